This is an optimization exercise on Yosys and OpenROAD, whose aim is small area, a short achievable clock period and few clock cycles per item, not a production implementation. Only simulation tests tie the RTL to the original design; equivalence was not proved. Runs are listed by start time; runs that overlapped did not see each other's results, and the first one shown may already differ from the original design. Not every run is shown, and edits may drop behaviour that the tests do not exercise. Power figures rest on the tool's default switching activity, not on a simulated workload.

--- flow/run.sh ---
#!/bin/bash
# synth_recipe.tcl (not shown) runs the flow's synth.tcl, then flattens the netlist and writes it again
# the make line also repeats each setting of config.mk as NAME=value (left out here)
make -C /OpenROAD-flow-scripts/flow DESIGN_CONFIG=/design/flow/config.mk WORK_HOME=/design/flow/orfs CLKGATE_MAP_FILE= SYNTH_SCRIPT=/design/flow/synth_recipe.tcl finish
--- flow/config.mk ---
export PLATFORM = sky130hd
export DESIGN_NAME = rvfpm
export DESIGN_NICKNAME = rvfpm
export VERILOG_FILES = /design/flow/design.v
export SDC_FILE = /design/flow/constraint.sdc
export NUM_CORES = 4
export LEC_CHECK = 0
export CAP_MARGIN = 20
export CORE_MARGIN = 2
export CORE_UTILIZATION = 30
export SLEW_MARGIN = 20
--- flow/constraint.sdc ---
create_clock -name core_clock -period 6.0 [get_ports {uin_rvfpm}]
set_input_delay 1.2000 -clock core_clock [delete_from_list [all_inputs] [get_ports {uin_rvfpm}]]
set_output_delay 1.2000 -clock core_clock [all_outputs]
set_load 0.01 [all_outputs]
--- flow/design.v ---
`default_nettype none
package fp_pkg;
  localparam int unsigned flen  = 32;
  localparam int unsigned exp_w = 8;
  localparam int unsigned man_w = 23;
  typedef struct packed {
    logic             sign;
    logic [exp_w-1:0] exponent;
    logic [man_w-1:0] mantissa;
  } fp_word_t;
  localparam fp_word_t canonical_nan = 32'h7fc0_0000;
  localparam int unsigned cls_w            = 10;
  localparam int unsigned cls_neg_inf      = 0;
  localparam int unsigned cls_neg_normal   = 1;
  localparam int unsigned cls_neg_subnorm  = 2;
  localparam int unsigned cls_neg_zero     = 3;
  localparam int unsigned cls_pos_zero     = 4;
  localparam int unsigned cls_pos_subnorm  = 5;
  localparam int unsigned cls_pos_normal   = 6;
  localparam int unsigned cls_pos_inf      = 7;
  localparam int unsigned cls_snan         = 8;
  localparam int unsigned cls_qnan         = 9;
endpackage
`default_nettype wire
`default_nettype none
package xif_pkg;
  localparam int unsigned id_w = 4;
  localparam int unsigned xlen = 32;
  typedef logic [4:0] reg_idx_t;
  typedef enum logic [3:0] {
    op_fsgnj,
    op_fsgnjn,
    op_fsgnjx,
    op_fmin,
    op_fmax,
    op_feq,
    op_flt,
    op_fle,
    op_fclass,
    op_fmv_w_x,
    op_fmv_x_w
  } fp_op_e;
  typedef struct packed {
    fp_op_e          op;
    logic [id_w-1:0] id;
    reg_idx_t        rd;
    reg_idx_t        rs1;
    reg_idx_t        rs2;
    logic [xlen-1:0] int_operand;
  } issue_t;
  typedef struct packed {
    logic [id_w-1:0]          id;
    reg_idx_t                 rd;
    logic                     fp_write;
    logic [31:0]              data;
  } result_t;
endpackage
`default_nettype wire
`timescale 1ns/1ns
`default_nettype none
module fp_regfile #(
  parameter int unsigned num_f_regs = 32
) (
  input  wire                uin_rvfpm,
  input  wire                arst_n,
  input  xif_pkg::reg_idx_t  rs1,
  input  xif_pkg::reg_idx_t  rs2,
  output fp_pkg::fp_word_t   rs1_value,
  output fp_pkg::fp_word_t   rs2_value,
  input  wire                we,
  input  xif_pkg::reg_idx_t  waddr,
  input  fp_pkg::fp_word_t   wdata
);
  localparam int unsigned idx_w = $clog2(num_f_regs);
  logic [fp_pkg::flen-1:0] regs [0:num_f_regs-1];
  always_ff @(posedge uin_rvfpm or negedge arst_n) begin
    if (!arst_n) begin
      for (int i = 0; i < num_f_regs; i++) begin
        regs[i] <= '0;
      end
    end else if (we) begin
      regs[waddr[idx_w-1:0]] <= wdata;
    end
  end
  assign rs1_value = regs[rs1[idx_w-1:0]];
  assign rs2_value = regs[rs2[idx_w-1:0]];
endmodule
`default_nettype wire
`timescale 1ns/1ns
`default_nettype none
module fp_exec_unit (
  input  wire               uin_rvfpm,
  input  wire               arst_n,
  input  wire               capture,
  input  xif_pkg::issue_t   issue,
  input  fp_pkg::fp_word_t  rs1_value,
  input  fp_pkg::fp_word_t  rs2_value,
  output xif_pkg::result_t  result,
  output logic              fp_write
);
  xif_pkg::fp_op_e          op_q;
  logic [xif_pkg::id_w-1:0] id_q;
  xif_pkg::reg_idx_t        rd_q;
  fp_pkg::fp_word_t        a_q;
  fp_pkg::fp_word_t        b_q;
  logic a_nan;
  logic b_nan;
  logic any_nan;
  logic a_zero;
  logic both_zero;
  logic a_inf;
  logic a_subnorm;
  logic a_normal;
  logic a_lt_b;
  logic a_below_b;
  logic feq_r;
  logic flt_r;
  logic fle_r;
  fp_pkg::fp_word_t         minmax_r;
  logic [fp_pkg::cls_w-1:0] class_mask;
  logic [fp_pkg::flen-1:0]  data_r;
  always_ff @(posedge uin_rvfpm or negedge arst_n) begin
    if (!arst_n) begin
      op_q <= xif_pkg::op_fsgnj;
      id_q <= '0;
      rd_q <= '0;
      a_q  <= '0;
      b_q  <= '0;
    end else if (capture) begin
      op_q <= issue.op;
      id_q <= issue.id;
      rd_q <= issue.rd;
      a_q  <= (issue.op == xif_pkg::op_fmv_w_x) ? fp_pkg::fp_word_t'(issue.int_operand) : rs1_value;
      b_q  <= rs2_value;
    end
  end
  assign a_nan     = (a_q.exponent == '1) && (a_q.mantissa != '0);
  assign b_nan     = (b_q.exponent == '1) && (b_q.mantissa != '0);
  assign any_nan   = a_nan | b_nan;
  assign a_zero    = (a_q.exponent == '0) && (a_q.mantissa == '0);
  assign both_zero = a_zero & (b_q.exponent == '0) & (b_q.mantissa == '0);
  assign a_inf     = (a_q.exponent == '1) && (a_q.mantissa == '0);
  assign a_subnorm = (a_q.exponent == '0) && (a_q.mantissa != '0);
  assign a_normal  = (a_q.exponent != '0) && (a_q.exponent != '1);
  always_comb begin
    if (both_zero) begin
      a_lt_b = 1'b0;
    end else if (a_q.sign != b_q.sign) begin
      a_lt_b = a_q.sign;
    end else if (a_q.sign) begin
      a_lt_b = {a_q.exponent, a_q.mantissa} > {b_q.exponent, b_q.mantissa};
    end else begin
      a_lt_b = {a_q.exponent, a_q.mantissa} < {b_q.exponent, b_q.mantissa};
    end
  end
  assign a_below_b = both_zero ? (a_q.sign & ~b_q.sign) : a_lt_b;
  assign feq_r = ~any_nan & (both_zero | (a_q == b_q));
  assign flt_r = ~any_nan & a_lt_b;
  assign fle_r = flt_r | feq_r;
  always_comb begin
    if (a_nan && b_nan) begin
      minmax_r = fp_pkg::canonical_nan;
    end else if (a_nan) begin
      minmax_r = b_q;
    end else if (b_nan) begin
      minmax_r = a_q;
    end else if (op_q == xif_pkg::op_fmin) begin
      minmax_r = a_below_b ? a_q : b_q;
    end else begin
      minmax_r = a_below_b ? b_q : a_q;
    end
  end
  always_comb begin
    class_mask                  = '0;
    class_mask[fp_pkg::cls_neg_inf]     = a_q.sign & a_inf;
    class_mask[fp_pkg::cls_neg_normal]  = a_q.sign & a_normal;
    class_mask[fp_pkg::cls_neg_subnorm] = a_q.sign & a_subnorm;
    class_mask[fp_pkg::cls_neg_zero]    = a_q.sign & a_zero;
    class_mask[fp_pkg::cls_pos_zero]    = ~a_q.sign & a_zero;
    class_mask[fp_pkg::cls_pos_subnorm] = ~a_q.sign & a_subnorm;
    class_mask[fp_pkg::cls_pos_normal]  = ~a_q.sign & a_normal;
    class_mask[fp_pkg::cls_pos_inf]     = ~a_q.sign & a_inf;
    class_mask[fp_pkg::cls_snan]        = a_nan & ~a_q.mantissa[fp_pkg::man_w-1];
    class_mask[fp_pkg::cls_qnan]        = a_nan & a_q.mantissa[fp_pkg::man_w-1];
  end
  always_comb begin
    case (op_q)
      xif_pkg::op_fsgnj:   data_r = {b_q.sign, a_q.exponent, a_q.mantissa};
      xif_pkg::op_fsgnjn:  data_r = {~b_q.sign, a_q.exponent, a_q.mantissa};
      xif_pkg::op_fsgnjx:  data_r = {a_q.sign ^ b_q.sign, a_q.exponent, a_q.mantissa};
      xif_pkg::op_fmin,
      xif_pkg::op_fmax:    data_r = minmax_r;
      xif_pkg::op_feq:     data_r = {{(fp_pkg::flen-1){1'b0}}, feq_r};
      xif_pkg::op_flt:     data_r = {{(fp_pkg::flen-1){1'b0}}, flt_r};
      xif_pkg::op_fle:     data_r = {{(fp_pkg::flen-1){1'b0}}, fle_r};
      xif_pkg::op_fclass:  data_r = {{(fp_pkg::flen-fp_pkg::cls_w){1'b0}}, class_mask};
      xif_pkg::op_fmv_w_x,
      xif_pkg::op_fmv_x_w: data_r = a_q;
      default:    data_r = '0;
    endcase
  end
  assign fp_write = (op_q == xif_pkg::op_fsgnj) || (op_q == xif_pkg::op_fsgnjn) ||
                    (op_q == xif_pkg::op_fsgnjx) || (op_q == xif_pkg::op_fmin) ||
                    (op_q == xif_pkg::op_fmax) || (op_q == xif_pkg::op_fmv_w_x);
  assign result = {id_q, rd_q, fp_write, data_r};
endmodule
`default_nettype wire
`timescale 1ns/1ns
`default_nettype none
module exec_timer #(
  parameter int unsigned pipeline_stages = 3
) (
  input  wire  uin_rvfpm,
  input  wire  arst_n,
  input  wire  start,
  output logic done
);
  localparam int unsigned cnt_w = $clog2(pipeline_stages + 1);
  logic [cnt_w-1:0] count_q;
  always_ff @(posedge uin_rvfpm or negedge arst_n) begin
    if (!arst_n) begin
      count_q <= '0;
    end else if (start) begin
      count_q <= cnt_w'(pipeline_stages);
    end else if (count_q != '0) begin
      count_q <= count_q - 1'b1;
    end
  end
  assign done = (count_q == cnt_w'(1));
endmodule
`default_nettype wire
`timescale 1ns/1ns
`default_nettype none
module issue_ctrl (
  input  wire  uin_rvfpm,
  input  wire  arst_n,
  input  wire  issue_req,
  output logic issue_ack,
  input  wire  result_ack,
  output logic result_req,
  input  wire  timer_done,
  input  wire  fp_write,
  output logic capture,
  output logic timer_start,
  output logic rf_we
);
  typedef enum logic [2:0] {
    idle,
    wait_req_low,
    execute,
    respond,
    wait_ack_low
  } state_e;
  state_e state_q;
  state_e state_d;
  logic   issue_ack_d;
  assign capture     = (state_q == idle) && issue_req;
  assign timer_start = capture;
  always_comb begin
    issue_ack_d = issue_ack;
    if (capture) begin
      issue_ack_d = 1'b1;
    end else if (issue_ack && !issue_req) begin
      issue_ack_d = 1'b0;
    end
  end
  always_comb begin
    state_d = state_q;
    case (state_q)
      idle: begin
        if (capture) begin
          state_d = execute;
        end
      end
      execute: begin
        if (timer_done) begin
          state_d = respond;
        end
      end
      respond: begin
        if (result_ack) begin
          state_d = wait_ack_low;
        end
      end
      wait_ack_low: begin
        if (!result_ack) begin
          state_d = issue_ack_d ? wait_req_low : idle;
        end
      end
      wait_req_low: begin
        if (!issue_ack_d) begin
          state_d = idle;
        end
      end
      default: state_d = idle;
    endcase
  end
  always_ff @(posedge uin_rvfpm or negedge arst_n) begin
    if (!arst_n) begin
      state_q    <= idle;
      issue_ack  <= 1'b0;
      result_req <= 1'b0;
      rf_we      <= 1'b0;
    end else begin
      state_q    <= state_d;
      issue_ack  <= issue_ack_d;
      result_req <= (state_d == respond);
      rf_we      <= (state_q == execute) && timer_done && fp_write;
    end
  end
endmodule
`default_nettype wire
`timescale 1ns/1ns
`default_nettype none
module rvfpm #(
  parameter int unsigned num_f_regs      = 32,
  parameter int unsigned pipeline_stages = 3
) (
  input  wire         uin_rvfpm,
  input  wire         arst_n,
  input  wire         issue_req,
  output logic        issue_ack,
  input  wire  [3:0]  issue_op,
  input  wire  [3:0]  issue_id,
  input  wire  [4:0]  issue_rd,
  input  wire  [4:0]  issue_rs1,
  input  wire  [4:0]  issue_rs2,
  input  wire  [31:0] issue_int_operand,
  output logic        result_req,
  input  wire         result_ack,
  output logic [3:0]  result_id,
  output logic [4:0]  result_rd,
  output logic        result_fp_write,
  output logic [31:0] result_data
);
  logic             capture;
  logic             timer_start;
  logic             timer_done;
  logic             rf_we;
  logic             fp_write;
  xif_pkg::issue_t  issue;
  xif_pkg::result_t result;
  fp_pkg::fp_word_t rs1_value;
  fp_pkg::fp_word_t rs2_value;
  assign issue = {issue_op, issue_id, issue_rd, issue_rs1, issue_rs2, issue_int_operand};
  assign {result_id, result_rd, result_fp_write, result_data} = result;
  issue_ctrl i_issue_ctrl (
    .uin_rvfpm   (uin_rvfpm),
    .arst_n      (arst_n),
    .issue_req   (issue_req),
    .issue_ack   (issue_ack),
    .result_ack  (result_ack),
    .result_req  (result_req),
    .timer_done  (timer_done),
    .fp_write    (fp_write),
    .capture     (capture),
    .timer_start (timer_start),
    .rf_we       (rf_we)
  );
  exec_timer #(
    .pipeline_stages (pipeline_stages)
  ) i_exec_timer (
    .uin_rvfpm (uin_rvfpm),
    .arst_n    (arst_n),
    .start     (timer_start),
    .done      (timer_done)
  );
  fp_exec_unit i_fp_exec_unit (
    .uin_rvfpm (uin_rvfpm),
    .arst_n    (arst_n),
    .capture   (capture),
    .issue     (issue),
    .rs1_value (rs1_value),
    .rs2_value (rs2_value),
    .result    (result),
    .fp_write  (fp_write)
  );
  fp_regfile #(
    .num_f_regs (num_f_regs)
  ) i_fp_regfile (
    .uin_rvfpm (uin_rvfpm),
    .arst_n    (arst_n),
    .rs1       (issue.rs1),
    .rs2       (issue.rs2),
    .rs1_value (rs1_value),
    .rs2_value (rs2_value),
    .we        (rf_we),
    .waddr     (result.rd),
    .wdata     (result.data)
  );
endmodule
`default_nettype wire
==> results.toml, run 1 <==
[drt]
routed_wl_mm = 311
dr.max_layer_used = "met5"
dr.pass1.iters = 10
drt.antenna.violating_nets = 0
post_drt_wl_per_cell_um = 38.3
met2_wirelength_mm = 119
vias = 57500
drc = 0
met1Wirelength_mm = 110
wl_met3_mm = 50.5
vias_per_cell = 7.08
drt_iter0_markers = 11400

[floorplan]
initial_core_util_pct = 30.2
io_pins = 103
rows = 156
core_area_sq_mm = 0.181
die_h_um = 430
die-area_sq_mm = 0.185
die_width_um = 430

[hold_path]
hold_path_class = "input port to asynchronous set/reset pin"

[place]
numPortBuffers = 102
dp_cells = 7872
place_hpwl_mm = 185
gp_congestion = 1.01

[logic_synthesis]
synth_area_leader_cell = "dfrtp_1"
synth_area_per_cell_sq_um = 9.46
synth_area_leaders = "dfrtp_1 (51%), nor2_1 (8.0%), a221oi_1 (6.1%), a22o_1 (5.7%), a31oi_1 (5.6%)"
syn-num-nets = 5860
synth_most_common_cell = "nor2_1"
yosys.cell_types.count = 59
synthMuxAreaShare_pct = 0.0574
synth_comb_area_leader = "compound AO/OA/AOI/OAI gates"
synthCells = 5765
synthFlopType = "dfrtp_1"
synth_xor_area_share_pct = 0.0482
syn_area_sq_mm = 0.0545
synthTopCellsByCount = "nor2_1 (1,163), dfrtp_1 (1,109), clkbuf_1 (534)"
synth_top_area_share_pct = 50.9
yosysWarnings = 5
async_flop_share_pct = 100
synth.ff_latch_count = 1109
yosysSeqAreaShare_pct = 50.9
synth_edf_count = 0
synth_compound_area_share_pct = 30.4
synthAdderAreaFrac_pct = 0.826
yosys.area_share.simple_pct = 12.8

[global_routing]
grt_max_degree = 165
grt-ovfl-total = 0
grt_pass1_vias = 52900
antenna_found_initial = 16
grt_pass1_wl_mm = 427
grtUsageTotal_pct = 32.4

[timing]
hold_violations = 0
rsz0062_at_grt = "yes"
timing.fmax_mhz = 169
setup_violations = 0
relSlewSlack_pct = 10.7
clock_skew_ns = 0.0302
tightestPinTransition_ns = 1.34
setup_tns_ns = 0
finalCriticalPeriod_ns = 5.92
post-route-period-util_pct = 98.7
final_max_slew_viol_count = 0

[run_status]
status = "complete, no violations"

[setup_path]
critPathMaxFanout = 22
end_kind = "primary output"
worstPathArrival_ns = 4.72
critPathTopFamily = "compound AO/OA/AOI/OAI gates"
path_buf_inv = 3
start_kind = "register"
critical-path-max-stage-delay_ns = 0.52
crit_chain = "inv_1 -> ha_1 -> and4_1 -> nand3_1 -> or3_1 -> a31o_1 -> o21ai_2 -> a31oi_1 -> xor2_2 -> buf_8 -> a32oi_2 -> nand2_2 -> clkdlybuf4s50_1"
worstSetupPathType = "register to primary output"
cp_data_required_time_ns = 4.80
critPathSlowestCell = "clkdlybuf4s50_1"

[clock_tree]
path_clk_slew_ns = 0.06
cts-root-buf = "clkbuf_16"
htreeDepth = 3
cts_tree = "built"
cts.sinks = 1109
insertion_delay_ns = 0.78
cts_buffer_depth = 3
cts_made_buffers = 118

[pwr]
power_density_mw_per_mm2 = 451
peakVddDrop_mv = 0.307
power_leakage_nw = 26.5

[layout]
finalNonFillerCells = 8122
area_growth_pct = 17.1
drive_gt1_share_pct = 11.2
layout.nets = 5731
fill_cells = 18300

[run]
maxCapViolations = 0
[state kept, by name (all words and copies together), names as in the netlist]
register	count
i_exec_timer.count_q	2
i_issue_ctrl.issue_ack	1
i_fp_exec_unit.rd_q	5
i_fp_exec_unit.a_q	32
i_fp_exec_unit.op_q	4
i_issue_ctrl.result_req	1
i_issue_ctrl.rf_we	1
i_fp_exec_unit.id_q	4
i_fp_exec_unit.b_q	32
i_issue_ctrl.state_q	3
i_fp_regfile.regs	1024
[where the power goes]
part	internal (mW)	switching (mW)	leakage (nW)
Clock	4.47	3.35	2.00
Sequential	10.0	2.74	15.0
Combinational	2.96	5.23	9.57
[repair_timing]
action | 4_1_cts | 5_1_grt
gates resized for setup | 13 | 16
hold buffers | 0 | 0
setup buffers | 1 | 8
setup endpoints to repair | 31 | 29
pin swaps | 2 | 8
gates cloned | 0 | 0
[cells in the final DEF, fill, tap and decap left out, types with 8 or more instances in the layout]
master and instances:
a21oi_1 406, a221oi_1 377, a22o_1 356, a22oi_1 231, a22oi_2 11, a31oi_1 484, a41oi_1 222, buf_12 55
buf_4 222, bufinv_16 13, clkbuf_1 23, clkbuf_16 120, clkbuf_8 20, clkdlybuf4s50_1 98, clkinv_2 35, dfrtp_1 1109
diode_2 14, ha_1 36, inv_1 49, nand2_1 175, nand2_2 8, nand2b_1 10, nand3_1 61, nand3b_1 8
nand4_1 139, nor2_1 1075, nor2_4 88, nor3_1 29, nor3_2 10, nor4_1 12, o211ai_1 22, o21a_1 9
o21ai_0 65, o221ai_1 19, o32ai_1 33
[layout make-up]
type | instances | area (sq um) | share of cell area, %
diodes | 14 | 35.0 | 0.0549
clock buffers | 163 | 3360 | 5.27
clock inverters | 59 | 674 | 1.06
inverters | 49 | 184 | 0.288
multi-input cells | 3976 | 25000 | 39.2
flip-flops and latches | 1109 | 27800 | 43.5
well taps | 2370 | 2970 | 4.64
repair buffers | 382 | 3860 | 6.05
[worst paths after layout]
kind                       slack [ns]                         to                   start  cells after the start
max                              0.08             result_data[8]  i_fp_exec_unit.b_q[27]                     13
min                              0.48   i_fp_regfile.regs[15][5]                  arst_n                      1
max reg2reg                      2.03   i_fp_regfile.regs[10][8]  i_fp_exec_unit.b_q[27]                     13
min reg2reg                      0.48     i_fp_exec_unit.id_q[3]  i_fp_exec_unit.id_q[3]                      2
max in group asynchronous        3.93  i_fp_regfile.regs[13][25]                  arst_n                      2
min in group core_clock          0.48     i_fp_exec_unit.id_q[3]  i_fp_exec_unit.id_q[3]                      2
[layer usage]
| metal | vias to the layer above | global-route usage [%] |
|---|---|---|
| li1 | 21900 | - |
| met1 | 28000 | 40.3 |
| met2 | 5706 | 43.3 |
| met3 | 1903 | 14.8 |
| met4 | 22 | 24.7 |
| met5 | - | 0.677 |
[kinds of logic (layout without fill, tap and decap cells)]
kind of cell,count (synthesis),in the layout
flip-flops,1109,1109
AND/OR/NAND/NOR,1667,1667
XOR/XNOR,3,3
AO/OA/AOI/OAI,2267,2267
buffers and inverters,680,653
adder cells (fa/ha/maj),36,36
multiplexers,3,3
other,0,14
[per-stage QoR]
step | worst slack, ns | cell area (sq um) | util, % | hold WS (ns) | power (mW)
final | 0.0798 | 63900 | 35.3 | 0.481 | 28.8
after global routing | -0.0171 | 63800 | 35.3 | 0.507 | 29.9
after CTS | -0.0690 | 63500 | 35.2 | 0.487 | 28.2
after detailed placement | 0.392 | 59500 | 32.9 | 0.471 | 20.4
after global placement | 0.524 | 59400 | 32.9 | 0.456 | 20.2
after floorplan | 1.48 | 54500 | - | 0.470 | 16.8
Testbench counts, summed over its fixed seeds: cycles 71,992, items 12,000.
==> run 2: changes to the inputs <==
==> flow/design.v (replaced) <==
`default_nettype none
package fp_pkg;
  localparam int unsigned flen  = 32;
  localparam int unsigned exp_w = 8;
  localparam int unsigned man_w = 23;
  typedef struct packed {
    logic             sign;
    logic [exp_w-1:0] exponent;
    logic [man_w-1:0] mantissa;
  } fp_word_t;
  localparam fp_word_t canonical_nan = 32'h7fc0_0000;
  localparam int unsigned cls_w            = 10;
  localparam int unsigned cls_neg_inf      = 0;
  localparam int unsigned cls_neg_normal   = 1;
  localparam int unsigned cls_neg_subnorm  = 2;
  localparam int unsigned cls_neg_zero     = 3;
  localparam int unsigned cls_pos_zero     = 4;
  localparam int unsigned cls_pos_subnorm  = 5;
  localparam int unsigned cls_pos_normal   = 6;
  localparam int unsigned cls_pos_inf      = 7;
  localparam int unsigned cls_snan         = 8;
  localparam int unsigned cls_qnan         = 9;
endpackage
`default_nettype wire
`default_nettype none
package xif_pkg;
  localparam int unsigned id_w = 4;
  localparam int unsigned xlen = 32;
  typedef logic [4:0] reg_idx_t;
  typedef enum logic [3:0] {
    op_fsgnj,
    op_fsgnjn,
    op_fsgnjx,
    op_fmin,
    op_fmax,
    op_feq,
    op_flt,
    op_fle,
    op_fclass,
    op_fmv_w_x,
    op_fmv_x_w
  } fp_op_e;
  typedef struct packed {
    fp_op_e          op;
    logic [id_w-1:0] id;
    reg_idx_t        rd;
    reg_idx_t        rs1;
    reg_idx_t        rs2;
    logic [xlen-1:0] int_operand;
  } issue_t;
  typedef struct packed {
    logic [id_w-1:0]          id;
    reg_idx_t                 rd;
    logic                     fp_write;
    logic [31:0]              data;
  } result_t;
endpackage
`default_nettype wire
`timescale 1ns/1ns
`default_nettype none
module fp_regfile (
  input  wire         uin_rvfpm,
  input  wire         arst_n,
  input  wire  [4:0]  raddr,
  output logic [31:0] rdata,
  input  wire         we,
  input  wire  [4:0]  waddr,
  input  wire  [31:0] wdata
);
  logic [31:0] regs [0:31];
  logic [31:0] written_q;
  logic [31:0] wsel;
  logic [31:0] rsel;
  always_comb begin
    for (int i = 0; i < 32; i++) begin
      wsel[i] = we && (waddr == 5'(i));
    end
  end
  always_ff @(posedge uin_rvfpm) begin
    for (int i = 0; i < 32; i++) begin
      if (wsel[i]) begin
        regs[i] <= wdata;
      end
    end
  end
  always_ff @(posedge uin_rvfpm or negedge arst_n) begin
    if (!arst_n) begin
      written_q <= '0;
    end else begin
      written_q <= written_q | wsel;
    end
  end
  always_comb begin
    rdata = '0;
    for (int i = 0; i < 32; i++) begin
      rsel[i] = (raddr == 5'(i)) && written_q[i];
      rdata   = rdata | ({32{rsel[i]}} & regs[i]);
    end
  end
endmodule
`default_nettype wire
`timescale 1ns/1ns
`default_nettype none
module fp_exec_unit (
  input  wire  [3:0]  op,
  input  wire  [31:0] a,
  input  wire  [31:0] b,
  output logic [31:0] data,
  output logic        fp_write
);
  logic a_nan;
  logic b_nan;
  logic any_nan;
  logic a_zero;
  logic b_zero;
  logic both_zero;
  logic a_inf;
  logic a_subnorm;
  logic a_normal;
  logic mag_lt;
  logic mag_gt;
  logic a_below_b;
  logic lt;
  logic eq;
  logic feq_r;
  logic flt_r;
  logic fle_r;
  logic [9:0] class_mask;
  assign a_nan     = (a[30:23] == 8'hff) && (a[22:0] != '0);
  assign b_nan     = (b[30:23] == 8'hff) && (b[22:0] != '0);
  assign any_nan   = a_nan | b_nan;
  assign a_zero    = (a[30:0] == '0);
  assign b_zero    = (b[30:0] == '0);
  assign both_zero = a_zero & b_zero;
  assign a_inf     = (a[30:23] == 8'hff) && (a[22:0] == '0);
  assign a_subnorm = (a[30:23] == 8'h00) && (a[22:0] != '0);
  assign a_normal  = (a[30:23] != 8'h00) && (a[30:23] != 8'hff);
  assign mag_lt = a[30:0] < b[30:0];
  assign mag_gt = a[30:0] > b[30:0];
  assign a_below_b = (a[31] != b[31]) ? a[31] : (a[31] ? mag_gt : mag_lt);
  assign lt = a_below_b & ~both_zero;
  assign eq = both_zero | (a == b);
  assign feq_r = ~any_nan & eq;
  assign flt_r = ~any_nan & lt;
  assign fle_r = ~any_nan & (lt | eq);
  always_comb begin
    class_mask    = '0;
    class_mask[0] = a[31] & a_inf;
    class_mask[1] = a[31] & a_normal;
    class_mask[2] = a[31] & a_subnorm;
    class_mask[3] = a[31] & a_zero;
    class_mask[4] = ~a[31] & a_zero;
    class_mask[5] = ~a[31] & a_subnorm;
    class_mask[6] = ~a[31] & a_normal;
    class_mask[7] = ~a[31] & a_inf;
    class_mask[8] = a_nan & ~a[22];
    class_mask[9] = a_nan & a[22];
  end
  always_comb begin
    case (op)
      4'd0: data = {b[31], a[30:0]};
      4'd1: data = {~b[31], a[30:0]};
      4'd2: data = {a[31] ^ b[31], a[30:0]};
      4'd3, 4'd4: begin
        if (a_nan && b_nan) begin
          data = 32'h7fc0_0000;
        end else if (a_nan) begin
          data = b;
        end else if (b_nan) begin
          data = a;
        end else if (a_below_b == (op == 4'd3)) begin
          data = a;
        end else begin
          data = b;
        end
      end
      4'd5: data = {31'd0, feq_r};
      4'd6: data = {31'd0, flt_r};
      4'd7: data = {31'd0, fle_r};
      4'd8: data = {22'd0, class_mask};
      4'd9: data = b;
      4'd10: data = a;
      default: data = '0;
    endcase
  end
  assign fp_write = (op <= 4'd4) || (op == 4'd9);
endmodule
`default_nettype wire
`timescale 1ns/1ns
`default_nettype none
module rvfpm (
  input  wire         uin_rvfpm,
  input  wire         arst_n,
  input  wire         issue_req,
  output logic        issue_ack,
  input  wire  [3:0]  issue_op,
  input  wire  [3:0]  issue_id,
  input  wire  [4:0]  issue_rd,
  input  wire  [4:0]  issue_rs1,
  input  wire  [4:0]  issue_rs2,
  input  wire  [31:0] issue_int_operand,
  output logic        result_req,
  input  wire         result_ack,
  output logic [3:0]  result_id,
  output logic [4:0]  result_rd,
  output logic        result_fp_write,
  output logic [31:0] result_data
);
  logic        i_v_q;
  logic        i_ph1_q;
  logic [3:0]  i_op_q;
  logic [3:0]  i_id_q;
  logic [4:0]  i_rd_q;
  logic [4:0]  i_rs1_q;
  logic [4:0]  i_rs2_q;
  logic [31:0] i_iop_q;
  logic [4:0]  raddr_q;
  logic        e_v_q;
  logic [3:0]  e_op_q;
  logic [3:0]  e_id_q;
  logic [4:0]  e_rd_q;
  logic [31:0] a_q;
  logic [31:0] b_q;
  logic        r_full_q;
  logic        rf_we_q;
  logic [3:0]  r_id_q;
  logic [4:0]  r_rd_q;
  logic        r_fpw_q;
  logic [31:0] r_data_q;
  logic        i_free;
  logic        e_done;
  logic        e_free;
  logic        i_adv;
  logic        r_full_d;
  logic        i_fmv;
  logic        dep_a;
  logic        dep_b;
  logic [31:0] rdata;
  logic [31:0] ex_data;
  logic        ex_fpw;
  assign e_done = e_v_q & ~r_full_q;
  assign e_free = ~e_v_q | e_done;
  assign i_adv  = i_v_q & ~i_ph1_q & e_free;
  assign i_free = ~i_v_q | i_ph1_q;
  assign r_full_d = (r_full_q & ~(result_req & result_ack)) | e_done;
  assign i_fmv = (i_op_q == 4'd9);
  assign dep_a = r_fpw_q & (r_rd_q == i_rs1_q);
  assign dep_b = r_fpw_q & (r_rd_q == i_rs2_q);
  always_ff @(posedge uin_rvfpm or negedge arst_n) begin
    if (!arst_n) begin
      i_v_q      <= 1'b0;
      i_ph1_q    <= 1'b0;
      e_v_q      <= 1'b0;
      r_full_q   <= 1'b0;
      rf_we_q    <= 1'b0;
      r_fpw_q    <= 1'b0;
      issue_ack  <= 1'b0;
      result_req <= 1'b0;
    end else begin
      issue_ack  <= issue_req & (issue_ack | i_free);
      if (i_free) begin
        i_v_q   <= issue_req & ~issue_ack;
        i_ph1_q <= 1'b0;
      end else if (i_adv) begin
        i_ph1_q <= 1'b1;
      end
      e_v_q      <= (e_v_q & ~e_done) | (i_v_q & i_ph1_q);
      r_full_q   <= r_full_d;
      result_req <= r_full_d & ~result_ack;
      rf_we_q    <= e_done & ex_fpw;
      if (e_done) begin
        r_fpw_q <= ex_fpw;
      end
    end
  end
  always_ff @(posedge uin_rvfpm) begin
    if (i_free) begin
      i_op_q  <= issue_op;
      i_id_q  <= issue_id;
      i_rd_q  <= issue_rd;
      i_rs1_q <= issue_rs1;
      i_rs2_q <= issue_rs2;
      i_iop_q <= issue_int_operand;
      raddr_q <= issue_rs1;
    end else if (i_adv) begin
      raddr_q <= i_rs2_q;
    end
    if (i_adv) begin
      a_q <= rdata;
    end else if (i_v_q & i_ph1_q & dep_a) begin
      a_q <= r_data_q;
    end
    if (i_v_q & i_ph1_q) begin
      b_q    <= i_fmv ? i_iop_q : (dep_b ? r_data_q : rdata);
      e_op_q <= i_op_q;
      e_id_q <= i_id_q;
      e_rd_q <= i_rd_q;
    end
    if (e_done) begin
      r_id_q   <= e_id_q;
      r_rd_q   <= e_rd_q;
      r_data_q <= ex_data;
    end
  end
  fp_regfile i_fp_regfile (
    .uin_rvfpm (uin_rvfpm),
    .arst_n    (arst_n),
    .raddr     (raddr_q),
    .rdata     (rdata),
    .we        (rf_we_q),
    .waddr     (r_rd_q),
    .wdata     (r_data_q)
  );
  fp_exec_unit i_fp_exec_unit (
    .op       (e_op_q),
    .a        (a_q),
    .b        (b_q),
    .data     (ex_data),
    .fp_write (ex_fpw)
  );
  assign result_id       = r_id_q;
  assign result_rd       = r_rd_q;
  assign result_fp_write = r_fpw_q;
  assign result_data     = r_data_q;
endmodule
`default_nettype wire
==> results.toml, run 2 <==
[run_status]
status = "complete, no violations"

[timing]
hold_ws_ns = 0.418
clock_skew_ns = 0.0299
tightestPinTransition_ns = 1.11
timing.fmax_mhz = 254
hold_violations = 0
finalCriticalPeriod_ns = 3.94
setup_tns_ns = 0
setup_violations = 0
rsz0062_at_grt = "no"
final_max_slew_viol_count = 0
relSlewSlack_pct = 25.5
post-route-period-util_pct = 65.6

[setup_path]
worstSetupPathType = "register to register"
start_kind = "register"
cp_data_required_time_ns = 6.47
reg2reg_depth = 9
worstPathArrival_ns = 4.41
critPathMaxFanout = 20
end_kind = "register"

[clock_tree]
post_cts_buffers = 0
cts_made_buffers = 132
cts-root-buf = "clkbuf_16"
cts_buffer_depth = 3
postCtsHoldBufs = 0
path_clk_slew_ns = 0.06
cts.repair.resized = 0
htreeDepth = 4
cts.sinks = 1242
cts_tree = "built"
insertion_delay_ns = 0.74

[floorplan]
die_h_um = 398
core_area_sq_mm = 0.154
rows = 144
die_width_um = 398
io_pins = 103
initial_core_util_pct = 30.2
die-area_sq_mm = 0.158

[place]
numPortBuffers = 102
dp_cells = 4713
gp_congestion = 0.939
placed_area_sq_mm = 0.0505
place_hpwl_mm = 86.9

[logic_synthesis]
synth_area_per_cell_sq_um = 17.7
synth_area_leader_cell = "edfxtp_1"
synthFlopType = "edfxtp_1"
synth_edf_count = 1202
yosysWarnings = 4
synth_top_area_share_pct = 77.6
synth_area_leaders = "edfxtp_1 (78%), a22oi_1 (5.1%), dfrtp_1 (2.2%), a221oi_1 (1.9%), a22o_1 (1.9%)"
synth_most_common_cell = "edfxtp_1"
synthCells = 2624
yosysSeqAreaShare_pct = 79.8
syn-num-nets = 2714
synthTopCellsByCount = "edfxtp_1 (1,202), a22oi_1 (314), clkbuf_1 (130)"
async_flop_share_pct = 3.22
yosys.cell_types.count = 62
syn_area_sq_mm = 0.0465
synth.ff_latch_count = 1242

[drt]
routed_wl_mm = 161
drt_iter0_markers = 4806
vias = 28500
dr.pass1.iters = 8
vias_per_cell = 5.76
drc = 0
drt.antenna.violating_nets = 0
post_drt_wl_per_cell_um = 32.5

[global_routing]
grt_max_degree = 65
grt-ovfl-total = 0
antenna_found_initial = 6
grtUsageTotal_pct = 19.9
grt_pass1_wl_mm = 219
grt_pass1_vias = 26600

[layout]
area_growth_pct = 17.3
largest_register = "i_fp_regfile.regs"
mostFrequentLayoutCells = "edfxtp_1 (1,202), a22oi_1 (314), clkbuf_16 (136)"
finalNonFillerCells = 4952
final_common_cell = "edfxtp_1"
largest_reg_flops = 1024
layout.nets = 2898
fill_cells = 14300
postLayoutCellArea_sq_mm = 0.0546
drive_gt1_share_pct = 14.6

[pwr]
power_density_mw_per_mm2 = 409
peakVddDrop_mv = 0.328
power_leakage_nw = 17.5

[hold_path]
hold_depth = 0
hold_path_class = "register to register"

[run]
maxCapViolations = 0
## run 2: cell types whose count changed in the layout (fill, tap and decap cells not counted), sizes merged, moves of 72 or more
cell and change:
a21oi -391, a221oi -277, a22o -255, a22oi +72, a31oi -483, a41oi -222, buf -171, dfrtp -1069
edfxtp +1202, nand2 -110, nor2 -1111
## run 2: final cells by class
type / instances / area (sq um) / share of cell area [%]
Multi-Input combinational cell: 1179 / 8940 / 16.4
Inverter: 42 / 159 / 0.291
Clock inverter: 66 / 423 / 0.775
Timing Repair Buffer: 211 / 1870 / 3.43
Tap cell: 2044 / 2560 / 4.69
Sequential cell: 1242 / 37100 / 68.0
Antenna cell: 4 / 10.0 / 0.0183
Clock buffer: 164 / 3510 / 6.43
## run 2: cell families (layout without fill, tap and decap cells)
logic type	Yosys count	after routing	synth area share, %
AO/OA/AOI/OAI	637	637	10.7
AND/OR/NAND/NOR	422	422	5.04
other	0	4	0
flip-flops	1242	1242	79.8
buffers and inverters	203	483	1.70
multiplexers	76	76	1.72
XOR/XNOR	13	13	0.245
adder cells (fa/ha/maj)	31	31	0.834
## run 2: metal layers
metal / vias to the layer above / track usage, % / share of wire, %
met5: - / 0 / 0.0087
met4: 2 / 9.08 / 4.4
met3: 359 / 4.44 / 12
met2: 2067 / 31.2 / 46
met1: 14800 / 26.4 / 38
li1: 11300 / - / -
## run 2: critical path: stages, from the launching register on
cell and delay [ns]:
edfxtp_1 0.42, ha_1 0.38, nand4_2 0.16, nor4_2 0.37, nand2_1 0.17, a22o_1 0.25, or3b_4 0.41, a211oi_1 0.24
nand3_1 0.73, a32o_1 0.55
## run 2: path summary, 6_finish.rpt
path                           start  slack (ns)                    endpoint
max                          a_q[13]        2.06                r_data_q[13]
min                        e_rd_q[0]        0.42                   r_rd_q[0]
min reg2reg                e_rd_q[0]        0.42                   r_rd_q[0]
max in group asynchronous     arst_n        4.75  i_fp_regfile.written_q[11]
min in group asynchronous     arst_n        0.64  i_fp_regfile.written_q[27]
max reg2reg                  a_q[13]        2.06                r_data_q[13]
## run 2: per-stage QoR
stage          setup slack [ns]  total power [mW]  util (%)
4_1_cts                    2.06              22.3      35.4
3_3_place_gp               2.15              14.8      32.8
2_1_floorplan              2.98              13.3         -
3_5_place_dp               2.09              14.8      32.8
6_report                   2.06              22.3      35.4
5_1_grt                    1.78              23.0      35.4
## run 2: report_power, final
group	internal (mW)	switching, mW	total [mW]
clock network	4.23	3.34	7.58
registers	10.8	0.547	11.4
logic	1.12	2.24	3.35
Testbench counts for the RTL of run 2, summed over its fixed seeds: cycles 24,024, items 12,000.
==> run 3: changes to the inputs <==
--- a/flow/design.v
+++ b/flow/design.v
@@ -62,14 +62,18 @@
   input  wire         uin_rvfpm,
   input  wire         arst_n,
-  input  wire  [4:0]  raddr,
-  output logic [31:0] rdata,
   input  wire         we,
   input  wire  [4:0]  waddr,
-  input  wire  [31:0] wdata
+  input  wire  [31:0] wdata,
+  output logic [31:0] written_next,
+  input  wire  [31:0] rsel,
+  input  wire         xsel0,
+  input  wire  [31:0] xdata0,
+  input  wire         xsel1,
+  input  wire  [31:0] xdata1,
+  output logic [31:0] rdata
 );
   logic [31:0] regs [0:31];
   logic [31:0] written_q;
   logic [31:0] wsel;
-  logic [31:0] rsel;
   always_comb begin
     for (int i = 0; i < 32; i++) begin
@@ -77,4 +81,5 @@
     end
   end
+  assign written_next = written_q | wsel;
   always_ff @(posedge uin_rvfpm) begin
     for (int i = 0; i < 32; i++) begin
@@ -88,13 +93,28 @@
       written_q <= '0;
     end else begin
-      written_q <= written_q | wsel;
+      written_q <= written_next;
     end
   end
+  logic [31:0] lv0 [0:63];
+  logic [31:0] lv1 [0:31];
+  logic [31:0] lv2 [0:15];
+  logic [31:0] lv3 [0:7];
+  logic [31:0] lv4 [0:3];
+  logic [31:0] lv5 [0:1];
   always_comb begin
-    rdata = '0;
+    for (int i = 0; i < 64; i++) begin
+      lv0[i] = '0;
+    end
     for (int i = 0; i < 32; i++) begin
-      rsel[i] = (raddr == 5'(i)) && written_q[i];
-      rdata   = rdata | ({32{rsel[i]}} & regs[i]);
+      lv0[2*i] = {32{rsel[i]}} & regs[i];
     end
+    lv0[1] = {32{xsel0}} & xdata0;
+    lv0[3] = {32{xsel1}} & xdata1;
+    for (int i = 0; i < 32; i++) lv1[i] = lv0[2*i] | lv0[2*i+1];
+    for (int i = 0; i < 16; i++) lv2[i] = lv1[2*i] | lv1[2*i+1];
+    for (int i = 0; i < 8; i++)  lv3[i] = lv2[2*i] | lv2[2*i+1];
+    for (int i = 0; i < 4; i++)  lv4[i] = lv3[2*i] | lv3[2*i+1];
+    for (int i = 0; i < 2; i++)  lv5[i] = lv4[2*i] | lv4[2*i+1];
+    rdata = lv5[0] | lv5[1];
   end
 endmodule
@@ -111,8 +131,6 @@
   logic a_nan;
   logic b_nan;
-  logic any_nan;
   logic a_zero;
   logic b_zero;
-  logic both_zero;
   logic a_inf;
   logic a_subnorm;
@@ -121,67 +139,135 @@
   logic mag_gt;
   logic a_below_b;
-  logic lt;
-  logic eq;
-  logic feq_r;
-  logic flt_r;
-  logic fle_r;
+  logic both_zero;
+  logic eq_word;
+  logic no_nan;
+  logic [31:0] word_hi;
+  logic [31:0] word_lo;
+  logic bit0_hi;
+  logic bit0_lo;
   logic [9:0] class_mask;
   assign a_nan     = (a[30:23] == 8'hff) && (a[22:0] != '0);
   assign b_nan     = (b[30:23] == 8'hff) && (b[22:0] != '0);
-  assign any_nan   = a_nan | b_nan;
   assign a_zero    = (a[30:0] == '0);
   assign b_zero    = (b[30:0] == '0);
-  assign both_zero = a_zero & b_zero;
   assign a_inf     = (a[30:23] == 8'hff) && (a[22:0] == '0);
   assign a_subnorm = (a[30:23] == 8'h00) && (a[22:0] != '0);
   assign a_normal  = (a[30:23] != 8'h00) && (a[30:23] != 8'hff);
-  assign mag_lt = a[30:0] < b[30:0];
-  assign mag_gt = a[30:0] > b[30:0];
-  assign a_below_b = (a[31] != b[31]) ? a[31] : (a[31] ? mag_gt : mag_lt);
-  assign lt = a_below_b & ~both_zero;
-  assign eq = both_zero | (a == b);
-  assign feq_r = ~any_nan & eq;
-  assign flt_r = ~any_nan & lt;
-  assign fle_r = ~any_nan & (lt | eq);
+  logic [31:0] g_l0;
+  logic [31:0] l_l0;
+  logic [15:0] g_l1;
+  logic [15:0] l_l1;
+  logic [7:0]  g_l2;
+  logic [7:0]  l_l2;
+  logic [3:0]  g_l3;
+  logic [3:0]  l_l3;
+  logic [1:0]  g_l4;
+  logic [1:0]  l_l4;
+  assign g_l0 = {1'b0, a[30:0] & ~b[30:0]};
+  assign l_l0 = {1'b0, ~a[30:0] & b[30:0]};
   always_comb begin
-    class_mask    = '0;
-    class_mask[0] = a[31] & a_inf;
-    class_mask[1] = a[31] & a_normal;
-    class_mask[2] = a[31] & a_subnorm;
-    class_mask[3] = a[31] & a_zero;
-    class_mask[4] = ~a[31] & a_zero;
-    class_mask[5] = ~a[31] & a_subnorm;
-    class_mask[6] = ~a[31] & a_normal;
-    class_mask[7] = ~a[31] & a_inf;
-    class_mask[8] = a_nan & ~a[22];
-    class_mask[9] = a_nan & a[22];
+    for (int i = 0; i < 16; i++) begin
+      g_l1[i] = g_l0[2*i+1] | (~l_l0[2*i+1] & g_l0[2*i]);
+      l_l1[i] = l_l0[2*i+1] | (~g_l0[2*i+1] & l_l0[2*i]);
+    end
+    for (int i = 0; i < 8; i++) begin
+      g_l2[i] = g_l1[2*i+1] | (~l_l1[2*i+1] & g_l1[2*i]);
+      l_l2[i] = l_l1[2*i+1] | (~g_l1[2*i+1] & l_l1[2*i]);
+    end
+    for (int i = 0; i < 4; i++) begin
+      g_l3[i] = g_l2[2*i+1] | (~l_l2[2*i+1] & g_l2[2*i]);
+      l_l3[i] = l_l2[2*i+1] | (~g_l2[2*i+1] & l_l2[2*i]);
+    end
+    for (int i = 0; i < 2; i++) begin
+      g_l4[i] = g_l3[2*i+1] | (~l_l3[2*i+1] & g_l3[2*i]);
+      l_l4[i] = l_l3[2*i+1] | (~g_l3[2*i+1] & l_l3[2*i]);
+    end
   end
+  assign mag_gt = g_l4[1] | (~l_l4[1] & g_l4[0]);
+  assign mag_lt = l_l4[1] | (~g_l4[1] & l_l4[0]);
+  assign a_below_b = (a[31] & ~b[31]) | (a[31] & b[31] & mag_gt) | (~a[31] & ~b[31] & mag_lt);
+  assign eq_word = (a[31] == b[31]) & ~mag_gt & ~mag_lt;
+  assign both_zero = a_zero & b_zero;
+  assign class_mask[0] = a[31] & a_inf;
+  assign class_mask[1] = a[31] & a_normal;
+  assign class_mask[2] = a[31] & a_subnorm;
+  assign class_mask[3] = a[31] & a_zero;
+  assign class_mask[4] = ~a[31] & a_zero;
+  assign class_mask[5] = ~a[31] & a_subnorm;
+  assign class_mask[6] = ~a[31] & a_normal;
+  assign class_mask[7] = ~a[31] & a_inf;
+  assign class_mask[8] = a_nan & ~a[22];
+  assign class_mask[9] = a_nan & a[22];
+  assign no_nan = ~a_nan & ~b_nan;
   always_comb begin
+    word_hi = '0;
+    word_lo = '0;
+    bit0_hi = 1'b0;
+    bit0_lo = 1'b0;
     case (op)
-      4'd0: data = {b[31], a[30:0]};
-      4'd1: data = {~b[31], a[30:0]};
-      4'd2: data = {a[31] ^ b[31], a[30:0]};
+      4'd0: begin
+        word_hi = {b[31], a[30:0]};
+        word_lo = {b[31], a[30:0]};
+      end
+      4'd1: begin
+        word_hi = {~b[31], a[30:0]};
+        word_lo = {~b[31], a[30:0]};
+      end
+      4'd2: begin
+        word_hi = {a[31] ^ b[31], a[30:0]};
+        word_lo = {a[31] ^ b[31], a[30:0]};
+      end
       4'd3, 4'd4: begin
         if (a_nan && b_nan) begin
-          data = 32'h7fc0_0000;
+          word_hi = 32'h7fc0_0000;
+          word_lo = 32'h7fc0_0000;
         end else if (a_nan) begin
-          data = b;
+          word_hi = b;
+          word_lo = b;
         end else if (b_nan) begin
-          data = a;
-        end else if (a_below_b == (op == 4'd3)) begin
-          data = a;
+          word_hi = a;
+          word_lo = a;
+        end else if (op == 4'd3) begin
+          word_hi = a;
+          word_lo = b;
         end else begin
-          data = b;
+          word_hi = b;
+          word_lo = a;
         end
       end
-      4'd5: data = {31'd0, feq_r};
-      4'd6: data = {31'd0, flt_r};
-      4'd7: data = {31'd0, fle_r};
-      4'd8: data = {22'd0, class_mask};
-      4'd9: data = b;
-      4'd10: data = a;
-      default: data = '0;
+      4'd8: begin
+        word_hi = {22'd0, class_mask};
+        word_lo = {22'd0, class_mask};
+      end
+      4'd9: begin
+        word_hi = b;
+        word_lo = b;
+      end
+      4'd10: begin
+        word_hi = a;
+        word_lo = a;
+      end
+      default: ;
+    endcase
+    case (op)
+      4'd5: begin
+        bit0_hi = no_nan & (both_zero | eq_word);
+        bit0_lo = no_nan & (both_zero | eq_word);
+      end
+      4'd6: begin
+        bit0_hi = no_nan & ~both_zero;
+        bit0_lo = 1'b0;
+      end
+      4'd7: begin
+        bit0_hi = no_nan;
+        bit0_lo = no_nan & (both_zero | eq_word);
+      end
+      default: begin
+        bit0_hi = word_hi[0];
+        bit0_lo = word_lo[0];
+      end
     endcase
   end
+  assign data = a_below_b ? {word_hi[31:1], bit0_hi} : {word_lo[31:1], bit0_lo};
   assign fp_write = (op <= 4'd4) || (op == 4'd9);
 endmodule
@@ -215,5 +301,7 @@
   logic [4:0]  i_rs2_q;
   logic [31:0] i_iop_q;
-  logic [4:0]  raddr_q;
+  logic [31:0] rsel_q;
+  logic        rsel_r_q;
+  logic        rsel_i_q;
   logic        e_v_q;
   logic [3:0]  e_op_q;
@@ -234,6 +322,10 @@
   logic        r_full_d;
   logic        i_fmv;
+  logic        e_fpw;
   logic        dep_a;
-  logic        dep_b;
+  logic        dep_b_next;
+  logic [4:0]  rsrc;
+  logic [31:0] rsel_d;
+  logic [31:0] written_next;
   logic [31:0] rdata;
   logic [31:0] ex_data;
@@ -245,6 +337,21 @@
   assign r_full_d = (r_full_q & ~(result_req & result_ack)) | e_done;
   assign i_fmv = (i_op_q == 4'd9);
+  assign e_fpw = (e_op_q <= 4'd4) || (e_op_q == 4'd9);
   assign dep_a = r_fpw_q & (r_rd_q == i_rs1_q);
-  assign dep_b = r_fpw_q & (r_rd_q == i_rs2_q);
+  assign dep_b_next = e_done ? (e_fpw & (e_rd_q == i_rs2_q))
+                             : (r_fpw_q & (r_rd_q == i_rs2_q));
+  always_comb begin
+    if (i_free) begin
+      rsrc = issue_rs1;
+    end else if (i_adv) begin
+      rsrc = i_rs2_q;
+    end else begin
+      rsrc = i_rs1_q;
+    end
+    for (int i = 0; i < 32; i++) begin
+      rsel_d[i] = (rsrc == 5'(i)) & written_next[i] &
+                  ~(i_adv & (dep_b_next | i_fmv));
+    end
+  end
   always_ff @(posedge uin_rvfpm or negedge arst_n) begin
     if (!arst_n) begin
@@ -282,8 +389,8 @@
       i_rs2_q <= issue_rs2;
       i_iop_q <= issue_int_operand;
-      raddr_q <= issue_rs1;
-    end else if (i_adv) begin
-      raddr_q <= i_rs2_q;
     end
+    rsel_q   <= rsel_d;
+    rsel_r_q <= i_adv & dep_b_next & ~i_fmv;
+    rsel_i_q <= i_adv & i_fmv;
     if (i_adv) begin
       a_q <= rdata;
@@ -292,5 +399,5 @@
     end
     if (i_v_q & i_ph1_q) begin
-      b_q    <= i_fmv ? i_iop_q : (dep_b ? r_data_q : rdata);
+      b_q    <= rdata;
       e_op_q <= i_op_q;
       e_id_q <= i_id_q;
@@ -304,11 +411,16 @@
   end
   fp_regfile i_fp_regfile (
-    .uin_rvfpm (uin_rvfpm),
-    .arst_n    (arst_n),
-    .raddr     (raddr_q),
-    .rdata     (rdata),
-    .we        (rf_we_q),
-    .waddr     (r_rd_q),
-    .wdata     (r_data_q)
+    .uin_rvfpm    (uin_rvfpm),
+    .arst_n       (arst_n),
+    .we           (rf_we_q),
+    .waddr        (r_rd_q),
+    .wdata        (r_data_q),
+    .written_next (written_next),
+    .rsel         (rsel_q),
+    .xsel0        (rsel_r_q),
+    .xdata0       (r_data_q),
+    .xsel1        (rsel_i_q),
+    .xdata1       (i_iop_q),
+    .rdata        (rdata)
   );
   fp_exec_unit i_fp_exec_unit (
--- a/flow/config.mk
+++ b/flow/config.mk
@@ -8,4 +8,7 @@
 export CAP_MARGIN = 20
 export CORE_MARGIN = 2
-export CORE_UTILIZATION = 30
+export CORE_UTILIZATION = 60
+export CTS_CLUSTER_DIAMETER = 100
+export CTS_CLUSTER_SIZE = 25
+export SETUP_SLACK_MARGIN = 3.5
 export SLEW_MARGIN = 20
==> results.toml, run 3 <==
[run_status]
status = "complete, no violations"

[layout]
area_growth_pct = 18.0
largest_reg_flops = 1024
layout.nets = 3071
drive_gt1_share_pct = 22.7
final_common_cell = "edfxtp_1"
mostFrequentLayoutCells = "edfxtp_1 (1,197), a22oi_1 (358), buf_4 (205)"
largest_register = "i_fp_regfile.regs"

[drt]
dr.pass1.iters = 6
post_drt_wl_per_cell_um = 42.3
vias = 30600
drt_iter0_markers = 5759
drt.antenna.violating_nets = 0
drc = 0
routed_wl_mm = 172
vias_per_cell = 7.49

[pwr]
clock_power_share_pct = 20.8
swShare_pct = 30.3
p_switching_mw = 6.53
total_power_mw = 21.6
seq_power_share_pct = 53.4
power_leakage_nw = 18.1
power_density_mw_per_mm2 = 391
peakVddDrop_mv = 0.415
p_int_mw = 15.0
p_comb_share_pct = 25.8

[timing]
tightestPinTransition_ns = 1.12
final_max_slew_viol_count = 0
timing.fmax_mhz = 316
rsz0062_at_grt = "yes"
finalCriticalPeriod_ns = 3.17
hold_violations = 0
setup_tns_ns = 0
post-route-period-util_pct = 52.8
setup_violations = 0
relSlewSlack_pct = 24.2
clock_skew_ns = 0.0242

[logic_synthesis]
synth.ff_latch_count = 1271
syn_area_sq_mm = 0.0467
synthCells = 2626
synthFlopType = "edfxtp_1"
yosysSeqAreaShare_pct = 80.6
yosysWarnings = 10
syn-num-nets = 2688
synth_area_leader_cell = "edfxtp_1"
async_flop_share_pct = 3.15
synth_top_area_share_pct = 77.0
synthTopCellsByCount = "edfxtp_1 (1,197), a22oi_1 (361), a22o_1 (108)"
yosys.cell_types.count = 67
synth_edf_count = 1197
synth_area_leaders = "edfxtp_1 (77%), a22oi_1 (5.8%), dfrtp_1 (2.1%), a22o_1 (2.0%), a221oi_1 (1.8%)"
synth_most_common_cell = "edfxtp_1"
synth_area_per_cell_sq_um = 17.8

[clock_tree]
cts-root-buf = "clkbuf_16"
path_clk_slew_ns = 0.10
htreeDepth = 2
cts_tree = "built"
cts.sinks = 1271
postCtsHoldBufs = 0
insertion_delay_ns = 0.69
cts_buffer_depth = 3
cts_made_buffers = 57

[floorplan]
die_width_um = 283
core_area_sq_mm = 0.0772
rows = 102
initial_core_util_pct = 60.5
io_pins = 103
die_h_um = 283
die-area_sq_mm = 0.0801

[hold_path]
hold_path_class = "register to register"
min_from = "i_rd_q[3]"

[place]
place_hpwl_mm = 86.0
gp_congestion = 0.901
numPortBuffers = 102

[run]
maxCapViolations = 0

[setup_path]
critPathMaxFanout = 5
end_kind = "register"
crit_chain = "buf_4 -> nand2b_1 -> a311oi_1 -> nor2_1 -> a21oi_2 -> o21ai_2 -> a221oi_2 -> buf_4 -> nand3_4 -> a21oi_4 -> buf_6 -> o21ai_4 -> a221o_1"
start_kind = "register"
r2r_start = "a_q[29]"
worstPathArrival_ns = 3.60
cp_data_required_time_ns = 6.43
crit_path_frequent_cell = "buf_4"
critical-path-max-stage-delay_ns = 0.37
worstSetupPathType = "register to register"
critPathSlowestCell = "edfxtp_1"
crit_path_start = "a_q[29]"
r2r_slack_ns = 2.83

[global_routing]
grt_pass1_wl_mm = 232
grt-ovfl-total = 0
grt_pass1_vias = 28900
grtUsageTotal_pct = 42.4
grt_max_degree = 47
antenna_found_initial = 7
run 3: changes by cell type after synthesis, sizes merged, moves of 19 or more:
cell	before	now
nor3	8	38
a32o	20	0
ha	31	3
nor3b	4	32
a22oi	314	361
nand2b	4	23
o21ai	49	19
dfxtp	0	34
and3	33	5
clkbuf	130	99
mux2i	43	4
nor2	52	72
run 3: final cells by class:
cell class	instances	area (sq um)
multi-input cells	1216	9450
inverters	24	93.8
clock buffers	82	1520
clock inverters	5	76.3
repair buffers	439	4950
well taps	1040	1300
flip-flops and latches	1271	37700
diodes	4	10.0
fillers	4932	22100
run 3: repair_timing:
action / 4_1_cts / 5_1_grt
pin swaps: 60 / 61
setup buffers: 145 / 63
cloned: 27 / 4
gates resized for setup: 443 / 119
endpoints found under the setup margin: 645 / 184
run 3: final timing paths:
kind,endpoint,cells past startpoint
min in group asynchronous,r_fpw_q,1
hold reg to reg,e_rd_q[3],0
max in group asynchronous,i_fp_regfile.written_q[23],1
hold / removal,e_rd_q[3],0
setup reg to reg,r_data_q[2],13
setup / recovery,r_data_q[2],13
run 3: logic make-up after synthesis:
group,after synthesis,synth area share [%]
adder cells (fa/ha/maj),4,0.105
multiplexers,36,0.858
flip-flops,1271,80.6
AND/OR/NAND/NOR,474,5.56
buffers and inverters,145,1.21
XOR/XNOR,15,0.281
AO/OA/AOI/OAI,681,11.4
run 3: routing by layer:
metal | track usage (%) | vias up | share of wire [%]
li1 | - | 11700 | -
met1 | 57.7 | 15600 | 34
met2 | 62.7 | 2738 | 44
met3 | 10.7 | 599 | 14
met4 | 24.8 | 8 | 7.3
met5 | 0 | - | 0.068
run 3: worst max-delay path: cells and delay by family (launching register included):
family / cells / cell delay (ns)
and+or+nand+nor: 3 / 0.43
AOI/OAI and AO/OA: 7 / 1.59
DFF: 1 / 0.37
buffers and inverters: 3 / 0.52
run 3: stage by stage:
stage	setup slack, ns	util, %	instances	cell area (sq um)	hold WS, ns
floorplan	3.08	-	2626	46700	0.400
global placement	2.46	64.3	3750	49600	0.403
detailed placement	2.39	64.3	3751	49700	0.405
CTS	2.93	70.1	4010	54100	0.428
global route	2.74	71.4	4077	55100	0.432
finish	2.83	71.4	4081	55100	0.428
run 3: power groups by stage:
stage	logic [mW]	clock network (mW)	registers [mW]
finish	5.56	4.48	11.5
global route	5.72	4.77	11.6
CTS	4.97	4.46	11.5
detailed placement	3.52	0	11.8
global placement	3.43	0	11.8
floorplan	1.78	0	11.8
Testbench counts for the RTL of run 3, summed over its fixed seeds: cycles 24,024, items 12,000.
==> run 4: changes to the inputs <==
==> flow/flow/run.sh (new file) <==
#!/bin/bash
# Layout flow: the standard ORFS flow (standard.sh) with
#  - a delay-driven ABC script in synthesis (synth_wrap.tcl),
#  - plain buf_4 port buffers instead of the default delay cells,
#  - cell resizing not limited to the same footprint.
# Each tool's log stays under orfs/logs/; make's output goes to
# standard.log in this folder.
set -uo pipefail
HERE=$(pwd)
sed -e "s#@ABC_SCRIPT@#$HERE/flow/abc_delay.script#" \
    -e "s#@FLOW_SYNTH@#$HERE/synth_recipe.tcl#" \
    flow/synth_wrap.tcl > synth_wrap.tcl
bash standard.sh SYNTH_SCRIPT="$HERE/synth_wrap.tcl" MATCH_CELL_FOOTPRINT=0 \
  BUFFER_PORTS_ARGS="-buffer_cell sky130_fd_sc_hd__buf_4" finish > standard.log 2>&1
==> flow/flow/abc_delay.script (new file) <==
strash
dch
map -D 1500
topo
buffer -c
upsize -c -D 1500
dnsize -c -D 1500
stime -c
==> flow/flow/synth_wrap.tcl (new file) <==
# Synthesis wrapper: the standard flow's synthesis script unchanged, except that
# the ABC mapping step runs a delay-driven script (abc_delay.script)
# in place of ORFS's default one. Flip-flops are mapped before ABC,
# so the registers are those of the standard synthesis.
proc abc {args} {
  set i [lsearch $args -script]
  set args [lreplace $args [expr {$i + 1}] [expr {$i + 1}] @ABC_SCRIPT@]
  yosys abc {*}$args
}
source @FLOW_SYNTH@
==> flow/standard.sh (new file) <==
#!/bin/bash
# synth_recipe.tcl (not shown) runs the flow's synth.tcl, then flattens the netlist and writes it again
# the make line also repeats each setting of config.mk as NAME=value (left out here)
make -C /OpenROAD-flow-scripts/flow DESIGN_CONFIG=/design/flow/config.mk WORK_HOME=/design/flow/orfs CLKGATE_MAP_FILE= SYNTH_SCRIPT=/design/flow/synth_recipe.tcl "${@:-finish}"
removed: flow/run.sh
==> results.toml, run 4 <==
[run_status]
status = "complete, no violations"

[floorplan]
die_h_um = 287
die-area_sq_mm = 0.0824
rows = 103
core_area_sq_mm = 0.0791
die_width_um = 287
io_pins = 103
initial_core_util_pct = 60.7

[timing]
setup_violations = 0
finalCriticalPeriod_ns = 3.04
final_max_slew_viol_count = 0
setup_tns_ns = 0
rsz0062_at_grt = "yes"
relSlewSlack_pct = 28.0
tightestPinTransition_ns = 1.08
post-route-period-util_pct = 50.7
clock_skew_ns = 0.0238
timing.fmax_mhz = 328
hold_violations = 0

[logic_synthesis]
synth.ff_latch_count = 1271
yosysWarnings = 10
async_flop_share_pct = 3.15
syn_area_sq_mm = 0.0481
synthTopCellsByCount = "edfxtp_1 (1,197), nand2_1 (365), a22oi_1 (294)"
yosys.cell_types.count = 59
synth_area_per_cell_sq_um = 15.2
synthCells = 3160
synthFlopType = "edfxtp_1"
synth_area_leader_cell = "edfxtp_1"
synth_most_common_cell = "edfxtp_1"
syn-num-nets = 3222
synth_area_leaders = "edfxtp_1 (75%), a22oi_1 (4.6%), nand2_1 (2.9%), dfrtp_1 (2.1%), a221oi_1 (1.9%)"
synth_edf_count = 1197
yosysSeqAreaShare_pct = 78.3
synth_top_area_share_pct = 74.8

[clock_tree]
postCtsHoldBufs = 0
cts.sinks = 1271
insertion_delay_ns = 0.70
htreeDepth = 2
path_clk_slew_ns = 0.11
cts-root-buf = "clkbuf_16"
cts_made_buffers = 57
cts_tree = "built"
cts_buffer_depth = 3

[layout]
area_growth_pct = 18.2
drive_gt1_share_pct = 22.7
largest_register = "i_fp_regfile.regs"
layout.nets = 3642
regArea_sq_mm = 0.0377
multi_input_area_sq_mm = 0.0102
largest_reg_flops = 1024
fill_cells = 5082
mostFrequentLayoutCells = "edfxtp_1 (1,197), nand2_1 (348), buf_4 (336)"
final_common_cell = "edfxtp_1"
utilization_pct = 71.8

[pwr]
seq_power_share_pct = 51.1
power_leakage_nw = 19.6
peakVddDrop_mv = 0.308
swShare_pct = 32.6
power_density_mw_per_mm2 = 395
p_comb_share_pct = 28.9
clock_power_share_pct = 20.0
p_int_mw = 15.1
total_power_mw = 22.4
p_switching_mw = 7.30

[place]
place_hpwl_mm = 90.3
gp_congestion = 0.945
numPortBuffers = 102

[setup_path]
crit_chain = "nor4_1 -> nand4_1 -> nor3_4 -> nor2_4 -> o21ai_4 -> buf_12 -> clkinvlp_4 -> buf_8 -> buf_4 -> a211oi_2 -> o21ai_1"
critPathMaxFanout = 8
path_buf_inv = 4
end_kind = "register"
worstSetupPathType = "register to register"
critical-path-max-stage-delay_ns = 0.49
cp_data_required_time_ns = 6.44
start_kind = "register"
worstPathArrival_ns = 3.49
critPathTopFamily = "simple AND/OR/NAND/NOR gates"
critPathSlowestCell = "edfxtp_1"

[global_routing]
grt-ovfl-total = 0
antenna_found_initial = 9
grt_max_degree = 53
grt_pass1_vias = 30900
grtUsageTotal_pct = 44.2
grt_pass1_wl_mm = 246

[drt]
drt.antenna.violating_nets = 0
drt_iter0_markers = 6425
vias_per_cell = 7.20
vias = 33500
drc = 0
dr.pass1.iters = 7
post_drt_wl_per_cell_um = 39.3
routed_wl_mm = 183

[run]
maxCapViolations = 0

[hold_path]
hold_path_class = "register to register"
==> run 4: cell types whose count changed in the layout (fill, tap and decap cells not counted), moves of 31 or more <==
cell,before,now
clkbuf_16,60,91
nand2_1,59,348
nor2_1,36,124
buf_4,205,336
clkdlybuf4s50_1,57,0
inv_1,23,171
nand3_1,44,75
o21ai_0,10,45
o21ai_1,5,43
a22oi_1,358,294
==> run 4: final timing paths <==
check                      startpoint                         end  slack [ns]  cells after the start
max in group asynchronous      arst_n                    r_full_q        5.07                      1
min                         i_id_q[3]                   e_id_q[3]        0.43                      0
min reg2reg                 i_id_q[3]                   e_id_q[3]        0.43                      0
max reg2reg                    b_q[8]                r_data_q[17]        2.96                     11
min in group asynchronous      arst_n  i_fp_regfile.written_q[21]        0.49                      1
max                            b_q[8]                r_data_q[17]        2.96                     11
==> run 4: layout make-up <==
type	instances	share of cell area, %
Timing Repair inverter	2	0.0264
Clock buffer	77	2.68
Multi-Input combinational cell	1557	18.0
Timing Repair Buffer	490	9.04
Inverter	201	1.42
Tap cell	1050	2.31
Antenna cell	6	0.0264
Sequential cell	1271	66.4
Clock inverter	4	0.101
==> run 4: power groups by stage <==
stage	clock (mW)	combinational, mW	sequential (mW)
floorplan	0	2.04	11.8
global placement	0	3.80	11.6
detailed placement	0	3.89	11.6
CTS	4.43	5.71	11.4
global route	4.72	6.67	11.5
finish	4.47	6.48	11.5
==> run 4: cells by family after synthesis <==
group | after synthesis | share of synthesized area (%)
multiplexers | 1 | 0.0208
flip-flops | 1271 | 78.3
XOR/XNOR | 4 | 0.0729
AO/OA/AOI/OAI | 727 | 11.2
adder cells (fa/ha/maj) | 3 | 0.0781
AND/OR/NAND/NOR | 816 | 7.54
buffers and inverters | 338 | 2.74
==> run 4: timing repair <==
item	CTS	global route
gates cloned	46	0
setup buffers	181	49
pin swaps	103	64
resized for setup	326	108
setup endpoints to repair	275	147
==> run 4: through the flow <==
step	hold WS, ns	setup slack, ns	instances	area, sq um
6_report	0.434	2.96	4658	56800
5_1_grt	0.437	2.90	4652	56800
4_1_cts	0.434	3.24	4603	56000
3_5_place_dp	0.411	2.43	4295	50800
3_3_place_gp	0.405	2.39	4294	50800
2_1_floorplan	0.400	3.25	3160	48100
==> run 4: per-layer routing <==
metal | vias to the layer above | share of wire (%) | GRT usage, %
li1 | 13100 | - | -
met1 | 16600 | 33 | 60.0
met2 | 3076 | 43 | 65.0
met3 | 712 | 17 | 14.6
met4 | 8 | 6.8 | 21.6
met5 | - | 0.027 | 0
==> run 5: changes to the inputs <==
==> flow/flow/abc_delay.script (replaced) <==
strash
balance
dc2
dch -f
map -D 1000
topo
buffer -c
upsize -c -D 1000
dnsize -c -D 1000
stime -c
--- a/flow/config.mk
+++ b/flow/config.mk
@@ -11,4 +11,4 @@
 export CTS_CLUSTER_DIAMETER = 100
 export CTS_CLUSTER_SIZE = 25
-export SETUP_SLACK_MARGIN = 3.5
+export SETUP_SLACK_MARGIN = 3.25
 export SLEW_MARGIN = 20
==> results.toml, run 5 <==
[run_status]
status = "complete, no violations"

[timing]
setup_tns_ns = 0
post-route-period-util_pct = 48.9
relSlewSlack_pct = 28.6
tightestPinTransition_ns = 1.06
timing.fmax_mhz = 341
rsz0062_at_grt = "yes"
setup_slack_ns = 3.07
clock_skew_ns = 0.0283
setup_violations = 0
hold_violations = 0
final_max_slew_viol_count = 0
finalCriticalPeriod_ns = 2.93

[clock_tree]
cts_made_buffers = 57
insertion_delay_ns = 0.69
postCtsHoldBufs = 0
cts-root-buf = "clkbuf_16"
htreeDepth = 2
cts.sinks = 1271
cts_tree = "built"
cts_buffer_depth = 3
path_clk_slew_ns = 0.11

[run]
maxCapViolations = 0

[layout]
layout.nets = 3357
largest_register = "i_fp_regfile.regs"
final_common_cell = "edfxtp_1"
utilization_pct = 68.3
drive_gt1_share_pct = 17.2
area_growth_pct = 13.0
mostFrequentLayoutCells = "edfxtp_1 (1,197), a22oi_1 (412), nand2_1 (365)"
fill_cells = 5328
largest_reg_flops = 1024

[global_routing]
antenna_found_initial = 10
grt-ovfl-total = 0
grtUsageTotal_pct = 37.9
grt_pass1_vias = 28800
grt_pass1_wl_mm = 215
grt_max_degree = 64

[place]
gp_congestion = 0.932
pre_cts_slack_ns = 2.30
place_hpwl_mm = 85.4
numPortBuffers = 102

[logic_synthesis]
syn-num-nets = 3111
synth_top_area_share_pct = 75.6
yosysWarnings = 10
synth_edf_count = 1197
synthFlopType = "edfxtp_1"
syn_area_sq_mm = 0.0476
synth_most_common_cell = "edfxtp_1"
synth_area_per_cell_sq_um = 15.6
synth_area_leader_cell = "edfxtp_1"
synthTopCellsByCount = "edfxtp_1 (1,197), a22oi_1 (412), nand2_1 (383)"
yosys.cell_types.count = 59
synth_area_leaders = "edfxtp_1 (76%), a22oi_1 (6.5%), nand2_1 (3.0%), dfrtp_1 (2.1%), nand4_1 (1.7%)"
synthCells = 3049
async_flop_share_pct = 3.15
synth.ff_latch_count = 1271
yosysSeqAreaShare_pct = 79.1

[pwr]
peakVddDrop_mv = 0.356
power_density_mw_per_mm2 = 407
power_leakage_nw = 18.0

[setup_path]
critPathSlowestCell = "edfxtp_1"
worstSetupPathType = "register to register"
r2r_start = "a_q[11]"
r2r_slack_ns = 3.07
crit_chain = "o211ai_2 -> nand2_1 -> a31oi_1 -> o21a_1 -> o21ai_2 -> a21oi_4 -> o21bai_4 -> o21ai_4 -> buf_12 -> nand3_2 -> nor2_1 -> o21ai_1"
critical-path-max-stage-delay_ns = 0.49
end_kind = "register"
start_kind = "register"
worstPathArrival_ns = 3.36
cp_data_required_time_ns = 6.43
reg2reg_depth = 12
r2r-end = "r_data_q[19]"
critPathMaxFanout = 6

[floorplan]
die_h_um = 286
io_pins = 103
die-area_sq_mm = 0.0816
rows = 103
die_width_um = 286
core_area_sq_mm = 0.0787
initial_core_util_pct = 60.4

[drt]
drt_iter0_markers = 4932
drc = 0
vias = 30400
routed_wl_mm = 157
drt.antenna.violating_nets = 0
dr.pass1.iters = 6
post_drt_wl_per_cell_um = 35.9
vias_per_cell = 6.96

[hold_path]
hold_path_class = "register to register"
hold_depth = 0
min_from = "i_rd_q[1]"
worstHoldEndpoint = "e_rd_q[1]"
## run 5: through the flow
step / instances / power (mW) / hold WS, ns / area [sq um]
after floorplan: 3049 / 14.2 / 0.400 / 47600
final: 4368 / 21.9 / 0.424 / 53800
after CTS: 4321 / 21.1 / 0.422 / 52900
after global placement: 4184 / 16.0 / 0.402 / 50300
after detailed placement: 4184 / 16.2 / 0.407 / 50300
after global routing: 4367 / 22.5 / 0.429 / 53800
## run 5: cells by family (layout without fill, tap and decap cells)
family | count (synthesis) | after routing | share of synthesized area (%)
buffers and inverters | 281 | 543 | 2.35
adders and majority gates | 3 | 3 | 0.0789
other | 0 | 1 | 0
AOI/OAI and AO/OA | 681 | 681 | 10.7
and+or+nand+nor | 805 | 811 | 7.60
DFF | 1271 | 1271 | 79.1
xor gates and xnor gates | 8 | 8 | 0.147
## run 5: repair_timing
item | in CTS | in global routing
gates cloned | 8 | 9
setup endpoints to repair | 109 | 95
pin swaps | 17 | 33
setup buffers | 48 | 37
resized for setup | 126 | 101
## run 5: cell type report
type                       instances  area (sq um)  share of cell area (%)
timing repair inverter             1          7.51                  0.0140
timing repair buffer             310          2890                    5.37
multi-input combinational       1503          9720                    18.1
clock buffer                      76          1540                    2.86
tap                             1050          1310                    2.44
inverter                         151           587                    1.09
sequential                      1271         37700                    70.0
antenna                            1          2.50                 0.00465
clock inverter                     5          70.1                   0.130
## run 5: layer usage
layer / vias up / track usage (%) / wire length (um)
li1: 12400 / - / -
met1: 15400 / 52.2 / 55600
met2: 2178 / 59.7 / 71800
met3: 415 / 7.89 / 20700
met4: 6 / 16.3 / 8660
met5: - / 0 / 36
## run 5: power by group
group | internal (mW) | switching (mW) | leakage, nW
combinational | 1.80 | 3.94 | 5.51
clock | 1.81 | 2.62 | 0.782
sequential | 11.1 | 0.579 | 11.7
## run 5: worst max path at each step
stage | startpoint | to | depth (start not counted)
2_1_floorplan | i_ph1_q | a_q[0] | 4
3_5_place_dp | a_q[6] | r_data_q[25] | 12
6_report | a_q[11] | r_data_q[19] | 12
4_1_cts | a_q[23] | r_data_q[25] | 14
5_1_grt | a_q[11] | r_data_q[14] | 12
3_3_place_gp | a_q[7] | r_data_q[13] | 12
## run 5: worst max-delay path: cells and delay by family, from the launching register on
kind / cells / cell delay [ns]
compound gates: 8 / 1.52
buf+inv: 1 / 0.18
flops: 1 / 0.49
simple gates: 3 / 0.47
==> run 6: changes to the inputs <==
--- a/flow/design.v
+++ b/flow/design.v
@@ -126,11 +126,11 @@
   input  wire  [31:0] a,
   input  wire  [31:0] b,
+  input  wire         a_nan,
+  input  wire         b_nan,
+  input  wire         a_zero,
+  input  wire         b_zero,
   output logic [31:0] data,
   output logic        fp_write
 );
-  logic a_nan;
-  logic b_nan;
-  logic a_zero;
-  logic b_zero;
   logic a_inf;
   logic a_subnorm;
@@ -147,8 +147,4 @@
   logic bit0_lo;
   logic [9:0] class_mask;
-  assign a_nan     = (a[30:23] == 8'hff) && (a[22:0] != '0);
-  assign b_nan     = (b[30:23] == 8'hff) && (b[22:0] != '0);
-  assign a_zero    = (a[30:0] == '0);
-  assign b_zero    = (b[30:0] == '0);
   assign a_inf     = (a[30:23] == 8'hff) && (a[22:0] == '0);
   assign a_subnorm = (a[30:23] == 8'h00) && (a[22:0] != '0);
@@ -310,4 +306,8 @@
   logic [31:0] a_q;
   logic [31:0] b_q;
+  logic        a_nan_q;
+  logic        b_nan_q;
+  logic        a_zero_q;
+  logic        b_zero_q;
   logic        r_full_q;
   logic        rf_we_q;
@@ -331,4 +331,8 @@
   logic [31:0] ex_data;
   logic        ex_fpw;
+  logic        rd_nan;
+  logic        rd_zero;
+  logic        rw_nan;
+  logic        rw_zero;
   assign e_done = e_v_q & ~r_full_q;
   assign e_free = ~e_v_q | e_done;
@@ -354,4 +358,8 @@
     end
   end
+  assign rd_nan  = (rdata[30:23] == 8'hff) && (rdata[22:0] != '0);
+  assign rd_zero = (rdata[30:0] == '0);
+  assign rw_nan  = (r_data_q[30:23] == 8'hff) && (r_data_q[22:0] != '0);
+  assign rw_zero = (r_data_q[30:0] == '0);
   always_ff @(posedge uin_rvfpm or negedge arst_n) begin
     if (!arst_n) begin
@@ -394,10 +402,16 @@
     rsel_i_q <= i_adv & i_fmv;
     if (i_adv) begin
-      a_q <= rdata;
+      a_q      <= rdata;
+      a_nan_q  <= rd_nan;
+      a_zero_q <= rd_zero;
     end else if (i_v_q & i_ph1_q & dep_a) begin
-      a_q <= r_data_q;
+      a_q      <= r_data_q;
+      a_nan_q  <= rw_nan;
+      a_zero_q <= rw_zero;
     end
     if (i_v_q & i_ph1_q) begin
       b_q    <= rdata;
+      b_nan_q  <= rd_nan;
+      b_zero_q <= rd_zero;
       e_op_q <= i_op_q;
       e_id_q <= i_id_q;
@@ -428,4 +442,8 @@
     .a        (a_q),
     .b        (b_q),
+    .a_nan    (a_nan_q),
+    .b_nan    (b_nan_q),
+    .a_zero   (a_zero_q),
+    .b_zero   (b_zero_q),
     .data     (ex_data),
     .fp_write (ex_fpw)
==> results.toml, run 6 <==
[global_routing]
grt_max_degree = 65
grt_pass1_vias = 31500
grt-ovfl-total = 0
grtUsageTotal_pct = 40.3
antenna_found_initial = 6
grt_pass1_wl_mm = 238

[place]
gp_congestion = 0.933
numPortBuffers = 102
placed_area_sq_mm = 0.0520
dp_cells = 4495
place_hpwl_mm = 96.0
pre_cts_slack_ns = 2.39

[layout]
drive_gt1_share_pct = 18.2
largest_reg_flops = 1024
postLayoutCellArea_sq_mm = 0.0564
mostFrequentLayoutCells = "edfxtp_1 (1,201), a22oi_1 (397), nand2_1 (396)"
largest_register = "i_fp_regfile.regs"
area_growth_pct = 14.3
finalNonFillerCells = 4738
layout.nets = 3688
final_common_cell = "edfxtp_1"

[setup_path]
critPathSlowestCell = "dfxtp_4"
r2r_slack_ns = 3.24
worstPathArrival_ns = 3.24
start_kind = "register"
worstSetupPathType = "register to register"
critPathCapture = "a_zero_q"
end_kind = "register"
critPathMaxFanout = 20
crit_path_start = "rsel_q[3]"
crit_chain = "a22o_1 -> a221oi_2 -> nand4_1 -> nor4_4 -> buf_4 -> nand3_2 -> nor4_2 -> nand4_1 -> o32ai_2"
critical-path-max-stage-delay_ns = 0.53
reg2reg_depth = 9
r2r_start = "rsel_q[3]"
crit_path_frequent_cell = "nand4_1"
r2r-end = "a_zero_q"
cp_data_required_time_ns = 6.48

[floorplan]
rows = 105
die_width_um = 291
initial_core_util_pct = 60.3
die-area_sq_mm = 0.0846
core_area_sq_mm = 0.0818
die_h_um = 291
io_pins = 103

[drt]
dr.pass1.iters = 8
drt_iter0_markers = 5650
routed_wl_mm = 175
vias_per_cell = 7.11
drt.antenna.violating_nets = 0
post_drt_wl_per_cell_um = 37.0
vias = 33700
drc = 0

[timing]
finalCriticalPeriod_ns = 2.76
setup_slack_ns = 3.24
post-route-period-util_pct = 46.0
clock_skew_ns = 0.0395
rsz0062_at_grt = "yes"
relSlewSlack_pct = 29.5
setup_tns_ns = 0
hold_violations = 0
setup_violations = 0
hold_ws_ns = 0.427
tightestPinTransition_ns = 1.05
timing.fmax_mhz = 362
final_max_slew_viol_count = 0

[clock_tree]
cts.sinks = 1275
cts_buffer_depth = 3
cts_made_buffers = 57
cts_tree = "built"
cts-root-buf = "clkbuf_16"
htreeDepth = 2
insertion_delay_ns = 0.68
path_clk_slew_ns = 0.10

[logic_synthesis]
synth_area_per_cell_sq_um = 14.7
yosysSeqAreaShare_pct = 76.4
synthMuxAreaShare_pct = 0
synthCells = 3358
synth_edf_count = 1201
synth_top_area_share_pct = 73.0
synth_xor_area_share_pct = 0.124
synth_compound_area_share_pct = 12.0
yosysWarnings = 10
syn-num-nets = 3420
synth.ff_latch_count = 1275
synth_comb_area_leader = "compound AO/OA/AOI/OAI gates"
synthFlopType = "edfxtp_1"
synth_area_leader_cell = "edfxtp_1"
yosys.area_share.simple_pct = 8.36
synthAdderAreaFrac_pct = 0.0760
yosys.cell_types.count = 72
async_flop_share_pct = 3.14
synth_most_common_cell = "edfxtp_1"
synth_area_leaders = "edfxtp_1 (73%), a22oi_1 (6.3%), nand2_1 (3.1%), dfrtp_1 (2.0%), nand4_1 (1.8%)"
syn_area_sq_mm = 0.0494
synthTopCellsByCount = "edfxtp_1 (1,201), a22oi_1 (415), nand2_1 (406)"

[pwr]
swShare_pct = 34.9
p_int_mw = 15.3
p_comb_share_pct = 30.5
seq_power_share_pct = 50.0
peakVddDrop_mv = 0.318
clock_power_share_pct = 19.5
power_leakage_nw = 19.3
p_switching_mw = 8.19
power_density_mw_per_mm2 = 416

[hold_path]
hold_path_class = "register to register"

[run_status]
status = "complete, no violations"

[run]
maxCapViolations = 0
[run 6: changes by cell type in the layout (fill, tap and decap cells not counted), sizes merged, moves of 9 or more]
cell / change
o21ai: +65
o22ai: +26
nand4: +10
nor2: +48
a21oi: +36
inv: +28
clkbuf: +22
a22o: +9
o211ai: -18
buf: +50
nand2: +33
[run 6: what timing repair did]
action | CTS | global route
pin swaps | 31 | 36
setup endpoints to repair | 118 | 112
cloned | 7 | 10
setup buffers | 70 | 55
gates resized for setup | 242 | 100
endpoints found under the hold margin | 0 | 0
hold buffers | 0 | 0
[run 6: worst min path at each step]
stage	from	end	slack, ns	depth (start not counted)
detailed placement	e_id_q[3]	r_id_q[3]	0.40	0
floorplan	i_id_q[0]	e_id_q[0]	0.40	0
global route	i_rd_q[1]	e_rd_q[1]	0.42	0
finish	e_id_q[2]	r_id_q[2]	0.43	0
CTS	i_rd_q[1]	e_rd_q[1]	0.43	0
global placement	e_id_q[0]	r_id_q[0]	0.40	0
[run 6: worst max-delay path, delay by kind of cell (launching register included)]
kind                   cells  cell delay (ns)
buffers and inverters      1             0.21
DFF                        1             0.53
and+or+nand+nor            5             0.98
AOI/OAI and AO/OA          3             0.83
[run 6: through the flow]
step                total power, mW  utilization (%)
CTS                            22.5             67.6
finish                         23.5             69.0
detailed placement             17.4             63.5
global placement               17.2             63.5
global route                   24.1             69.0
floorplan                      15.0                -
[run 6: cells by family after synthesis]
family,Yosys count
compound gates,819
simple gates,913
fa+ha+maj,3
xor+xnor,7
buf+inv,341
flops,1275
[run 6: per-layer routing]
layer | up-vias | GRT usage (%) | share of wire [%]
li1 | 13600 | - | -
met1 | 16800 | 55.4 | 34
met2 | 2796 | 63.1 | 45
met3 | 530 | 8.90 | 14
met4 | 6 | 17.2 | 5.7
met5 | - | 0 | 0.025
[run 6: power groups by stage]
stage	combinational [mW]	clock (mW)	sequential [mW]
6_report	7.17	4.58	11.8
5_1_grt	7.50	4.83	11.8
4_1_cts	6.19	4.56	11.7
3_5_place_dp	5.34	0	12.0
3_3_place_gp	5.24	0	12.0
2_1_floorplan	2.93	0	12.1
[run 6: layout make-up]
type | instances | area, sq um
Tap cell | 1070 | 1340
Fill cell | 5534 | 25400
Timing Repair Buffer | 362 | 3600
Inverter | 182 | 701
Clock buffer | 96 | 1650
Multi-Input combinational cell | 1748 | 11300
Antenna cell | 1 | 2.50
Clock inverter | 4 | 33.8
Sequential cell | 1275 | 37800
Testbench counts for the RTL of run 6, summed over its fixed seeds: cycles 24,024, items 12,000.
==> run 7: changes to the inputs <==
--- a/flow/design.v
+++ b/flow/design.v
@@ -65,5 +65,4 @@
   input  wire  [4:0]  waddr,
   input  wire  [31:0] wdata,
-  output logic [31:0] written_next,
   input  wire  [31:0] rsel,
   input  wire         xsel0,
@@ -74,26 +73,27 @@
 );
   logic [31:0] regs [0:31];
-  logic [31:0] written_q;
+  logic        init_q;
   logic [31:0] wsel;
+  logic [31:0] wdata_eff;
+  always_ff @(posedge uin_rvfpm or negedge arst_n) begin
+    if (!arst_n) begin
+      init_q <= 1'b0;
+    end else begin
+      init_q <= 1'b1;
+    end
+  end
   always_comb begin
     for (int i = 0; i < 32; i++) begin
-      wsel[i] = we && (waddr == 5'(i));
+      wsel[i] = ~init_q || (we && (waddr == 5'(i)));
     end
   end
-  assign written_next = written_q | wsel;
+  assign wdata_eff = {32{init_q}} & wdata;
   always_ff @(posedge uin_rvfpm) begin
     for (int i = 0; i < 32; i++) begin
       if (wsel[i]) begin
-        regs[i] <= wdata;
+        regs[i] <= wdata_eff;
       end
     end
   end
-  always_ff @(posedge uin_rvfpm or negedge arst_n) begin
-    if (!arst_n) begin
-      written_q <= '0;
-    end else begin
-      written_q <= written_next;
-    end
-  end
   logic [31:0] lv0 [0:63];
   logic [31:0] lv1 [0:31];
@@ -124,13 +124,17 @@
 module fp_exec_unit (
   input  wire  [3:0]  op,
+  input  wire         f_wa,
+  input  wire         f_wb,
+  input  wire         f_mm,
+  input  wire         f_min,
   input  wire  [31:0] a,
   input  wire  [31:0] b,
-  input  wire         a_nan,
-  input  wire         b_nan,
-  input  wire         a_zero,
-  input  wire         b_zero,
   output logic [31:0] data,
   output logic        fp_write
 );
+  logic a_nan;
+  logic b_nan;
+  logic a_zero;
+  logic b_zero;
   logic a_inf;
   logic a_subnorm;
@@ -138,13 +142,27 @@
   logic mag_lt;
   logic mag_gt;
-  logic a_below_b;
   logic both_zero;
-  logic eq_word;
   logic no_nan;
   logic [31:0] word_hi;
   logic [31:0] word_lo;
-  logic bit0_hi;
-  logic bit0_lo;
+  logic bit0_hi_ne;
+  logic bit0_lo_ne;
+  logic bit0_hi_eq;
+  logic bit0_lo_eq;
+  logic nan_sel;
+  logic sela_hi;
+  logic selb_hi;
+  logic sela_lo;
+  logic selb_lo;
+  logic sign_hi;
+  logic sign_lo;
+  logic [31:0] word_lt;
+  logic [31:0] word_gt;
+  logic [31:0] word_eq;
   logic [9:0] class_mask;
+  assign a_nan     = (a[30:23] == 8'hff) && (a[22:0] != '0);
+  assign b_nan     = (b[30:23] == 8'hff) && (b[22:0] != '0);
+  assign a_zero    = (a[30:0] == '0);
+  assign b_zero    = (b[30:0] == '0);
   assign a_inf     = (a[30:23] == 8'hff) && (a[22:0] == '0);
   assign a_subnorm = (a[30:23] == 8'h00) && (a[22:0] != '0);
@@ -182,6 +200,4 @@
   assign mag_gt = g_l4[1] | (~l_l4[1] & g_l4[0]);
   assign mag_lt = l_l4[1] | (~g_l4[1] & l_l4[0]);
-  assign a_below_b = (a[31] & ~b[31]) | (a[31] & b[31] & mag_gt) | (~a[31] & ~b[31] & mag_lt);
-  assign eq_word = (a[31] == b[31]) & ~mag_gt & ~mag_lt;
   assign both_zero = a_zero & b_zero;
   assign class_mask[0] = a[31] & a_inf;
@@ -196,74 +212,65 @@
   assign class_mask[9] = a_nan & a[22];
   assign no_nan = ~a_nan & ~b_nan;
+  assign nan_sel = f_mm & a_nan & b_nan;
+  assign sela_hi = f_wa | (f_mm & ~a_nan & (b_nan | f_min));
+  assign selb_hi = f_wb | (f_mm & ~b_nan & (a_nan | ~f_min));
+  assign sela_lo = f_wa | (f_mm & ~a_nan & (b_nan | ~f_min));
+  assign selb_lo = f_wb | (f_mm & ~b_nan & (a_nan | f_min));
   always_comb begin
-    word_hi = '0;
-    word_lo = '0;
-    bit0_hi = 1'b0;
-    bit0_lo = 1'b0;
     case (op)
       4'd0: begin
-        word_hi = {b[31], a[30:0]};
-        word_lo = {b[31], a[30:0]};
+        sign_hi = b[31];
+        sign_lo = b[31];
       end
       4'd1: begin
-        word_hi = {~b[31], a[30:0]};
-        word_lo = {~b[31], a[30:0]};
+        sign_hi = ~b[31];
+        sign_lo = ~b[31];
       end
       4'd2: begin
-        word_hi = {a[31] ^ b[31], a[30:0]};
-        word_lo = {a[31] ^ b[31], a[30:0]};
+        sign_hi = a[31] ^ b[31];
+        sign_lo = a[31] ^ b[31];
       end
-      4'd3, 4'd4: begin
-        if (a_nan && b_nan) begin
-          word_hi = 32'h7fc0_0000;
-          word_lo = 32'h7fc0_0000;
-        end else if (a_nan) begin
-          word_hi = b;
-          word_lo = b;
-        end else if (b_nan) begin
-          word_hi = a;
-          word_lo = a;
-        end else if (op == 4'd3) begin
-          word_hi = a;
-          word_lo = b;
-        end else begin
-          word_hi = b;
-          word_lo = a;
-        end
-      end
-      4'd8: begin
-        word_hi = {22'd0, class_mask};
-        word_lo = {22'd0, class_mask};
-      end
-      4'd9: begin
-        word_hi = b;
-        word_lo = b;
-      end
-      4'd10: begin
-        word_hi = a;
-        word_lo = a;
+      default: begin
+        sign_hi = (sela_hi & a[31]) | (selb_hi & b[31]);
+        sign_lo = (sela_lo & a[31]) | (selb_lo & b[31]);
       end
-      default: ;
     endcase
+    word_hi = {sign_hi, ({31{sela_hi}} & a[30:0]) | ({31{selb_hi}} & b[30:0]) |
+                        ({31{nan_sel}} & 31'h7fc0_0000)};
+    word_lo = {sign_lo, ({31{sela_lo}} & a[30:0]) | ({31{selb_lo}} & b[30:0]) |
+                        ({31{nan_sel}} & 31'h7fc0_0000)};
+    word_hi[9:0] = word_hi[9:0] | ({10{op == 4'd8}} & class_mask);
+    word_lo[9:0] = word_lo[9:0] | ({10{op == 4'd8}} & class_mask);
     case (op)
       4'd5: begin
-        bit0_hi = no_nan & (both_zero | eq_word);
-        bit0_lo = no_nan & (both_zero | eq_word);
+        bit0_hi_ne = no_nan & both_zero;
+        bit0_lo_ne = no_nan & both_zero;
+        bit0_hi_eq = no_nan & (both_zero | (a[31] == b[31]));
+        bit0_lo_eq = no_nan & (both_zero | (a[31] == b[31]));
       end
       4'd6: begin
-        bit0_hi = no_nan & ~both_zero;
-        bit0_lo = 1'b0;
+        bit0_hi_ne = no_nan & ~both_zero;
+        bit0_lo_ne = 1'b0;
+        bit0_hi_eq = no_nan & ~both_zero;
+        bit0_lo_eq = 1'b0;
       end
       4'd7: begin
-        bit0_hi = no_nan;
-        bit0_lo = no_nan & (both_zero | eq_word);
+        bit0_hi_ne = no_nan;
+        bit0_lo_ne = no_nan & both_zero;
+        bit0_hi_eq = no_nan;
+        bit0_lo_eq = no_nan & (both_zero | (a[31] == b[31]));
       end
       default: begin
-        bit0_hi = word_hi[0];
-        bit0_lo = word_lo[0];
+        bit0_hi_ne = word_hi[0];
+        bit0_lo_ne = word_lo[0];
+        bit0_hi_eq = word_hi[0];
+        bit0_lo_eq = word_lo[0];
       end
     endcase
   end
-  assign data = a_below_b ? {word_hi[31:1], bit0_hi} : {word_lo[31:1], bit0_lo};
+  assign word_lt = ~b[31]            ? {word_hi[31:1], bit0_hi_ne} : {word_lo[31:1], bit0_lo_ne};
+  assign word_gt = a[31]             ? {word_hi[31:1], bit0_hi_ne} : {word_lo[31:1], bit0_lo_ne};
+  assign word_eq = (a[31] & ~b[31])  ? {word_hi[31:1], bit0_hi_eq} : {word_lo[31:1], bit0_lo_eq};
+  assign data = mag_lt ? word_lt : (mag_gt ? word_gt : word_eq);
   assign fp_write = (op <= 4'd4) || (op == 4'd9);
 endmodule
@@ -302,12 +309,12 @@
   logic        e_v_q;
   logic [3:0]  e_op_q;
+  logic        e_wa_q;
+  logic        e_wb_q;
+  logic        e_mm_q;
+  logic        e_min_q;
   logic [3:0]  e_id_q;
   logic [4:0]  e_rd_q;
   logic [31:0] a_q;
   logic [31:0] b_q;
-  logic        a_nan_q;
-  logic        b_nan_q;
-  logic        a_zero_q;
-  logic        b_zero_q;
   logic        r_full_q;
   logic        rf_we_q;
@@ -327,12 +334,7 @@
   logic [4:0]  rsrc;
   logic [31:0] rsel_d;
-  logic [31:0] written_next;
   logic [31:0] rdata;
   logic [31:0] ex_data;
   logic        ex_fpw;
-  logic        rd_nan;
-  logic        rd_zero;
-  logic        rw_nan;
-  logic        rw_zero;
   assign e_done = e_v_q & ~r_full_q;
   assign e_free = ~e_v_q | e_done;
@@ -354,12 +356,8 @@
     end
     for (int i = 0; i < 32; i++) begin
-      rsel_d[i] = (rsrc == 5'(i)) & written_next[i] &
+      rsel_d[i] = (rsrc == 5'(i)) &
                   ~(i_adv & (dep_b_next | i_fmv));
     end
   end
-  assign rd_nan  = (rdata[30:23] == 8'hff) && (rdata[22:0] != '0);
-  assign rd_zero = (rdata[30:0] == '0);
-  assign rw_nan  = (r_data_q[30:23] == 8'hff) && (r_data_q[22:0] != '0);
-  assign rw_zero = (r_data_q[30:0] == '0);
   always_ff @(posedge uin_rvfpm or negedge arst_n) begin
     if (!arst_n) begin
@@ -402,17 +400,15 @@
     rsel_i_q <= i_adv & i_fmv;
     if (i_adv) begin
-      a_q      <= rdata;
-      a_nan_q  <= rd_nan;
-      a_zero_q <= rd_zero;
+      a_q <= rdata;
     end else if (i_v_q & i_ph1_q & dep_a) begin
-      a_q      <= r_data_q;
-      a_nan_q  <= rw_nan;
-      a_zero_q <= rw_zero;
+      a_q <= r_data_q;
     end
     if (i_v_q & i_ph1_q) begin
       b_q    <= rdata;
-      b_nan_q  <= rd_nan;
-      b_zero_q <= rd_zero;
       e_op_q <= i_op_q;
+      e_wa_q  <= (i_op_q <= 4'd2) || (i_op_q == 4'd10);
+      e_wb_q  <= (i_op_q == 4'd9);
+      e_mm_q  <= (i_op_q == 4'd3) || (i_op_q == 4'd4);
+      e_min_q <= (i_op_q == 4'd3);
       e_id_q <= i_id_q;
       e_rd_q <= i_rd_q;
@@ -430,5 +426,4 @@
     .waddr        (r_rd_q),
     .wdata        (r_data_q),
-    .written_next (written_next),
     .rsel         (rsel_q),
     .xsel0        (rsel_r_q),
@@ -440,10 +435,10 @@
   fp_exec_unit i_fp_exec_unit (
     .op       (e_op_q),
+    .f_wa     (e_wa_q),
+    .f_wb     (e_wb_q),
+    .f_mm     (e_mm_q),
+    .f_min    (e_min_q),
     .a        (a_q),
     .b        (b_q),
-    .a_nan    (a_nan_q),
-    .b_nan    (b_nan_q),
-    .a_zero   (a_zero_q),
-    .b_zero   (b_zero_q),
     .data     (ex_data),
     .fp_write (ex_fpw)
==> flow/flow/run.sh (replaced) <==
#!/bin/bash
# Layout flow: the standard ORFS flow (standard.sh) with
#  - a delay-driven ABC script in synthesis (synth_wrap.tcl),
#  - plain buf_1 port buffers (resized by timing repair) instead of the default delay cells,
#  - cell resizing not limited to the same footprint.
# Each tool's log stays under orfs/logs/; make's output goes to
# standard.log in this folder.
set -uo pipefail
HERE=$(pwd)
sed -e "s#@ABC_SCRIPT@#$HERE/flow/abc_delay.script#" \
    -e "s#@FLOW_SYNTH@#$HERE/synth_recipe.tcl#" \
    flow/synth_wrap.tcl > synth_wrap.tcl
bash standard.sh SYNTH_SCRIPT="$HERE/synth_wrap.tcl" MATCH_CELL_FOOTPRINT=0 \
  BUFFER_PORTS_ARGS="-buffer_cell sky130_fd_sc_hd__buf_1" finish > standard.log 2>&1
==> results.toml, run 7 <==
[timing]
rsz0062_at_grt = "yes"
tightestPinTransition_ns = 0.945
finalCriticalPeriod_ns = 2.80
hold_violations = 0
setup_tns_ns = 0
relSlewSlack_pct = 37.0
timing.fmax_mhz = 357
final_max_slew_viol_count = 0
post-route-period-util_pct = 46.7
clock_skew_ns = 0.0253
setup_violations = 0

[place]
dp_cells = 4144
numPortBuffers = 102
gp_congestion = 0.969
place_hpwl_mm = 87.7

[global_routing]
grt_pass1_wl_mm = 213
grt_use_met1_pct = 52.4
grtUsageMet3_pct = 8.91
top_usage_layer = "met2"
grt_pass1_vias = 28800
grt-ovfl-total = 0
grtUsageTotal_pct = 37.6
grtUsageMet2_pct = 57.5
antenna_found_initial = 4
grt_max_degree = 73

[drt]
vias_per_cell = 7.08
drt_iter0_markers = 5041
drc = 0
post_drt_wl_per_cell_um = 35.6
dr.pass1.iters = 6
vias = 30700
drt.antenna.violating_nets = 0
routed_wl_mm = 154

[logic_synthesis]
synthTopCellsByCount = "edfxtp_1 (1,201), a22oi_1 (398), nand2_1 (325)"
syn-num-nets = 3089
syn_area_sq_mm = 0.0471
synth_edf_count = 1201
yosysWarnings = 10
synth_area_leader_cell = "edfxtp_1"
yosys.cell_types.count = 64
synthCells = 3029
synth_area_per_cell_sq_um = 15.5
async_flop_share_pct = 0.723
synth_most_common_cell = "edfxtp_1"
synth.ff_latch_count = 1244
synthFlopType = "edfxtp_1"
synth_area_leaders = "edfxtp_1 (77%), a22oi_1 (6.3%), nand2_1 (2.6%), nand4_1 (1.9%), dfxtp_1 (1.4%)"
synth_top_area_share_pct = 76.6
yosysSeqAreaShare_pct = 78.5

[setup_path]
critPathSlowestCell = "edfxtp_1"
critPathTopFamily = "compound AO/OA/AOI/OAI gates"
cp_data_required_time_ns = 6.43
worstPathArrival_ns = 3.23
critPathMaxFanout = 5
crit_chain = "o211ai_1 -> buf_4 -> nand3_4 -> a21boi_4 -> o21ai_4 -> o21ai_2 -> nand2_2 -> a31oi_4 -> buf_12 -> o2bb2ai_4 -> buf_12 -> o2bb2ai_2"
crit_path_start = "b_q[27]"
crit_path_frequent_cell = "buf_12"
r2r_start = "b_q[27]"
path_buf_inv = 3
worstSetupPathType = "register to register"
start_kind = "register"
cp.depth = 12
reg2reg_depth = 12
end_kind = "register"
r2r_slack_ns = 3.20
r2r-end = "r_data_q[19]"
critPathCapture = "r_data_q[19]"
critical-path-max-stage-delay_ns = 0.51

[clock_tree]
cts.sinks = 1244
path_clk_slew_ns = 0.12
cts_made_buffers = 56
cts_tree = "built"
cts_buffer_depth = 3
postCtsHoldBufs = 0
cts-root-buf = "clkbuf_16"
insertion_delay_ns = 0.68
htreeDepth = 2

[layout]
largest_register = "i_fp_regfile.regs"
finalNonFillerCells = 4334
mostFrequentLayoutCells = "edfxtp_1 (1,201), a22oi_1 (397), nand2_1 (318)"
largest_reg_flops = 1024
final_common_cell = "edfxtp_1"
drive_gt1_share_pct = 15.3
layout.nets = 3328
area_growth_pct = 12.5

[floorplan]
die_h_um = 284
io_pins = 103
core_area_sq_mm = 0.0776
initial_core_util_pct = 60.7
die_width_um = 284
die-area_sq_mm = 0.0807
rows = 102

[pwr]
total_power_mw = 28.5
power_density_mw_per_mm2 = 537
power_leakage_nw = 18.2
peakVddDrop_mv = 0.443

[run]
maxCapViolations = 0

[hold_path]
hold_path_class = "register to register"

[run_status]
status = "complete, no violations"
## run 7: routing by layer
| metal | vias up | wire length, um |
|---|---|---|
| li1 | 12400 | - |
| met1 | 15400 | 55300 |
| met2 | 2399 | 69900 |
| met3 | 435 | 20900 |
| met4 | 0 | 8010 |
| met5 | - | 0 |
## run 7: cell type report
cell class                      count  area, sq um
Fill cell                        5294        24600
Clock buffer                       78         1510
Timing Repair Buffer              314         2280
Tap cell                         1040         1300
Inverter                          138          533
Multi-Input combinational cell   1514        10200
Sequential cell                  1244        37000
Antenna cell                        1         2.50
Clock inverter                      5         82.6
## run 7: per-stage QoR
stage | instance area (sq um) | worst slack [ns] | util [%] | hold slack [ns]
global route | 53000 | 3.13 | 68.3 | 0.437
detailed placement | 49600 | 2.27 | 63.9 | 0.410
CTS | 51800 | 3.17 | 66.8 | 0.434
finish | 53000 | 3.20 | 68.3 | 0.434
floorplan | 47100 | 2.41 | - | 0.400
global placement | 49500 | 2.25 | 63.8 | 0.402
## run 7: logic make-up (layout without fill, tap and decap cells)
| kind of cell | after synthesis | count (layout) | synth area share (%) |
|---|---|---|---|
| other | 1 | 2 | 0.00797 |
| and+or+nand+nor | 775 | 776 | 7.52 |
| AOI/OAI and AO/OA | 728 | 729 | 11.5 |
| adders and majority gates | 1 | 1 | 0.0266 |
| DFF | 1244 | 1244 | 78.5 |
| buffers and inverters | 273 | 535 | 2.26 |
| xor gates and xnor gates | 7 | 7 | 0.130 |
## run 7: where the power goes
group	switching (mW)	total [mW]	internal, mW
Combinational	6.99	10.3	3.33
Clock	2.60	4.38	1.78
Sequential	1.31	13.8	12.4
## run 7: worst min-delay path by stage
stage,start,endpoint,slack (ns),cells past startpoint
5_1_grt,i_rd_q[4],e_rd_q[4],0.44,0
6_report,i_rd_q[4],e_rd_q[4],0.43,0
4_1_cts,i_rd_q[4],e_rd_q[4],0.43,0
3_3_place_gp,i_rd_q[2],e_rd_q[2],0.40,0
3_5_place_dp,i_rd_q[4],e_rd_q[4],0.41,0
2_1_floorplan,i_id_q[0],e_id_q[0],0.40,0
## run 7: repair_timing
| item | CTS | global route |
|---|---|---|
| setup buffers | 31 | 69 |
| setup endpoints to repair | 440 | 110 |
| pin swaps | 14 | 46 |
| gates resized for setup | 61 | 110 |
| cloned | 1 | 4 |
## run 7: worst register-to-register path, stage by stage (launching register included)
cell	delay, ns
edfxtp_1	0.51
o211ai_1	0.29
buf_4	0.18
nand3_4	0.08
a21boi_4	0.28
o21ai_4	0.13
o21ai_2	0.19
nand2_2	0.14
a31oi_4	0.24
buf_12	0.16
o2bb2ai_4	0.08
buf_12	0.15
o2bb2ai_2	0.12
Testbench counts for the RTL of run 7, summed over its fixed seeds: cycles 24,024, items 12,000.
==> run 8: changes to the inputs <==
--- a/flow/design.v
+++ b/flow/design.v
@@ -157,4 +157,5 @@
   logic sign_hi;
   logic sign_lo;
+  logic a_below_b;
   logic [31:0] word_lt;
   logic [31:0] word_gt;
@@ -272,5 +273,7 @@
   assign word_gt = a[31]             ? {word_hi[31:1], bit0_hi_ne} : {word_lo[31:1], bit0_lo_ne};
   assign word_eq = (a[31] & ~b[31])  ? {word_hi[31:1], bit0_hi_eq} : {word_lo[31:1], bit0_lo_eq};
-  assign data = mag_lt ? word_lt : (mag_gt ? word_gt : word_eq);
+  assign a_below_b = (a[31] & ~b[31]) | (a[31] & b[31] & mag_gt) | (~a[31] & ~b[31] & mag_lt);
+  assign data = (mag_lt | mag_gt) ? (a_below_b ? {word_hi[31:1], bit0_hi_ne} : {word_lo[31:1], bit0_lo_ne})
+                                  : word_eq;
   assign fp_write = (op <= 4'd4) || (op == 4'd9);
 endmodule
==> results.toml, run 8 <==
[setup_path]
critPathTopFamily = "compound AO/OA/AOI/OAI gates"
crit_chain = "buf_4 -> a22oi_1 -> nand4_1 -> a2111oi_1 -> nand3_1 -> nand2_1 -> o21ai_0"
cp_data_required_time_ns = 6.41
critical-path-max-stage-delay_ns = 0.58
critPathMaxFanout = 32
critPathSlowestCell = "a2111oi_1"
path_buf_inv = 1
end_kind = "register"
start_kind = "register"
worstPathArrival_ns = 3.24
worstSetupPathType = "register to register"

[global_routing]
antenna_found_initial = 1
grt_pass1_vias = 27400
grtUsageTotal_pct = 38.5
grt_pass1_wl_mm = 210
grt_max_degree = 70
grt-ovfl-total = 0

[logic_synthesis]
syn-num-nets = 3017
synthCells = 2955
async_flop_share_pct = 0.723
synthFlopType = "edfxtp_1"
synth_most_common_cell = "edfxtp_1"
synth_area_leaders = "edfxtp_1 (77%), a22oi_1 (5.9%), nand2_1 (2.7%), nand4_1 (1.8%), dfxtp_1 (1.5%)"
synth_top_area_share_pct = 77.4
synth_area_leader_cell = "edfxtp_1"
synth_area_per_cell_sq_um = 15.8
yosys.cell_types.count = 65
synth.ff_latch_count = 1244
syn_area_sq_mm = 0.0466
yosysWarnings = 10
yosysSeqAreaShare_pct = 79.4
synthTopCellsByCount = "edfxtp_1 (1,201), a22oi_1 (368), nand2_1 (334)"
synth_edf_count = 1201

[clock_tree]
cts_buffer_depth = 3
cts_tree = "built"
cts_made_buffers = 56
cts-root-buf = "clkbuf_16"
cts.sinks = 1244
insertion_delay_ns = 0.68
path_clk_slew_ns = 0.10
htreeDepth = 2

[drt]
drc = 0
drt.antenna.violating_nets = 0
vias_per_cell = 7.06
drt_iter0_markers = 4661
routed_wl_mm = 153
post_drt_wl_per_cell_um = 36.4
dr.pass1.iters = 8
vias = 29700

[floorplan]
die-area_sq_mm = 0.0799
die_width_um = 283
die_h_um = 283
rows = 102
initial_core_util_pct = 60.3
core_area_sq_mm = 0.0772
io_pins = 103

[pwr]
peakVddDrop_mv = 0.339
p_switching_mw = 9.49
p_int_mw = 16.3
clock_power_share_pct = 16.9
power_density_mw_per_mm2 = 499
seq_power_share_pct = 51.3
swShare_pct = 36.8
power_leakage_nw = 17.7
p_comb_share_pct = 31.8

[layout]
mostFrequentLayoutCells = "edfxtp_1 (1,201), a22oi_1 (368), nand2_1 (331)"
largest_reg_flops = 1024
drive_gt1_share_pct = 12.3
final_common_cell = "edfxtp_1"
area_growth_pct = 10.8
layout.nets = 3205
largest_register = "i_fp_regfile.regs"
postLayoutCellArea_sq_mm = 0.0516

[timing]
post-route-period-util_pct = 47.1
clock_skew_ns = 0.0301
timing.fmax_mhz = 354
setup_violations = 0
relSlewSlack_pct = 28.7
setup_tns_ns = 0
rsz0062_at_grt = "yes"
hold_violations = 0
final_max_slew_viol_count = 0
finalCriticalPeriod_ns = 2.83
tightestPinTransition_ns = 1.07

[place]
place_hpwl_mm = 83.8
numPortBuffers = 102
gp_congestion = 0.910
placed_area_sq_mm = 0.0491

[run_status]
status = "complete, no violations"

[hold_path]
hold_path_class = "register to register"

[run]
maxCapViolations = 0
-- run 8: power by group through the flow --
stage | registers, mW | clock network, mW | logic, mW
global route | 13.3 | 4.68 | 8.58
finish | 13.2 | 4.35 | 8.19
global placement | 13.4 | 0 | 6.70
CTS | 13.2 | 4.37 | 7.27
floorplan | 12.9 | 0 | 3.82
detailed placement | 13.4 | 0 | 6.84
-- run 8: final timing paths --
check / cells past startpoint / slack (ns) / startpoint / end
setup reg to reg: 7 / 3.17 / rsel_q[4] / a_q[30]
setup / recovery: 7 / 3.17 / rsel_q[4] / a_q[30]
hold / removal: 0 / 0.43 / i_id_q[0] / e_id_q[0]
hold reg to reg: 0 / 0.43 / i_id_q[0] / e_id_q[0]
max in group asynchronous: 1 / 5.20 / arst_n / i_fp_regfile.init_q
min in group asynchronous: 1 / 0.45 / arst_n / rf_we_q
-- run 8: per-layer routing --
layer	GRT usage, %	vias up	part of all wire, %
met1	54.9	15100	37
met4	14.6	0	4.8
met3	9.61	386	14
li1	-	12000	-
met5	0	-	0
met2	57.9	2250	45
-- run 8: repair_timing --
item	in CTS	in global routing
setup endpoints to repair	91	58
gates cloned	2	2
hold buffers	0	0
gates resized for setup	24	65
setup buffers	21	28
pin swaps	6	15
-- run 8: kinds of logic after synthesis --
kind of cell / synth area share (%)
AND/OR/NAND/NOR: 7.35
other: 0.00805
adder cells (fa/ha/maj): 0.0806
buffers and inverters: 2.23
flip-flops: 79.4
XOR/XNOR: 0.132
AO/OA/AOI/OAI: 10.8
-- run 8: worst register-to-register path, delay by kind of cell, from the launching register on --
family	cells	cell delay (ns)
AO/OA/AOI/OAI	3	1.17
AND/OR/NAND/NOR	3	0.80
flip-flops	1	0.32
buffers and inverters	1	0.28
-- run 8: cell type report --
type	count	area (sq um)
diodes	2	5.00
clock buffers	77	1500
clock inverters	4	56.3
fillers	5328	25600
inverters	134	507
multi-input cells	1447	9470
flip-flops and latches	1244	37000
well taps	1040	1300
repair buffers	260	1800
-- run 8: metrics by stage --
step	hold slack (ns)	cells	worst slack [ns]	utilization [%]	power, mW
finish	0.429	4208	3.17	66.9	25.8
global route	0.444	4206	3.18	66.9	26.6
CTS	0.427	4175	3.19	66.1	24.8
detailed placement	0.405	4071	2.64	63.5	20.2
global placement	0.402	4069	2.73	63.5	20.1
floorplan	0.400	2955	2.41	-	16.7
Testbench counts for the RTL of run 8, summed over its fixed seeds: cycles 24,024, items 12,000.
==> run 9: changes to the inputs <==
--- a/flow/design.v
+++ b/flow/design.v
@@ -66,8 +66,4 @@
   input  wire  [31:0] wdata,
   input  wire  [31:0] rsel,
-  input  wire         xsel0,
-  input  wire  [31:0] xdata0,
-  input  wire         xsel1,
-  input  wire  [31:0] xdata1,
   output logic [31:0] rdata
 );
@@ -109,6 +105,4 @@
       lv0[2*i] = {32{rsel[i]}} & regs[i];
     end
-    lv0[1] = {32{xsel0}} & xdata0;
-    lv0[3] = {32{xsel1}} & xdata1;
     for (int i = 0; i < 32; i++) lv1[i] = lv0[2*i] | lv0[2*i+1];
     for (int i = 0; i < 16; i++) lv2[i] = lv1[2*i] | lv1[2*i+1];
@@ -338,4 +332,8 @@
   logic [31:0] rsel_d;
   logic [31:0] rdata;
+  logic        a_ld;
+  logic        a_fix;
+  logic        a_hold;
+  logic        b_ld;
   logic [31:0] ex_data;
   logic        ex_fpw;
@@ -363,4 +361,8 @@
     end
   end
+  assign a_ld   = i_adv;
+  assign a_fix  = i_v_q & i_ph1_q & dep_a;
+  assign a_hold = ~a_ld & ~a_fix;
+  assign b_ld   = i_v_q & i_ph1_q;
   always_ff @(posedge uin_rvfpm or negedge arst_n) begin
     if (!arst_n) begin
@@ -402,11 +404,8 @@
     rsel_r_q <= i_adv & dep_b_next & ~i_fmv;
     rsel_i_q <= i_adv & i_fmv;
-    if (i_adv) begin
-      a_q <= rdata;
-    end else if (i_v_q & i_ph1_q & dep_a) begin
-      a_q <= r_data_q;
-    end
+    a_q <= ({32{a_ld}} & rdata) | ({32{a_fix}} & r_data_q) | ({32{a_hold}} & a_q);
+    b_q <= ({32{b_ld}} & rdata) | ({32{b_ld & rsel_r_q}} & r_data_q) |
+           ({32{b_ld & rsel_i_q}} & i_iop_q) | ({32{~b_ld}} & b_q);
     if (i_v_q & i_ph1_q) begin
-      b_q    <= rdata;
       e_op_q <= i_op_q;
       e_wa_q  <= (i_op_q <= 4'd2) || (i_op_q == 4'd10);
@@ -430,8 +429,4 @@
     .wdata        (r_data_q),
     .rsel         (rsel_q),
-    .xsel0        (rsel_r_q),
-    .xdata0       (r_data_q),
-    .xsel1        (rsel_i_q),
-    .xdata1       (i_iop_q),
     .rdata        (rdata)
   );
==> results.toml, run 9 <==
[run_status]
status = "complete, no violations"

[setup_path]
reg2reg_depth = 5
end_kind = "register"
cp.depth = 5
start_kind = "register"
r2r-end = "i_fp_regfile.regs[4][5]"
crit_path_start = "r_rd_q[2]"
worstSetupPathType = "register to register"
r2r_slack_ns = 3.26
r2r_start = "r_rd_q[2]"
crit_chain = "inv_1 -> nor2_1 -> nand2_1 -> o21ai_4 -> buf_4"
critPathMaxFanout = 27
critical-path-max-stage-delay_ns = 0.70
worstPathArrival_ns = 3.03
cp_data_required_time_ns = 6.29
critPathSlowestCell = "buf_4"
path_buf_inv = 2
critPathTopFamily = "buffers and inverters"

[layout]
utilization_pct = 66.4
drive_gt1_share_pct = 10.3
largest_reg_flops = 1024
largest_register = "i_fp_regfile.regs"
layout.nets = 3268
final_common_cell = "edfxtp_1"
multi_input_area_sq_mm = 0.00975
area_growth_pct = 10.1
mostFrequentLayoutCells = "edfxtp_1 (1,137), nand2_1 (369), a22oi_1 (361)"
regArea_sq_mm = 0.0364
fill_cells = 5498

[logic_synthesis]
synth_most_common_cell = "edfxtp_1"
synthFlopType = "edfxtp_1"
synthCells = 3051
yosysWarnings = 10
yosys.cell_types.count = 64
syn-num-nets = 3113
yosysSeqAreaShare_pct = 78.2
syn_area_sq_mm = 0.0464
synth.ff_latch_count = 1244
synth_edf_count = 1137
synth_area_leaders = "edfxtp_1 (74%), a22oi_1 (5.8%), dfxtp_1 (4.2%), nand2_1 (3.0%), nand4_1 (1.6%)"
synth_area_leader_cell = "edfxtp_1"
synth_top_area_share_pct = 73.5
synth_area_per_cell_sq_um = 15.2
async_flop_share_pct = 0.723
synthTopCellsByCount = "edfxtp_1 (1,137), nand2_1 (372), a22oi_1 (361)"

[drt]
dr.pass1.iters = 6
drc = 0
drt_iter0_markers = 5187
routed_wl_mm = 159
vias_per_cell = 7.10
drt.antenna.violating_nets = 0
vias = 30400
post_drt_wl_per_cell_um = 37.3

[clock_tree]
cts_made_buffers = 55
path_clk_slew_ns = 0.10
cts.sinks = 1244
cts_tree = "built"
cts_buffer_depth = 3
postCtsHoldBufs = 0
htreeDepth = 2
insertion_delay_ns = 0.68
cts-root-buf = "clkbuf_16"

[timing]
clock_skew_ns = 0.0353
hold_violations = 0
timing.fmax_mhz = 365
setup_violations = 0
final_max_slew_viol_count = 0
finalCriticalPeriod_ns = 2.74
rsz0062_at_grt = "yes"
tightestPinTransition_ns = 1.20
relSlewSlack_pct = 19.8
setup_tns_ns = 0
post-route-period-util_pct = 45.7

[floorplan]
die-area_sq_mm = 0.0797
core_area_sq_mm = 0.0771
die_h_um = 282
initial_core_util_pct = 60.3
io_pins = 103
rows = 102
die_width_um = 282

[global_routing]
grtUsageMet3_pct = 9.23
grtUsageTotal_pct = 39.9
grtUsageMet2_pct = 61.8
grt_max_degree = 64
grt_pass1_vias = 27900
antenna_found_initial = 2
top_usage_layer = "met2"
grt_use_met1_pct = 55.2
grt-ovfl-total = 0
grt_pass1_wl_mm = 217

[place]
place_hpwl_mm = 85.8
gp_congestion = 0.971
numPortBuffers = 102

[run]
maxCapViolations = 0

[pwr]
power_density_mw_per_mm2 = 483
peakVddDrop_mv = 0.309
total_power_mw = 24.7
power_leakage_nw = 17.6

[hold_path]
worstHoldEndpoint = "e_rd_q[3]"
min_from = "i_rd_q[3]"
hold_depth = 0
hold_path_class = "register to register"
run 9: cell types whose count changed after synthesis, moves of 12 or more:
cell      previous run  this run
o21ai_0             88        50
or4_1                0        12
nor4_1              24        11
o221ai_1             0        46
dfxtp_1             34        98
nand2_1            334       372
edfxtp_1          1201      1137
a21oi_1             19        48
inv_1              128       142
nand4_1            135       118
nand3_1            103       120
o211ai_1            11        24
run 9: worst max-delay path by stage:
| stage | end |
|---|---|
| 3_5_place_dp | i_fp_regfile.regs[15][16] |
| 5_1_grt | r_data_q[0] |
| 2_1_floorplan | i_fp_regfile.regs[15][0] |
| 4_1_cts | b_q[19] |
| 6_report | i_fp_regfile.regs[4][5] |
| 3_3_place_gp | rsel_q[6] |
run 9: cells by family after synthesis:
kind of cell    count (synthesis)  synth area share (%)
flops                        1244                  78.2
buf+inv                       291                  2.41
other cells                     1               0.00807
fa+ha+maj                       3                0.0808
compound gates                709                  11.4
xor+xnor                        8                 0.151
simple gates                  795                  7.70
run 9: final cells by class:
cell class,count,share of cell area [%]
diodes,4,0.0196
clock buffers,77,2.87
clock inverters,4,0.103
inverters,150,1.10
multi-input cells,1518,19.1
flip-flops and latches,1244,71.1
well taps,1040,2.54
repair buffers,237,3.19
run 9: stage by stage:
step           cells  area, sq um  setup slack, ns  hold WS, ns
2_1_floorplan   3051        46500             2.42        0.400
3_3_place_gp    4147        48800             2.85        0.404
3_5_place_dp    4151        48900             2.80        0.407
4_1_cts         4253        50800             3.25        0.433
5_1_grt         4270        51100             3.19        0.438
6_report        4274        51200             3.26        0.426
run 9: worst register-to-register path: stages (launching register included):
cell,delay (ns)
edfxtp_1,0.54
inv_1,0.10
nor2_1,0.28
nand2_1,0.23
o21ai_4,0.46
buf_4,0.70
run 9: layer usage:
metal  share of wire [%]  vias up
li1                    -    12200
met1                  36    15400
met2                  46     2310
met3                  14      414
met4                 5.2        2
met5               0.012        -
run 9: power breakdown:
part / switching (mW) / leakage, nW / total, mW / internal, mW
registers: 1.07 / 12.5 / 12.7 / 11.6
logic: 5.55 / 4.42 / 7.77 / 2.22
clock network: 2.57 / 0.734 / 4.29 / 1.72
total: 9.19 / 17.6 / 24.7 / 15.5
run 9: what timing repair did:
action	in CTS	in global routing
pin swaps	15	10
endpoints found under the setup margin	749	158
gates resized for setup	37	36
endpoints found under the hold margin	0	0
setup buffers	19	17
gates cloned	2	0
Testbench counts for the RTL of run 9, summed over its fixed seeds: cycles 24,024, items 12,000.
==> run 10: changes to the inputs <==
--- a/flow/config.mk
+++ b/flow/config.mk
@@ -11,4 +11,4 @@
 export CTS_CLUSTER_DIAMETER = 100
 export CTS_CLUSTER_SIZE = 25
-export SETUP_SLACK_MARGIN = 3.25
+export SETUP_SLACK_MARGIN = 3.4
 export SLEW_MARGIN = 20
==> results.toml, run 10 <==
[global_routing]
antenna_found_initial = 1
grt_max_degree = 45
grt_pass1_wl_mm = 217
grtUsageTotal_pct = 40.0
grt-ovfl-total = 0
grt_pass1_vias = 28100

[logic_synthesis]
synth_area_leader_cell = "edfxtp_1"
synth.ff_latch_count = 1244
yosys.cell_types.count = 64
synth_xor_area_share_pct = 0.151
syn_area_sq_mm = 0.0464
synth_area_leaders = "edfxtp_1 (74%), a22oi_1 (5.8%), dfxtp_1 (4.2%), nand2_1 (3.0%), nand4_1 (1.6%)"
syn-num-nets = 3113
synth_comb_area_leader = "compound AO/OA/AOI/OAI gates"
yosys.area_share.simple_pct = 7.70
synth_top_area_share_pct = 73.5
synthAdderAreaFrac_pct = 0.0808
synth_edf_count = 1137
synthTopCellsByCount = "edfxtp_1 (1,137), nand2_1 (372), a22oi_1 (361)"
synthCells = 3051
synth_area_per_cell_sq_um = 15.2
synthFlopType = "edfxtp_1"
yosysSeqAreaShare_pct = 78.2
yosysWarnings = 10
synth_compound_area_share_pct = 11.4
async_flop_share_pct = 0.723
synth_most_common_cell = "edfxtp_1"
synthMuxAreaShare_pct = 0

[setup_path]
worstSetupPathType = "register to register"
end_kind = "register"
start_kind = "register"
worstPathArrival_ns = 3.05
critPathMaxFanout = 6
cp_data_required_time_ns = 6.42

[pwr]
power_leakage_nw = 17.9
power_density_mw_per_mm2 = 493
swShare_pct = 37.3
peakVddDrop_mv = 0.371
p_int_mw = 16.1
seq_power_share_pct = 49.6
p_comb_share_pct = 33.2
clock_power_share_pct = 17.2
p_switching_mw = 9.55

[timing]
post-route-period-util_pct = 43.8
tightestPinTransition_ns = 1.14
clock_skew_ns = 0.0368
setup_tns_ns = 0
final_max_slew_viol_count = 0
hold_ws_ns = 0.429
setup_violations = 0
finalCriticalPeriod_ns = 2.63
hold_violations = 0
relSlewSlack_pct = 24.2
rsz0062_at_grt = "yes"
timing.fmax_mhz = 381

[run]
maxCapViolations = 0

[layout]
drive_gt1_share_pct = 14.2
fill_cells = 5391
antenna_cells = 0
final_common_cell = "edfxtp_1"
largest_reg_flops = 1024
mostFrequentLayoutCells = "edfxtp_1 (1,137), a22oi_1 (361), nand2_1 (359)"
layout.nets = 3295
largest_register = "i_fp_regfile.regs"
area_growth_pct = 11.9

[floorplan]
die_width_um = 282
rows = 102
core_area_sq_mm = 0.0771
io_pins = 103
die-area_sq_mm = 0.0797
die_h_um = 282
initial_core_util_pct = 60.3

[drt]
met1Wirelength_mm = 57.1
vias = 30900
dr.pass1.iters = 6
dr.max_layer_used = "met4"
drt.antenna.violating_nets = 0
post_drt_wl_per_cell_um = 37.3
drt_iter0_markers = 4987
wl_met3_mm = 22.2
met2_wirelength_mm = 72.2
drc = 0
routed_wl_mm = 161
vias_per_cell = 7.17

[clock_tree]
htreeDepth = 2
cts_tree = "built"
cts-root-buf = "clkbuf_16"
cts.sinks = 1244
path_clk_slew_ns = 0.10
insertion_delay_ns = 0.69
cts_made_buffers = 56
postCtsHoldBufs = 0
cts_buffer_depth = 3

[place]
numPortBuffers = 102
place_hpwl_mm = 85.2
gp_congestion = 0.970

[hold_path]
hold_path_class = "register to register"

[run_status]
status = "complete, no violations"
==> run 10: cell counts after synthesis <==
Identical to the previous run, type by type.
==> run 10: cell type report <==
cell class	count	area, sq um	share of cell area [%]
Tap cell	1040	1300	2.50
Clock inverter	7	83.8	0.161
Timing Repair inverter	1	5.00	0.00963
Sequential cell	1244	36500	70.1
Timing Repair Buffer	262	1880	3.61
Inverter	150	579	1.11
Clock buffer	86	1540	2.95
Multi-Input combinational cell	1518	10200	19.5
==> run 10: critical path: stages, from the launching register on <==
cell       delay [ns]
dfxtp_4          0.39
inv_4            0.05
o211ai_1         0.26
a41oi_2          0.22
o21ai_2          0.24
a21oi_4          0.11
a21oi_4          0.21
buf_6            0.15
o2111ai_4        0.25
buf_12           0.25
a31oi_1          0.17
nand2_1          0.07
==> run 10: per-layer routing <==
metal | up-vias | track usage, %
li1 | 12300 | -
met1 | 15600 | 55.9
met2 | 2527 | 61.3
met3 | 467 | 8.91
met4 | 0 | 17.2
met5 | - | 0
==> run 10: cell families after synthesis <==
kind of cell / count (synthesis)
buffers and inverters: 291
XOR/XNOR: 8
AND/OR/NAND/NOR: 795
AO/OA/AOI/OAI: 709
flip-flops: 1244
adder cells (fa/ha/maj): 3
other: 1
==> run 10: power by group through the flow <==
stage,logic [mW],clock network [mW],registers (mW)
2_1_floorplan,3.85,0,12.3
3_3_place_gp,6.73,0,12.7
3_5_place_dp,6.83,0,12.8
4_1_cts,7.48,4.41,12.6
5_1_grt,8.87,4.69,12.8
6_report,8.50,4.41,12.7
==> run 10: repair_timing <==
item                                    in CTS  in global routing
pin swaps                                   25                 40
endpoints found under the setup margin     777                741
setup buffers                               41                 21
resized for setup                           69                160
cloned                                       2                  4
==> run 10: per-stage QoR <==
stage / util [%] / cells / total power, mW / area (sq um) / worst slack (ns)
2_1_floorplan: - / 3051 / 16.2 / 46500 / 3.16
3_3_place_gp: 63.3 / 4147 / 19.5 / 48800 / 2.94
3_5_place_dp: 63.3 / 4147 / 19.6 / 48800 / 2.81
4_1_cts: 66.3 / 4283 / 24.5 / 51100 / 3.07
5_1_grt: 67.5 / 4308 / 26.4 / 52000 / 3.29
6_report: 67.5 / 4308 / 25.6 / 52000 / 3.37
==> run 10: final timing paths <==
check                      slack [ns]             endpoint  startpoint  depth (start not counted)
setup / recovery                 3.37         r_data_q[28]     b_q[19]                         11
hold / removal                   0.43            r_id_q[3]   e_id_q[3]                          0
hold reg to reg                  0.43            r_id_q[3]   e_id_q[3]                          0
setup reg to reg                 3.37         r_data_q[28]     b_q[19]                         11
min in group asynchronous        0.54  i_fp_regfile.init_q      arst_n                          1
max in group asynchronous        4.97  i_fp_regfile.init_q      arst_n                          1
==> run 11: changes to the inputs <==
--- a/flow/design.v
+++ b/flow/design.v
@@ -124,5 +124,10 @@
   input  wire  [31:0] a,
   input  wire  [31:0] b,
-  output logic [31:0] data,
+  output logic [31:0] word_hi_ne,
+  output logic [31:0] word_lo_ne,
+  output logic [31:0] word_eq,
+  output logic        sel_hi,
+  output logic        sel_lo,
+  output logic        sel_eq,
   output logic        fp_write
 );
@@ -152,7 +157,4 @@
   logic sign_lo;
   logic a_below_b;
-  logic [31:0] word_lt;
-  logic [31:0] word_gt;
-  logic [31:0] word_eq;
   logic [9:0] class_mask;
   assign a_nan     = (a[30:23] == 8'hff) && (a[22:0] != '0);
@@ -264,10 +266,11 @@
     endcase
   end
-  assign word_lt = ~b[31]            ? {word_hi[31:1], bit0_hi_ne} : {word_lo[31:1], bit0_lo_ne};
-  assign word_gt = a[31]             ? {word_hi[31:1], bit0_hi_ne} : {word_lo[31:1], bit0_lo_ne};
-  assign word_eq = (a[31] & ~b[31])  ? {word_hi[31:1], bit0_hi_eq} : {word_lo[31:1], bit0_lo_eq};
   assign a_below_b = (a[31] & ~b[31]) | (a[31] & b[31] & mag_gt) | (~a[31] & ~b[31] & mag_lt);
-  assign data = (mag_lt | mag_gt) ? (a_below_b ? {word_hi[31:1], bit0_hi_ne} : {word_lo[31:1], bit0_lo_ne})
-                                  : word_eq;
+  assign word_hi_ne = {word_hi[31:1], bit0_hi_ne};
+  assign word_lo_ne = {word_lo[31:1], bit0_lo_ne};
+  assign word_eq    = (a[31] & ~b[31]) ? {word_hi[31:1], bit0_hi_eq} : {word_lo[31:1], bit0_lo_eq};
+  assign sel_hi = (mag_lt | mag_gt) & a_below_b;
+  assign sel_lo = (mag_lt | mag_gt) & ~a_below_b;
+  assign sel_eq = ~mag_lt & ~mag_gt;
   assign fp_write = (op <= 4'd4) || (op == 4'd9);
 endmodule
@@ -336,5 +339,10 @@
   logic        a_hold;
   logic        b_ld;
-  logic [31:0] ex_data;
+  logic [31:0] ex_hi;
+  logic [31:0] ex_lo;
+  logic [31:0] ex_eq;
+  logic        ex_sel_hi;
+  logic        ex_sel_lo;
+  logic        ex_sel_eq;
   logic        ex_fpw;
   assign e_done = e_v_q & ~r_full_q;
@@ -416,8 +424,9 @@
       e_rd_q <= i_rd_q;
     end
+    r_data_q <= ({32{e_done & ex_sel_hi}} & ex_hi) | ({32{e_done & ex_sel_lo}} & ex_lo) |
+                ({32{e_done & ex_sel_eq}} & ex_eq) | ({32{~e_done}} & r_data_q);
     if (e_done) begin
       r_id_q   <= e_id_q;
       r_rd_q   <= e_rd_q;
-      r_data_q <= ex_data;
     end
   end
@@ -439,5 +448,10 @@
     .a        (a_q),
     .b        (b_q),
-    .data     (ex_data),
+    .word_hi_ne (ex_hi),
+    .word_lo_ne (ex_lo),
+    .word_eq    (ex_eq),
+    .sel_hi     (ex_sel_hi),
+    .sel_lo     (ex_sel_lo),
+    .sel_eq     (ex_sel_eq),
     .fp_write (ex_fpw)
   );
==> results.toml, run 11 <==
[run_status]
status = "complete, no violations"

[drt]
dr.pass1.iters = 5
routed_wl_mm = 166
drt_iter0_markers = 5493
drt.antenna.violating_nets = 0
vias_per_cell = 7.26
post_drt_wl_per_cell_um = 37.8
drc = 0
vias = 32000

[floorplan]
core_area_sq_mm = 0.0773
initial_core_util_pct = 60.4
die-area_sq_mm = 0.0801
die_width_um = 283
io_pins = 103
rows = 102
die_h_um = 283

[logic_synthesis]
synth_edf_count = 1105
synth_area_leaders = "edfxtp_1 (71%), a22oi_1 (6.2%), dfxtp_1 (5.6%), nand2_1 (2.9%), nand4_1 (1.7%)"
synth_area_leader_cell = "edfxtp_1"
synth_area_per_cell_sq_um = 14.8
yosysWarnings = 10
synth_most_common_cell = "edfxtp_1"
syn-num-nets = 3213
synth_top_area_share_pct = 71.0
synth.ff_latch_count = 1244
yosys.cell_types.count = 56
yosysSeqAreaShare_pct = 77.1
synthFlopType = "edfxtp_1"
syn_area_sq_mm = 0.0467
async_flop_share_pct = 0.723
synthTopCellsByCount = "edfxtp_1 (1,105), a22oi_1 (386), nand2_1 (367)"
synthCells = 3151

[setup_path]
cp_data_required_time_ns = 6.54
start_kind = "register"
reg2reg_depth = 9
r2r_start = "rsel_q[18]"
end_kind = "register"
r2r_slack_ns = 3.40
critPathMaxFanout = 25
r2r-end = "a_q[14]"
worstPathArrival_ns = 3.14
worstSetupPathType = "register to register"

[clock_tree]
cts_buffer_depth = 3
postCtsHoldBufs = 0
cts_made_buffers = 56
cts.sinks = 1244
path_clk_slew_ns = 0.10
insertion_delay_ns = 0.68
cts-root-buf = "clkbuf_16"
htreeDepth = 2
cts_tree = "built"

[timing]
hold_ws_ns = 0.431
setup_tns_ns = 0
final_max_slew_viol_count = 0
relSlewSlack_pct = 31.4
tightestPinTransition_ns = 1.02
post-route-period-util_pct = 43.3
rsz0062_at_grt = "yes"
finalCriticalPeriod_ns = 2.60
clock_skew_ns = 0.0254
timing.fmax_mhz = 385
setup_violations = 0
hold_violations = 0

[layout]
largest_register = "i_fp_regfile.regs"
antenna_cells = 0
mostFrequentLayoutCells = "edfxtp_1 (1,105), a22oi_1 (386), nand2_1 (349)"
finalNonFillerCells = 4400
drive_gt1_share_pct = 13.5
largest_reg_flops = 1024
layout.nets = 3387
area_growth_pct = 11.7
final_common_cell = "edfxtp_1"
fill_cells = 5438

[place]
dp_cells = 4247
numPortBuffers = 102
gp_congestion = 0.994
place_hpwl_mm = 89.2

[global_routing]
grt_pass1_wl_mm = 227
grt-ovfl-total = 0
antenna_found_initial = 2
grtUsageTotal_pct = 40.6
grt_pass1_vias = 29400
grt_max_degree = 64

[hold_path]
min_from = "e_id_q[0]"
worstHoldEndpoint = "r_id_q[0]"
hold_depth = 0
hold_path_class = "register to register"

[pwr]
power_leakage_nw = 17.9
seq_power_share_pct = 49.8
peakVddDrop_mv = 0.355
p_switching_mw = 9.39
power_density_mw_per_mm2 = 483
p_comb_share_pct = 32.5
swShare_pct = 37.2
clock_power_share_pct = 17.7
p_int_mw = 15.8

[run]
maxCapViolations = 0
run 11: stage by stage:
stage	util, %	total power, mW	setup WS, ns	area, sq um
after floorplan	-	16.0	3.17	46800
after global placement	63.5	19.3	2.86	49100
after detailed placement	63.6	19.4	2.80	49100
after CTS	66.5	24.2	3.39	51400
after global routing	67.5	25.9	3.35	52200
final	67.5	25.2	3.40	52200
run 11: repair_timing:
item,4_1_cts,5_1_grt
hold endpoints to repair,0,0
gates cloned,1,3
gates resized for setup,66,148
setup endpoints to repair,255,151
pin swaps,19,32
setup buffers,34,20
run 11: metal layers:
layer | wire length (um) | vias to the layer above | share of wire, % | track usage (%)
met1 | 58600 | 15900 | 35 | 57.7
met4 | 9150 | 0 | 5.5 | 17.6
li1 | - | 12700 | - | -
met5 | 0 | - | 0 | 0
met2 | 72800 | 2803 | 44 | 60.9
met3 | 25700 | 496 | 15 | 9.65
run 11: area by class of cell:
class / instances / area, sq um / area share [%]
flip-flops and latches: 1244 / 36100 / 69.2
repair buffers: 270 / 2040 / 3.91
inverters: 164 / 632 / 1.21
multi-input cells: 1589 / 10500 / 20.1
clock buffers: 89 / 1560 / 2.98
well taps: 1040 / 1300 / 2.49
clock inverters: 4 / 78.8 / 0.151
run 11: how the worst max path moves through the flow:
stage / cells after the start / to / slack (ns) / from
floorplan: 4 / i_fp_regfile.regs[0][0] / 3.17 / r_rd_q[4]
detailed placement: 11 / r_data_q[28] / 2.80 / a_q[18]
global placement: 12 / r_data_q[23] / 2.86 / b_q[23]
finish: 9 / a_q[14] / 3.40 / rsel_q[18]
CTS: 14 / r_data_q[30] / 3.39 / b_q[27]
global route: 12 / r_data_q[9] / 3.35 / a_q[19]
run 11: kinds of logic after synthesis:
logic type,count (synthesis),share of synthesized area (%)
other,1,0.00802
AO/OA/AOI/OAI,833,12.9
adder cells (fa/ha/maj),3,0.0803
XOR/XNOR,8,0.150
buffers and inverters,318,2.61
flip-flops,1244,77.1
AND/OR/NAND/NOR,744,7.18
run 11: critical path: stages (launching register included):
cell       delay (ns)
dfxtp_2          0.42
buf_4            0.35
inv_1            0.35
o21ai_0          0.16
a2111oi_0        0.53
nand3_1          0.14
buf_4            0.19
buf_4            0.15
nand2_1          0.05
o221ai_1         0.09
run 11: power groups by stage:
stage	sequential, mW	clock [mW]	combinational, mW
2_1_floorplan	12.2	0	3.85
3_3_place_gp	12.6	0	6.69
3_5_place_dp	12.6	0	6.81
4_1_cts	12.5	4.44	7.31
5_1_grt	12.7	4.73	8.48
6_report	12.6	4.45	8.20
Testbench counts for the RTL of run 11, summed over its fixed seeds: cycles 24,024, items 12,000.

[afterwards: timing with drivers on the ports]
How much do the figures lean on ideal ports? The routed layouts below were timed once more, with nothing changed but the port constraints. Step 1, drivers: a clkbuf_16 drives uin_rvfpm and a buf_2 each remaining input, both assumed. Step 2 adds t to the input delays and takes it off the output delays; t is the mean of the earliest and latest rising clock arrival at the registers after step 1. Input paths then give back, and output paths get back, about the clock's delay inside the block. Three values: ideal, step 1, step 2; two values: the first two.
run	shift t [ns]	setup slack, ns	worst setup path after step 2
run 1	0.849	0.080 / -0.004 / 0.770	input to register
run 2	0.813	2.063 / 2.063 / 2.063	register to register
run 3	0.755	2.831 / 2.831 / 2.831	register to register
run 4	0.756	2.955 / 2.955 / 2.955	register to register
run 5	0.744	3.069 / 3.069 / 3.069	register to register
run 6	0.740	3.238 / 3.179 / 2.866	input to register
run 7	0.740	3.200 / 3.200 / 3.200	register to register
run 8	0.732	3.173 / 3.173 / 3.173	register to register
run 9	0.732	3.259 / 3.259 / 3.247	input to register
run 10	0.746	3.372 / 3.348 / 3.372	register to register
run 11	0.738	3.404 / 3.368 / 3.404	register to register
After both steps every run listed still meets setup and hold. The setup slack of run 6, which loses most, moves by -0.059 ns with the drivers and by -0.372 ns with both steps.
